This is an optimization exercise on Yosys and OpenROAD, whose aim is small area, not a production implementation.
The RTL was checked by simulation tests, not by an equivalence proof against the original design.
Order is by start time. A run may have started before the one above it ended, and the first run may already hold edits.
The series may have gaps, and a smaller design here may also do less where the tests do not look.
The clock cells of runs 5 to 8 come from the design's own scripts or RTL, not from TritonCTS.
No driver is modelled on the clock port, so clock power and skew are understated where the tree is cut down; a real chip needs a root buffer or a tree.
Power is estimated from default activity; no workload was simulated.

`flow/run.sh`:
```
#!/bin/bash
# synth_recipe.tcl (not shown) runs the flow's synth.tcl, then flattens the netlist and writes it again
# the make line also repeats each setting of config.mk as NAME=value (left out here)
make -C /OpenROAD-flow-scripts/flow DESIGN_CONFIG=/design/flow/config.mk WORK_HOME=/design/flow/orfs CLKGATE_MAP_FILE= SYNTH_SCRIPT=/design/flow/synth_recipe.tcl finish
```
`flow/config.mk`:
```
export PLATFORM = sky130hd
export DESIGN_NAME = wb_regfile
export DESIGN_NICKNAME = wb_regfile
export VERILOG_FILES = /design/flow/design.v
export SDC_FILE = /design/flow/constraint.sdc
export NUM_CORES = 8
export LEC_CHECK = 0
export CAP_MARGIN = 20
export CORE_MARGIN = 2
export CORE_UTILIZATION = 30
export SLEW_MARGIN = 20
```
`flow/constraint.sdc`:
```
create_clock -name core_clock -period 8.0 [get_ports {clk}]
set_input_delay 1.6000 -clock core_clock [delete_from_list [all_inputs] [get_ports {clk}]]
set_output_delay 1.6000 -clock core_clock [all_outputs]
set_load 0.01 [all_outputs]
```
`flow/design.v`:
```
module wb_regfile #(
  parameter logic [31:0] RESET_PC = 32'h0000_0000
) (
  input  logic        clk,
  input  logic        reset,
  input  logic        in_Jump,
  input  logic        in_MemtoReg,
  input  logic        in_RegWrite,
  input  logic [27:0] in_JumpAddress,
  input  logic [31:0] in_AddFour,
  input  logic [31:0] in_Adder,
  input  logic        in_ANDGate,
  input  logic [31:0] in_ReadData,
  input  logic [31:0] in_ALU,
  input  logic [4:0]  in_WriteRegister,
  input  logic        in_Stall,
  input  logic [4:0]  in_ReadRegister1,
  input  logic [4:0]  in_ReadRegister2,
  output logic [31:0] out_ReadData1,
  output logic [31:0] out_ReadData2,
  output logic [31:0] out_WriteData,
  output logic [31:0] out_PC,
  output logic [31:0] out_WBCount
);
  logic [31:0] regs_q [32];
  logic [31:0] regs_d [32];
  logic [31:0] pc_q, pc_d;
  logic [31:0] wb_count_q, wb_count_d;
  logic        commit;
  always_comb begin
    out_WriteData = in_MemtoReg ? in_ReadData : in_ALU;
    commit        = in_RegWrite && (in_WriteRegister != 5'd0) && !reset;
  end
  always_comb begin
    for (int i = 0; i < 32; i++) begin
      regs_d[i] = regs_q[i];
    end
    wb_count_d = wb_count_q;
    if (commit) begin
      regs_d[in_WriteRegister] = out_WriteData;
      wb_count_d               = wb_count_q + 32'd1;
    end
  end
  always_comb begin
    pc_d = in_AddFour;
    if (in_Stall) begin
      pc_d = pc_q;
    end else if (in_Jump) begin
      pc_d = {in_AddFour[31:28], in_JumpAddress};
    end else if (in_ANDGate) begin
      pc_d = in_Adder;
    end
  end
  always_ff @(posedge clk) begin
    if (reset) begin
      for (int i = 0; i < 32; i++) begin
        regs_q[i] <= 32'd0;
      end
      pc_q       <= RESET_PC;
      wb_count_q <= 32'd0;
    end else begin
      for (int i = 0; i < 32; i++) begin
        regs_q[i] <= regs_d[i];
      end
      pc_q       <= pc_d;
      wb_count_q <= wb_count_d;
    end
  end
  always_comb begin
    if (in_ReadRegister1 == 5'd0) begin
      out_ReadData1 = 32'd0;
    end else if (commit && (in_ReadRegister1 == in_WriteRegister)) begin
      out_ReadData1 = out_WriteData;
    end else begin
      out_ReadData1 = regs_q[in_ReadRegister1];
    end
    if (in_ReadRegister2 == 5'd0) begin
      out_ReadData2 = 32'd0;
    end else if (commit && (in_ReadRegister2 == in_WriteRegister)) begin
      out_ReadData2 = out_WriteData;
    end else begin
      out_ReadData2 = regs_q[in_ReadRegister2];
    end
  end
  assign out_PC      = pc_q;
  assign out_WBCount = wb_count_q;
endmodule
```
==> metrics.log, run 1 <==
[metrics] Die Width: 420.5 um
[metrics] maximum number of pins on one net before global-route repair: 124
[metrics] max-slew violations: 0
[metrics] path type of the worst min-delay path: reg2reg
[metrics] Max Fclk: between 0.1 and 0.15 GHz
[metrics] Min Hold Slack: 483.1 ps
[metrics] via/cell ratio: 6.774
[metrics] worst reg2reg path depth: 6
[metrics] Design Area, Final: 63110 um2
[metrics] CTS Root Buffer Type: clkbuf_16
[metrics] arrival time reported for the critical path endpoint: 5850 ps
[metrics] CTS tree: built
[metrics] share of final-layout standard cells stronger than drive strength 1: 13.25%
[metrics] synthesized instance count: 6210
[metrics] Area after DPL: 58820 um2
[metrics] die height: about 420 um
[metrics] Worst Max-Slew Pin Slew: 1329 ps
[metrics] final setup violation count: 0
[metrics] max_cap viols: 0
[metrics] final weighted congestion in routability-driven placement: 1.039
[metrics] Yosys reg bits: about 1100
[metrics] number of DRC markers in iteration 0: 11820
[metrics] launching element type of the critical path: primary input
[metrics] cell area after synthesis: between 50000 and 60000 um2
[metrics] minimum clock period: 7452 ps
[metrics] TritonRoute pass-1 iters: 16
[metrics] Sinks on Clock Net: ~1100
[metrics] Worst Path Max Fanout: 17
[metrics] instance count along the most critical hold path: 2
[metrics] Layout Nets: 6434
[metrics] I/O pins: 338
[metrics] Synth warnings: 3
[metrics] area grow syn2layout: 21.30%
[metrics] Post-synth EDFFs: 0
[metrics] via count: 58980
[metrics] Resized cells post-CTS: 0
[metrics] IO Port Bufs: 337
[metrics] sum of routed wire length over all layers: 311400 um
[metrics] per-instance average area after synthesis: 8.378 um2
[metrics] Die Footprint: 176800 um2
[metrics] hold violation total from the final report: 0
[metrics] number of buffers added to fix hold violations after cts: 0
[metrics] sequential element share of the synthesized area: 40.63%
[metrics] type of element capturing the critical path: output pin
[metrics] most common cell after layout, fill and taps aside: nor2_1
[metrics] outcome: complete, no violations
[metrics] DRC Markers: 0
[metrics] destination of the worst hold path: wb_count_q[31]
[metrics] clock buffers created by TritonCTS: around 110
[metrics] fill count: ~18000
[metrics] global-route wire length before repair: around 420000 um
[metrics] worst-skew pair later-pin latency: around 800 ps
[metrics] Min-Delay Startpoint: wb_count_q[31]
[metrics] period utilisation layout: 93.15%
[metrics] register-to-register path setup slack: 5880 ps
[metrics] leakage power figure: around 21 nW
[metrics] GR Overflow Total: 0
[metrics] clock buffer depth: 3
[metrics] Initial Util: a little over 30%
[metrics] setup skew after layout: 9.356 ps
[metrics] Data required, critical path: 6400 ps
[metrics] total routing resource utilization after global routing: 33.86%
[metrics] total negative setup slack: 0 ps
[metrics] worst vdd rail ir drop: between 0.15 and 0.2 mV
[metrics] most frequent cells in the layout: nor2_1 (1109), dfxtp_1 (1056), a211oi_1 (827), a22oi_1 (585), and3_1 (404)
[metrics] average detailed-routed wire length per instance: around 36 um
[metrics] share of the core filled with cells: 36.71%
[metrics] number of antenna violations at the first check in global routing: 35
[metrics] share of synthesized registers carrying an async set or reset: 0%
[metrics] number of library cell types mapped by synthesis: 82
[metrics] via count of the first global-routing pass: 52730
[metrics] residual antenna-violating net count after detailed routing: 0
[metrics] CTS clk-pin slew, worst paths: 60 ps
[metrics] area of the core region: ~170000 um2
[metrics] kind of critical path: in2out
[metrics] post-detailed-placement half-perimeter wirelength: between 150000 and 200000 um
[metrics] setup repair after global routing missed its margin: no
[metrics] Max-slew headroom: 11.21%
[metrics] power density over the cells: 194.2 nW/um2
[metrics] main flop type after synthesis: dfxtp_1
[metrics] H-tree depth: 3
[metrics] endpoint of the worst register-to-register path: wb_count_q[31]
[metrics] Site Rows: 152
[metrics] net count after synthesis: 6389
[metrics] Critical R2R Launch: wb_count_q[17]
[metrics] Setup Buffers After CTS: 0
[report_power, final]
part / switching (mW) / internal [mW] / leakage, nW
clock network: 2.45 / 3.22 / 1.90
logic: 0.888 / 0.351 / 10.9
registers: 0.0454 / 5.30 / 8.52
[cells in the mapped netlist, types with 9 or more instances]
master | instances | share of area (%)
dfxtp_1 | 1056 | 41
o22ai_1 | 57 | 0.69
nor2_1 | 1167 | 8.4
mux2i_1 | 70 | 1.3
and3_1 | 406 | 4.9
or3_1 | 12 | 0.14
buf_1 | 22 | 0.16
nand3b_1 | 42 | 0.61
a21oi_1 | 109 | 1.0
buf_4 | 18 | 0.26
nand3_1 | 128 | 1.2
nor2_2 | 29 | 0.35
nand2_1 | 207 | 1.5
o21ai_0 | 63 | 0.61
xor2_1 | 27 | 0.45
buf_6 | 14 | 0.30
a22oi_1 | 585 | 8.4
a32oi_1 | 9 | 0.15
a221oi_1 | 20 | 0.34
a211oi_1 | 827 | 12
nor4_1 | 62 | 0.75
a22o_1 | 11 | 0.19
nand4_1 | 111 | 1.3
nor2b_1 | 10 | 0.12
clkbuf_1 | 486 | 3.5
inv_1 | 42 | 0.30
a2111oi_0 | 128 | 2.2
a31oi_1 | 16 | 0.19
buf_2 | 161 | 1.5
nor3_1 | 18 | 0.17
a211oi_2 | 156 | 3.8
[flip-flops by register name, indices dropped and copies added (netlist names)]
signal and cells:
regs_q 992, wb_count_q 32, pc_q 32
[per-stage QoR]
step	power, mW	std cells	worst slack, ps
global placement	6.602	8430	842.3
CTS	12.11	8648	810.6
finish	12.26	8707	548.0
detailed placement	6.614	8439	806.3
floorplan	5.980	6210	3075
global route	12.41	8671	552.3
[logic make-up after synthesis]
| family | Yosys count | share of synthesized area, % |
|---|---|---|
| and+or+nand+nor | 2276 | 20.99 |
| muxes | 72 | 1.390 |
| adders and majority gates | 1 | 0.02404 |
| buffers and inverters | 745 | 6.127 |
| xor gates and xnor gates | 34 | 0.5723 |
| DFF | 1056 | 40.63 |
| AOI/OAI and AO/OA | 2026 | 30.27 |
[worst max-delay path: stages]
cell and delay [ps]:
buf_2 410, nand2b_1 720, nor2_4 420, buf_4 350, a2111oi_0 410, nand3_1 140, nor4_1 910, buf_4 240
o22ai_1 60, clkdlybuf4s50_1 550
[worst max-delay path by stage]
stage,from,to,slack (ps),cells after the start
floorplan,in_ReadRegister1[4],out_ReadData1[31],3080,9
global placement,in_ReadRegister2[1],out_ReadData2[19],840,10
detailed placement,in_ReadRegister2[1],out_ReadData2[0],810,10
CTS,in_ReadRegister2[1],out_ReadData2[19],810,10
global route,in_ReadRegister1[1],out_ReadData1[19],550,11
finish,in_ReadRegister2[1],out_ReadData2[0],550,10
[layout make-up]
cell class                 instances  area, um2  share of cell area (%)
tap                             2310       2890                   4.580
timing repair buffer             633       6127                   9.708
antenna                           48      120.1                  0.1903
sequential                      1056      21140                   33.50
clock buffer                     165       3304                   5.236
inverter                          42      157.7                  0.2498
multi-input combinational       4409      28790                   45.62
clock inverter                    44      578.1                  0.9159
[metal layers]
layer	track usage [%]	routed length, um	vias up
met2	46.51	121600	5850
met3	14.71	46930	1906
met1	41.14	112300	27740
li1	-	-	23470
met5	0.2501	130	-
met4	25.87	30340	12
==> inputs of run 2 (changes only) <==
==> flow/design.v (replaced) <==
module wb_ao22 (input logic a, b, c, d, output logic y);
  assign y = (a & b) | (c & d);
endmodule
module wb_aoi22 (input logic a, b, c, d, output logic y);
  assign y = ~((a & b) | (c & d));
endmodule
module wb_aoi222 (input logic a, b, c, d, e, f, output logic y);
  assign y = ~((a & b) | (c & d) | (e & f));
endmodule
module wb_nand2 (input logic a, b, output logic y);
  assign y = ~(a & b);
endmodule
module wb_nor2 (input logic a, b, output logic y);
  assign y = ~(a | b);
endmodule
module wb_rdbit (
  input  logic [31:0] sel,
  input  logic [31:0] val,
  output logic        y
);
  logic [10:0] n;
  for (genvar g = 0; g < 10; g++) begin : g_aoi
    wb_aoi222 u (.a(sel[3*g]), .b(val[3*g]), .c(sel[3*g+1]), .d(val[3*g+1]),
                 .e(sel[3*g+2]), .f(val[3*g+2]), .y(n[g]));
  end
  wb_aoi22 u_last (.a(sel[30]), .b(val[30]), .c(sel[31]), .d(val[31]), .y(n[10]));
  assign y = ~(&n);
endmodule
module wb_dec5 (
  input  logic       en,
  input  logic [4:0] a,
  output logic [31:1] y
);
  logic [3:0] lo_n;
  logic [7:0] hi_n;
  always_comb begin
    for (int j = 0; j < 4; j++) lo_n[j] = !(a[1:0] == 2'(j));
    for (int k = 0; k < 8; k++) hi_n[k] = !(en && a[4:2] == 3'(k));
  end
  for (genvar i = 1; i < 32; i++) begin : g_y
    wb_nor2 u (.a(lo_n[i % 4]), .b(hi_n[i / 4]), .y(y[i]));
  end
endmodule
module wb_cntbit (input logic q, ci, reset, output logic d, co);
  assign d  = !reset && (q ^ ci);
  assign co = q && ci;
endmodule
module wb_regfile #(
  parameter logic [31:0] RESET_PC = 32'h0000_0000
) (
  input  logic        clk,
  input  logic        reset,
  input  logic        in_Jump,
  input  logic        in_MemtoReg,
  input  logic        in_RegWrite,
  input  logic [27:0] in_JumpAddress,
  input  logic [31:0] in_AddFour,
  input  logic [31:0] in_Adder,
  input  logic        in_ANDGate,
  input  logic [31:0] in_ReadData,
  input  logic [31:0] in_ALU,
  input  logic [4:0]  in_WriteRegister,
  input  logic        in_Stall,
  input  logic [4:0]  in_ReadRegister1,
  input  logic [4:0]  in_ReadRegister2,
  output logic [31:0] out_ReadData1,
  output logic [31:0] out_ReadData2,
  output logic [31:0] out_WriteData,
  output logic [31:0] out_PC,
  output logic [31:0] out_WBCount
);
  logic [1023:32] rf_q, rf_d;
  logic [31:0]    pc_q, pc_d;
  logic [31:0]    wb_count_q, wb_count_d;
  logic           commit;
  logic [31:1]    wen, hold;
  assign out_WriteData = in_MemtoReg ? in_ReadData : in_ALU;
  assign commit        = in_RegWrite && (in_WriteRegister != 5'd0) && !reset;
  wb_dec5 u_wdec (.en(commit), .a(in_WriteRegister), .y(wen));
  for (genvar i = 1; i < 32; i++) begin : g_hold
    wb_nor2 u (.a(reset), .b(wen[i]), .y(hold[i]));
  end
  for (genvar i = 1; i < 32; i++) begin : g_reg
    for (genvar b = 0; b < 32; b++) begin : g_bit
      wb_ao22 u_d (.a(wen[i]), .b(out_WriteData[b]), .c(hold[i]),
                   .d(rf_q[32*i+b]), .y(rf_d[32*i+b]));
    end
  end
  logic        byp1, byp2;
  logic [31:0] sel1, sel2;
  assign byp1 = commit && (in_ReadRegister1 == in_WriteRegister);
  assign byp2 = commit && (in_ReadRegister2 == in_WriteRegister);
  assign sel1[0] = byp1;
  assign sel2[0] = byp2;
  wb_dec5 u_rdec1 (.en(!byp1), .a(in_ReadRegister1), .y(sel1[31:1]));
  wb_dec5 u_rdec2 (.en(!byp2), .a(in_ReadRegister2), .y(sel2[31:1]));
  for (genvar b = 0; b < 32; b++) begin : g_rd
    logic [31:0] val;
    assign val[0] = out_WriteData[b];
    for (genvar i = 1; i < 32; i++) begin : g_v
      assign val[i] = rf_q[32*i+b];
    end
    wb_rdbit u_rd1 (.sel(sel1), .val(val), .y(out_ReadData1[b]));
    wb_rdbit u_rd2 (.sel(sel2), .val(val), .y(out_ReadData2[b]));
  end
  logic s_hold, s_jump, s_br, s_seq, s_hi;
  assign s_hold = !reset && in_Stall;
  assign s_jump = !reset && !in_Stall && in_Jump;
  assign s_br   = !reset && !in_Stall && !in_Jump && in_ANDGate;
  assign s_seq  = !reset && !in_Stall && !in_Jump && !in_ANDGate;
  assign s_hi   = s_jump || s_seq;
  for (genvar b = 0; b < 28; b++) begin : g_pc_lo
    logic n1, n2;
    wb_aoi222 u_a (.a(s_hold), .b(pc_q[b]), .c(s_jump), .d(in_JumpAddress[b]),
                   .e(s_br), .f(in_Adder[b]), .y(n1));
    wb_nand2 u_b (.a(s_seq), .b(in_AddFour[b]), .y(n2));
    wb_nand2 u_c (.a(n1), .b(n2), .y(pc_d[b]));
  end
  for (genvar b = 28; b < 32; b++) begin : g_pc_hi
    logic n1;
    wb_aoi222 u_a (.a(s_hold), .b(pc_q[b]), .c(s_hi), .d(in_AddFour[b]),
                   .e(s_br), .f(in_Adder[b]), .y(n1));
    assign pc_d[b] = !n1;
  end
  logic [32:0] cnt_c;
  assign cnt_c[0] = commit;
  for (genvar b = 0; b < 32; b++) begin : g_cnt
    wb_cntbit u (.q(wb_count_q[b]), .ci(cnt_c[b]), .reset(reset),
                 .d(wb_count_d[b]), .co(cnt_c[b+1]));
  end
  always_ff @(posedge clk) begin
    rf_q       <= rf_d;
    pc_q       <= pc_d;
    wb_count_q <= wb_count_d;
  end
  assign out_PC      = pc_q;
  assign out_WBCount = wb_count_q;
endmodule
==> flow/flow/run.sh (new file) <==
#!/bin/bash
# Own layout flow: the standard synthesis, then every combinational cell
# set to its smallest drive strength (the layout's repair steps size up where
# needed), then the standard layout with small port buffers and a clock
# tree of clkbuf_8 without dummy loads. Each tool's output goes to its own log.
set -euo pipefail
R=orfs/results/${FLOW_PLATFORM}/wb_regfile/base
LIB=${FLOW_HOME}/platforms/${FLOW_PLATFORM}/lib/sky130_fd_sc_hd__tt_025C_1v80.lib
bash standard.sh synth > flow_synth.log 2>&1
python3 flow/downsize.py "$LIB" "$R/1_2_yosys.v" > flow_downsize.log 2>&1
rm -f "$R/1_synth.odb" "$R/1_synth.sdc"
export BUFFER_PORTS_ARGS="-buffer_cell sky130_fd_sc_hd__buf_1"
export CTS_ARGS="-sink_clustering_enable -repair_clock_nets -buf_list sky130_fd_sc_hd__clkbuf_8 -sink_clustering_size 15 -sink_clustering_max_diameter 60 -dont_use_dummy_load"
bash standard.sh > flow_layout.log 2>&1
==> flow/flow/downsize.py (new file) <==
"""Rewrite a mapped netlist so that every combinational cell uses the smallest
drive strength of its kind. Yosys's ABC step sizes the cells that drive module
outputs for a large assumed load; the layout's own repair steps size cells up
again where the real loads need it. Flip-flops are left alone."""
import re
import sys

LIB = sys.argv[1]
NETLIST = sys.argv[2]

area = {}
cell = None
with open(LIB) as f:
    for line in f:
        m = re.match(r'\s*cell\s*\(\s*"?(\w+)"?\s*\)', line)
        if m:
            cell = m.group(1)
        m = re.match(r'\s*area\s*:\s*([\d.]+)', line)
        if m and cell:
            area[cell] = float(m.group(1))

dont_use = re.compile(r'lpflow|probe')
groups = {}
for c, a in area.items():
    m = re.match(r'(sky130_fd_sc_hd__\w+?)_(\d+)$', c)
    if not m or dont_use.search(c):
        continue
    groups.setdefault(m.group(1), []).append((a, 0 if m.group(2) == '1' else 1, c))
smallest = {base: min(v)[2] for base, v in groups.items()}

def target(c):
    m = re.match(r'(sky130_fd_sc_hd__\w+?)_(\d+)$', c)
    if not m:
        return c
    base = m.group(1)
    if re.search(r'__(df|edf|sdf|dl|sedf|conb|tap|fill|decap|diode)', c):
        return c
    return smallest.get(base, c)

swaps = {}
out = []
with open(NETLIST) as f:
    for line in f:
        m = re.match(r'(\s*)(sky130_fd_sc_hd__\w+)(\s+\S+\s*\(.*)', line, re.S)
        if m:
            t = target(m.group(2))
            if t != m.group(2):
                swaps[(m.group(2), t)] = swaps.get((m.group(2), t), 0) + 1
                line = m.group(1) + t + m.group(3)
        out.append(line)
with open(NETLIST, 'w') as f:
    f.writelines(out)
for (a, b), n in sorted(swaps.items()):
    print(f"{n:6d} {a} -> {b}")
==> flow/standard.sh (new file) <==
#!/bin/bash
# synth_recipe.tcl (not shown) runs the flow's synth.tcl, then flattens the netlist and writes it again
# the make line also repeats each setting of config.mk as NAME=value (left out here)
make -C /OpenROAD-flow-scripts/flow DESIGN_CONFIG=/design/flow/config.mk WORK_HOME=/design/flow/orfs CLKGATE_MAP_FILE= SYNTH_SCRIPT=/design/flow/synth_recipe.tcl "${@:-finish}"
==> flow/config.mk (replaced) <==
export PLATFORM = sky130hd
export DESIGN_NAME = wb_regfile
export DESIGN_NICKNAME = wb_regfile
export VERILOG_FILES = /design/flow/design.v
export SDC_FILE = /design/flow/constraint.sdc
export NUM_CORES = 8
export LEC_CHECK = 0
export CAP_MARGIN = 0
export CORE_MARGIN = 2
export CORE_UTILIZATION = 60
export PLACE_DENSITY = 0.7
export SLEW_MARGIN = 0
export SYNTH_HIERARCHICAL = 1
removed: flow/run.sh
==> run 2 against run 1 <==
First-iteration DRC count fell by 4.3%; critical endpoint is now wb_count_q[31]; routed wire length down 39%; synthesized area decreased by 22%; via count shrank 27%; the layout now fails its checks (capacitance limit, slew limit); clock-buffer cell count decreased by 83; largest power group is now registers.
==> metrics.log, run 2 <==
[metrics] IO Port Bufs: 337 (unchanged)
[metrics] number of DRC markers in iteration 0: 11320 (-4.3%)
[metrics] via/cell ratio: 8.925 (+32%)
[metrics] number of antenna violations at the first check in global routing: 18 (-49%)
[metrics] average detailed-routed wire length per instance: 39.56 um (+11%)
[metrics] synthesized instance count: 3417 (-45%)
[metrics] die height: 264.8 um (-37%)
[metrics] Max-slew headroom: -1.124% (-12 points)
[metrics] Site Rows: 95 (-38%)
[metrics] Max Fclk: 0.1289 GHz (-4.0%)
[metrics] Sinks on Clock Net: 1056 (unchanged)
[metrics] register-to-register path setup slack: 1430 ps (-4450 ps)
[metrics] worst vdd rail ir drop: 0.1465 mV (-17%)
[metrics] Setup Buffers After CTS: 0 (unchanged)
[metrics] arrival time reported for the critical path endpoint: 8360 ps (+2510 ps)
[metrics] total negative setup slack: 0 ps (unchanged)
[metrics] area grow syn2layout: 12.32%
[metrics] TritonRoute pass-1 iters: 17 (+1)
[metrics] Worst path slowest cell: ha_1
[metrics] GR Overflow Total: 0 (unchanged)
[metrics] Synth warnings: 8 (+5)
[metrics] period utilisation layout: 97.01% (+3.9 points)
[metrics] setup skew after layout: 18.55 ps (+9.197 ps)
[metrics] Worst Max-Slew Pin Slew: 1513 ps (+184.5 ps)
[metrics] CTS clk-pin slew, worst paths: 100 ps (+40 ps)
[metrics] global-route wire length before repair: 271400 um (-36%)
[metrics] PnR worst setup slack: 239.4 ps (-308.5 ps)
[metrics] Die Width: 264.8 um (-37%)
[metrics] kind of critical path: in2reg
[metrics] Data required, critical path: 8600 ps (+2200 ps)
[metrics] final weighted congestion in routability-driven placement: 0.9774 (-6.0%)
[metrics] leakage power figure: 16.45 nW (-23%)
[metrics] setup repair after global routing missed its margin: no
[metrics] minimum clock period: 7761 ps (+308.5 ps)
[metrics] outcome: finished with violations
[metrics] via count: 42890 (-27%)
[metrics] max reg flops: 992 (unchanged)
[metrics] Min Hold Slack: 498.3 ps (+15.20 ps)
[metrics] largest incremental delay on the critical path: 260 ps (-650 ps)
[metrics] SO Viols: capacitance limit, slew limit
[metrics] hold violation total from the final report: 0 (unchanged)
[metrics] area of the core region: 67280 um2 (-61%)
[metrics] most frequent cells in the layout: dfxtp_1 (1056), a22o_1 (992), a222oi_1 (672), buf_1 (335), nand4_1 (133)
[metrics] power density over the cells: 189.7 nW/um2 (-2.3%)
[metrics] net count after synthesis: 3627 (-43%)
[metrics] worst-skew pair later-pin latency: 720 ps (-70 ps)
[metrics] Die Footprint: 70140 um2 (-60%)
[metrics] DRC Markers: 0 (unchanged)
[metrics] filler-free cell count of the finished design: 4805 (-45%)
[metrics] per-instance average area after synthesis: 11.95 um2 (+43%)
[metrics] residual antenna-violating net count after detailed routing: 0 (unchanged)
[metrics] maximum number of pins on one net before global-route repair: 38 (-69%)
[metrics] max_cap viols: 3 (+3)
[metrics] share of final-layout standard cells stronger than drive strength 1: 8.478% (-4.8 points)
[metrics] max-slew violations: 66 (+66)
[metrics] H-tree depth: 3 (unchanged)
[metrics] path type of the worst min-delay path: reg2reg
[metrics] Initial Util: 60.68% (+30 points)
[metrics] clock buffer depth: 3 (unchanged)
[metrics] Worst Path Max Fanout: 2 (-15)
[metrics] launching element type of the critical path: primary input
[metrics] post-detailed-placement half-perimeter wirelength: 109900 um (-43%)
[metrics] register bank with the most flops: rf_q
[metrics] sum of routed wire length over all layers: 190100 um (-39%)
[metrics] CTS tree: built
[metrics] CTS Root Buffer Type: clkbuf_8
[metrics] DP Worst Slack: -555.1 ps (-1361 ps)
[metrics] Layout Nets: 4128 (-36%)
[metrics] I/O pins: 338 (unchanged)
[metrics] most common cell after layout, fill and taps aside: dfxtp_1
[metrics] Top cell by count, worst path: ha_1
[metrics] type of element capturing the critical path: flip-flop
[metrics] via count of the first global-routing pass: 41330 (-22%)
[metrics] total routing resource utilization after global routing: 51.50% (+18 points)
[metrics] placed insts: 4707 (-44%)
[metrics] final setup violation count: 0 (unchanged)
[metrics] largest registers in the final layout: rf_q (992), pc_q (32), wb_count_q (32)
[metrics] cell area after synthesis: 40820 um2 (-22%)
[metrics] clock buffers created by TritonCTS: 82 (-27%)
==> run 2: layer usage <==
metal | vias to the layer above | global-route usage, % | part of all wire [%]
li1 | 16650 | - | -
met2 | 4675 | 71.46 | 40
met4 | 8 | 44.97 | 10
met5 | - | 1.317 | 0.040
met1 | 20340 | 61.67 | 33
met3 | 1218 | 20.30 | 17
==> run 2: what timing repair did <==
item                                    CTS  global route
endpoints found under the setup margin    0             2
resized for setup                         0             6
hold buffers                              0             0
==> run 2: final timing paths <==
check                 startpoint              to  cells after the start
max          in_WriteRegister[2]  wb_count_q[31]                     37
min                     pc_q[29]        pc_q[29]                      2
max reg2reg        wb_count_q[0]  wb_count_q[31]                     33
min reg2reg             pc_q[29]        pc_q[29]                      2
==> run 2: report_power, final <==
group,switching [mW],internal [mW]
combinational,0.575,0.142
clock,1.72,0.919
sequential,0.0396,5.30
total,2.33,6.37
==> run 2: final cells by class <==
| cell class | instances | area, um2 |
|---|---|---|
| clock buffer | 82 | 1129 |
| tap | 873 | 1092 |
| timing repair buffer | 453 | 2153 |
| fill | 5119 | 21420 |
| sequential | 1056 | 21140 |
| multi-input combinational | 2321 | 20280 |
| inverter | 4 | 15.01 |
| antenna | 16 | 40.04 |
==> run 2: per-stage QoR <==
| stage | util, % | instance area, um2 | total power, mW |
|---|---|---|---|
| 2_1_floorplan | - | 40820 | 5.753 |
| 3_3_place_gp | 66.37 | 44650 | 6.102 |
| 3_5_place_dp | 66.37 | 44650 | 6.122 |
| 4_1_cts | 68.05 | 45780 | 8.605 |
| 5_1_grt | 68.11 | 45820 | 8.850 |
| 6_report | 68.16 | 45850 | 8.699 |
==> run 2: worst max-delay path, delay by kind of cell <==
family                     cells  cell delay, ps
and+or+nand+nor                2             370
adders and majority gates     32            5970
buffers and inverters          2             270
AOI/OAI and AO/OA              1             130
==> inputs of run 3 (changes only) <==
--- a/flow/config.mk
+++ b/flow/config.mk
@@ -5,9 +5,9 @@
 export SDC_FILE = /design/flow/constraint.sdc
 export NUM_CORES = 8
 export LEC_CHECK = 0
-export CAP_MARGIN = 0
+export CAP_MARGIN = 20
 export CORE_MARGIN = 2
 export CORE_UTILIZATION = 60
 export PLACE_DENSITY = 0.7
-export SLEW_MARGIN = 0
+export SLEW_MARGIN = 20
 export SYNTH_HIERARCHICAL = 1
==> run 3 against run 2 <==
Now clean on timing, DRC and antenna; maximum frequency is 0.17% higher; critical path depth stayed put; cell area grew 1.7%; largest power group unchanged; largest cell class unchanged; synthesized cell count did not move.
==> metrics.log, run 3 <==
[metrics] Top cell by count, worst path: ha_1
[metrics] Sinks on Clock Net: 1056 (unchanged)
[metrics] kind of critical path: in2reg
[metrics] register cell area after layout: 21140 um2 (unchanged)
[metrics] Die Footprint: 70140 um2 (unchanged)
[metrics] H-tree depth: 3 (unchanged)
[metrics] die height: 264.8 um (unchanged)
[metrics] Min Hold Slack: 495.9 ps (-2.377 ps)
[metrics] worst vdd rail ir drop: 0.1377 mV (-6.0%)
[metrics] most frequent cells in the layout: dfxtp_1 (1056), a22o_1 (992), a222oi_1 (672), buf_1 (335), nand4_1 (133)
[metrics] minimum clock period: 7747 ps (-13.15 ps)
[metrics] largest registers in the final layout: rf_q (992), pc_q (32), wb_count_q (32)
[metrics] fill count: 4964 (-3.0%)
[metrics] DP Worst Slack: -536.1 ps (+18.96 ps)
[metrics] final weighted congestion in routability-driven placement: 0.9774 (unchanged)
[metrics] total routing resource utilization after global routing: 52.08% (+0.58 points)
[metrics] Layout Nets: 4160 (+0.78%)
[metrics] Max Fclk: 0.1291 GHz (+0.17%)
[metrics] residual antenna-violating net count after detailed routing: 0 (unchanged)
[metrics] Design Area, Final: 46620 um2 (+1.7%)
[metrics] per-instance average area after synthesis: 11.95 um2 (unchanged)
[metrics] share of final-layout standard cells stronger than drive strength 1: 9.195% (+0.72 points)
[metrics] max reg flops: 992 (unchanged)
[metrics] multi-input combinational cell area: 20270 um2 (about the same)
[metrics] setup skew after layout: 72.97 ps (+54.42 ps)
[metrics] outcome: complete, no violations
[metrics] IO Port Bufs: 337 (unchanged)
[metrics] max-slew violations: 0 (-100%)
[metrics] average detailed-routed wire length per instance: 39.56 um (about the same)
[metrics] Worst Max-Slew Pin Slew: 1316 ps (-197.0 ps)
[metrics] GR Overflow Total: 0 (unchanged)
[metrics] Die Width: 264.8 um (unchanged)
[metrics] number of DRC markers in iteration 0: 11680 (+3.2%)
[metrics] DRC Markers: 0 (unchanged)
[metrics] global-route wire length before repair: 273800 um (+0.87%)
[metrics] maximum number of pins on one net before global-route repair: 38 (unchanged)
[metrics] type of element capturing the critical path: flip-flop
[metrics] cell area after synthesis: 40820 um2 (unchanged)
[metrics] Data required, critical path: 8610 ps (about the same)
[metrics] number of antenna violations at the first check in global routing: 14 (-4)
[metrics] net count after synthesis: 3627 (unchanged)
[metrics] Synth warnings: 8 (unchanged)
[metrics] CTS clk-pin slew, worst paths: 90 ps (about the same)
[metrics] area of the core region: 67280 um2 (unchanged)
[metrics] setup repair after global routing missed its margin: no
[metrics] largest incremental delay on the critical path: 260 ps (about the same)
[metrics] arrival time reported for the critical path endpoint: 8360 ps (about the same)
[metrics] via count: 43230 (+0.80%)
[metrics] clock buffers created by TritonCTS: 82 (unchanged)
[metrics] clock buffer depth: 3 (unchanged)
[metrics] CTS tree: built
[metrics] Max-slew headroom: 12.04% (+13 points)
[metrics] via count of the first global-routing pass: 41370 (+0.090%)
[metrics] power density over the cells: 187.3 nW/um2 (-1.3%)
[metrics] path type of the worst min-delay path: reg2reg
[metrics] period utilisation layout: 96.84% (-0.16 points)
[metrics] share of the core filled with cells: 69.30% (+1.1 points)
[metrics] launching element type of the critical path: primary input
[metrics] final setup violation count: 0 (unchanged)
[metrics] sum of routed wire length over all layers: 191400 um (+0.68%)
[metrics] I/O pins: 338 (unchanged)
[metrics] max_cap viols: 0 (-3)
[metrics] Area after DPL: 44890 um2 (+0.52%)
[metrics] leakage power figure: 16.79 nW (+2.1%)
[metrics] PnR worst setup slack: 252.6 ps (+13.15 ps)
[metrics] area grow syn2layout: 14.20%
[metrics] Site Rows: 95 (unchanged)
[metrics] most common cell after layout, fill and taps aside: dfxtp_1
[metrics] hold violation total from the final report: 0 (unchanged)
[metrics] Worst Path Max Fanout: 2 (unchanged)
[metrics] worst-skew pair later-pin latency: 750 ps (+30 ps)
[metrics] via/cell ratio: 8.935 (+0.11%)
[metrics] TritonRoute pass-1 iters: 15 (-2)
[metrics] post-detailed-placement half-perimeter wirelength: 111400 um (+1.4%)
[metrics] Initial Util: 60.68% (unchanged)
[metrics] overall power: 8.733 mW (+0.38%)
[metrics] synthesized instance count: 3417 (unchanged)
[metrics] CTS Root Buffer Type: clkbuf_8
[metrics] register bank with the most flops: rf_q
[metrics] Worst path slowest cell: ha_1
## run 3: through the flow
step | setup TNS, ps | std cells
2_1_floorplan | 0 | 3417
3_3_place_gp | -1091 | 4707
3_5_place_dp | -1089 | 4716
4_1_cts | 0 | 4798
5_1_grt | 0 | 4823
6_report | 0 | 4838
## run 3: per-layer routing
| metal | vias up | track usage [%] | wire length, um |
|---|---|---|---|
| met5 | - | 0.9009 | 142 |
| met3 | 1258 | 21.54 | 32500 |
| li1 | 16710 | - | - |
| met4 | 12 | 42.48 | 19400 |
| met2 | 4691 | 72.46 | 76320 |
| met1 | 20560 | 62.77 | 63020 |
## run 3: path summary, 6_finish.rpt
| check | from | slack (ps) | depth (start not counted) | to |
|---|---|---|---|---|
| max | in_WriteRegister[0] | 250 | 37 | wb_count_q[31] |
| min | pc_q[16] | 500 | 2 | pc_q[16] |
| max reg2reg | wb_count_q[0] | 1360 | 33 | wb_count_q[31] |
| min reg2reg | pc_q[16] | 500 | 2 | pc_q[16] |
## run 3: final cells by class
cell class                 count  share of cell area, %
antenna                       17                0.09125
clock buffer                  82                  2.421
inverter                       4                0.03221
multi-input combinational   2321                  43.48
sequential                  1056                  45.35
tap                          873                  2.343
timing repair buffer         485                  6.288
## run 3: worst max-delay path: cells and delay by family
kind | cells | cell delay [ps]
fa+ha+maj | 32 | 6020
simple gates | 2 | 320
buf+inv | 2 | 270
compound gates | 1 | 140
## run 3: repair_timing
item | 4_1_cts | 5_1_grt
hold buffers | 0 | 0
resized for setup | 0 | 3
setup endpoints to repair | 0 | 1
setup buffers | 0 | 0
## run 3: where the power goes
part	leakage [nW]	switching, mW	internal [mW]
Combinational	7.68	0.583	0.162
Sequential	8.52	0.0394	5.30
Clock	0.590	1.73	0.919
Total	16.8	2.35	6.39
==> inputs of run 4 (changes only) <==
--- a/flow/design.v
+++ b/flow/design.v
@@ -9,9 +9,6 @@
 endmodule
 module wb_nand2 (input logic a, b, output logic y);
   assign y = ~(a & b);
-endmodule
-module wb_nor2 (input logic a, b, output logic y);
-  assign y = ~(a | b);
 endmodule
 module wb_rdbit (
   input  logic [31:0] sel,
@@ -26,19 +23,35 @@
   wb_aoi22 u_last (.a(sel[30]), .b(val[30]), .c(sel[31]), .d(val[31]), .y(n[10]));
   assign y = ~(&n);
 endmodule
+module wb_and2 (input logic a, b, output logic y);
+  assign y = a & b;
+endmodule
+module wb_o21a (input logic a, b, c, output logic y);
+  assign y = (a | b) & c;
+endmodule
+module wb_predec (
+  input  logic       en,
+  input  logic [4:0] a,
+  output logic [3:0] lo, lo_n,
+  output logic [7:0] hi, hi_n
+);
+  always_comb begin
+    for (int j = 0; j < 4; j++) lo[j] = a[1:0] == 2'(j);
+    for (int k = 0; k < 8; k++) hi[k] = en && a[4:2] == 3'(k);
+    lo_n = ~lo;
+    hi_n = ~hi;
+  end
+endmodule
 module wb_dec5 (
   input  logic       en,
   input  logic [4:0] a,
   output logic [31:1] y
 );
-  logic [3:0] lo_n;
-  logic [7:0] hi_n;
-  always_comb begin
-    for (int j = 0; j < 4; j++) lo_n[j] = !(a[1:0] == 2'(j));
-    for (int k = 0; k < 8; k++) hi_n[k] = !(en && a[4:2] == 3'(k));
-  end
+  logic [3:0] lo, lo_n;
+  logic [7:0] hi, hi_n;
+  wb_predec u_pre (.en(en), .a(a), .lo(lo), .lo_n(lo_n), .hi(hi), .hi_n(hi_n));
   for (genvar i = 1; i < 32; i++) begin : g_y
-    wb_nor2 u (.a(lo_n[i % 4]), .b(hi_n[i / 4]), .y(y[i]));
+    wb_and2 u (.a(lo[i % 4]), .b(hi[i / 4]), .y(y[i]));
   end
 endmodule
 module wb_cntbit (input logic q, ci, reset, output logic d, co);
@@ -76,9 +89,15 @@
   logic [31:1]    wen, hold;
   assign out_WriteData = in_MemtoReg ? in_ReadData : in_ALU;
   assign commit        = in_RegWrite && (in_WriteRegister != 5'd0) && !reset;
-  wb_dec5 u_wdec (.en(commit), .a(in_WriteRegister), .y(wen));
-  for (genvar i = 1; i < 32; i++) begin : g_hold
-    wb_nor2 u (.a(reset), .b(wen[i]), .y(hold[i]));
+  logic [3:0] wlo, wlo_n;
+  logic [7:0] whi, whi_n;
+  logic       reset_n;
+  assign reset_n = !reset;
+  wb_predec u_wpre (.en(commit), .a(in_WriteRegister), .lo(wlo), .lo_n(wlo_n),
+                    .hi(whi), .hi_n(whi_n));
+  for (genvar i = 1; i < 32; i++) begin : g_wsel
+    wb_and2 u_w (.a(wlo[i % 4]), .b(whi[i / 4]), .y(wen[i]));
+    wb_o21a u_h (.a(wlo_n[i % 4]), .b(whi_n[i / 4]), .c(reset_n), .y(hold[i]));
   end
   for (genvar i = 1; i < 32; i++) begin : g_reg
     for (genvar b = 0; b < 32; b++) begin : g_bit
==> flow/flow/run.sh (replaced) <==
#!/bin/bash
# Own layout flow: the standard synthesis, then every combinational cell
# resized by its load (flow/size.py; the layout's repair steps still size up
# where needed), then the standard layout with small port buffers and a clock
# tree of clkbuf_8 without dummy loads. Each tool's output goes to its own log.
set -euo pipefail
R=orfs/results/${FLOW_PLATFORM}/wb_regfile/base
LIB=${FLOW_HOME}/platforms/${FLOW_PLATFORM}/lib/sky130_fd_sc_hd__tt_025C_1v80.lib
bash standard.sh synth > flow_synth.log 2>&1
python3 flow/size.py "$LIB" "$R/1_2_yosys.v" > flow_size.log 2>&1
rm -f "$R/1_synth.odb" "$R/1_synth.sdc"
export BUFFER_PORTS_ARGS="-buffer_cell sky130_fd_sc_hd__buf_1"
export CTS_ARGS="-sink_clustering_enable -repair_clock_nets -buf_list sky130_fd_sc_hd__clkbuf_8 -sink_clustering_size 15 -sink_clustering_max_diameter 60 -dont_use_dummy_load"
bash standard.sh > flow_layout.log 2>&1
==> flow/flow/size.py (new file) <==
"""Resize the combinational cells of a mapped netlist by their load.

Yosys's ABC step sizes cells for an assumed load, not the real one: it makes
cells that drive module outputs large and leaves cells that drive a whole row
or column of the register array small. This script gives every combinational
cell the smallest-area variant of its kind (same function and pins) whose
max_capacitance covers an estimate of its load (input pin capacitance plus a
wire allowance per pin), preferring the stronger variant when areas tie.
Flip-flops are left alone. The layout's repair steps still fix whatever this
estimate gets wrong."""
import re
import sys
from collections import defaultdict

LIB, NETLIST = sys.argv[1], sys.argv[2]
WIRE_PER_PIN = 2.0e-3   # pF of wire allowance per load pin
WIRE_BASE = 5.0e-3      # pF per net
MARGIN = 0.8            # use at most this fraction of max_capacitance

text = open(LIB).read()
cells = {}
for m in re.finditer(r'\n    cell \("(\w+)"\) \{', text):
    name = m.group(1)
    j = text.find('\n    cell (', m.end())
    body = text[m.end():j if j > 0 else len(text)]
    area = float(re.search(r'area : ([\d.]+)', body).group(1))
    pins = {}
    for pm in re.finditer(r'\n        pin \("(\w+)"\) \{(.*?)\n        \}', body, re.S):
        pb = pm.group(2)
        d = re.search(r'direction : "?(\w+)', pb)
        c = re.search(r'\n\s*capacitance : ([\d.]+)', pb)
        mc = re.search(r'max_capacitance : ([\d.]+)', pb)
        pins[pm.group(1)] = (d.group(1) if d else '', float(c.group(1)) if c else 0.0,
                             float(mc.group(1)) if mc else None)
    cells[name] = (area, pins, 'ff' in body[:2000] and re.search(r'\n\s*ff \(', body) is not None)

skip = re.compile(r'__(df|edf|sdf|dl|sedf|conb|tap|fill|decap|diode|probe)|lpflow')
variants = defaultdict(list)
for name, (area, pins, seq) in cells.items():
    m = re.match(r'(sky130_fd_sc_hd__\w+?)_(\d+)$', name)
    if m and not skip.search(name) and not seq:
        outs = [p for p, v in pins.items() if v[0] == 'output']
        mc = min((pins[p][2] or 0.0) for p in outs) if outs else 0.0
        variants[m.group(1)].append((area, -mc, name, mc))

net_text = open(NETLIST).read()
inst_re = re.compile(r'(\n\s*)(sky130_fd_sc_hd__\w+)(\s+\S+\s*\()(.*?)(\);)', re.S)
pin_re = re.compile(r'\.(\w+)\(\s*(.*?)\s*\)\s*(?:,|$)', re.S)

insts = []
load = defaultdict(float)
npins = defaultdict(int)
for m in inst_re.finditer(net_text):
    cell = m.group(2)
    conns = pin_re.findall(m.group(4))
    insts.append((m, cell, conns))
    pins = cells.get(cell, (0, {}, False))[1]
    for p, n in conns:
        if p in pins and pins[p][0] == 'input':
            load[n] += pins[p][1]
            npins[n] += 1
# output ports get a port buffer
ports = set()
for m in re.finditer(r'\n\s*output\s+(\[(\d+):(\d+)\]\s*)?(\w+);', net_text):
    if m.group(1):
        for b in range(int(m.group(3)), int(m.group(2)) + 1):
            ports.add(f'{m.group(4)}[{b}]')
    else:
        ports.add(m.group(4))
for m in re.finditer(r'\n\s*assign\s+(.*?)\s*=\s*(.*?);', net_text):
    lhs, rhs = m.group(1), m.group(2)
    if lhs in ports or lhs.split('[')[0] in {p.split('[')[0] for p in ports}:
        ports.add(rhs)
for p in ports:
    load[p] += 0.0024
    npins[p] += 1

def choose(cell, cap):
    m = re.match(r'(sky130_fd_sc_hd__\w+?)_(\d+)$', cell)
    if not m or m.group(1) not in variants or skip.search(cell):
        return cell
    opts = sorted(variants[m.group(1)])
    need = cap / MARGIN
    for area, _, name, mc in opts:
        if mc >= need:
            return name
    return max(opts, key=lambda v: v[3])[2]

out = []
last = 0
swaps = defaultdict(int)
for m, cell, conns in insts:
    pins = cells.get(cell, (0, {}, False))[1]
    outs = [n for p, n in conns if p in pins and pins[p][0] == 'output']
    cap = max((load[n] + WIRE_PER_PIN * npins[n] + WIRE_BASE for n in outs), default=0.0)
    new = choose(cell, cap)
    if new != cell:
        swaps[(cell, new)] += 1
    out.append(net_text[last:m.start(2)])
    out.append(new)
    last = m.end(2)
out.append(net_text[last:])
open(NETLIST, 'w').write(''.join(out))
for (a, b), n in sorted(swaps.items()):
    print(f'{n:6d} {a} -> {b}')
removed: flow/flow/downsize.py
==> run 4 against run 3 <==
Combinational power decreased by 2%; core utilization is 3.1 points lower; register-to-register slack improved by 490 ps; largest cell class unchanged; largest power group unchanged.
==> metrics.log, run 4 <==
[metrics] arrival time reported for the critical path endpoint: 8360 ps (about the same)
[metrics] Die Footprint: 71370 um2 (+1.8%)
[metrics] part of the total power dissipated in sequential elements: 61.2% (about the same)
[metrics] register bank with the most flops: rf_q
[metrics] max_cap viols: 0 (unchanged)
[metrics] most frequent cells in the layout: dfxtp_1 (1056), a22o_1 (992), a222oi_1 (672), buf_1 (334), nand4_1 (131)
[metrics] Worst Path Max Fanout: 3 (+1)
[metrics] overall power: 8.735 mW (about the same)
[metrics] max-slew violations: 0 (unchanged)
[metrics] DP Worst Slack: -593.0 ps (-56.96 ps)
[metrics] placed insts: 4713 (-0.064%)
[metrics] register-to-register path setup slack: 1850 ps (+490 ps)
[metrics] Combinational Power Share: 8.3% (-0.2 points)
[metrics] Worst Max-Slew Pin Slew: 1362 ps (+45.51 ps)
[metrics] via count of the first global-routing pass: 41880 (+1.2%)
[metrics] Die Width: 267.2 um (+0.87%)
[metrics] I/O pins: 338 (unchanged)
[metrics] Site Rows: 96 (+1.1%)
[metrics] kind of critical path: in2reg
[metrics] register cell area after layout: 21140 um2 (unchanged)
[metrics] residual antenna-violating net count after detailed routing: 0 (unchanged)
[metrics] via/cell ratio: 9.067 (+1.5%)
[metrics] clock buffer depth: 3 (unchanged)
[metrics] period utilisation layout: 96.74% (-0.098 points)
[metrics] synthesized instance count: 3440 (+0.67%)
[metrics] Data required, critical path: 8620 ps (about the same)
[metrics] Sinks on Clock Net: 1056 (unchanged)
[metrics] worst vdd rail ir drop: 0.1425 mV (+3.5%)
[metrics] largest incremental delay on the critical path: 430 ps (+170 ps)
[metrics] DRC Markers: 0 (unchanged)
[metrics] final setup violation count: 0 (unchanged)
[metrics] path type of the worst min-delay path: reg2reg
[metrics] Max Fclk: 0.1292 GHz (+0.10%)
[metrics] Synth warnings: 8 (unchanged)
[metrics] Top cell by count, worst path: ha_1
[metrics] Min-Delay Startpoint: rf_q[830]
[metrics] sum of routed wire length over all layers: 198000 um (+3.5%)
[metrics] Initial Util: 60.58% (-0.10 points)
[metrics] maximum number of pins on one net before global-route repair: 36 (-5.3%)
[metrics] part of the total power dissipated in the clock network: 30.5% (+0.2 points)
[metrics] area grow syn2layout: 9.335%
[metrics] GR Overflow Total: 0 (unchanged)
[metrics] Internal Dissipation: 6.354 mW (-0.49%)
[metrics] average detailed-routed wire length per instance: 41.18 um (+4.1%)
[metrics] largest registers in the final layout: rf_q (992), pc_q (32), wb_count_q (32)
[metrics] total routing resource utilization after global routing: 52.48% (+0.40 points)
[metrics] number of antenna violations at the first check in global routing: 18 (+4)
[metrics] worst-skew pair later-pin latency: 740 ps (about the same)
[metrics] filler-free cell count of the finished design: 4809 (-0.60%)
[metrics] most common cell after layout, fill and taps aside: dfxtp_1
[metrics] beginning of the critical path: in_WriteRegister[2]
[metrics] max reg flops: 992 (unchanged)
[metrics] CTS clk-pin slew, worst paths: 100 ps (about the same)
[metrics] area of the core region: 68590 um2 (+1.9%)
[metrics] setup repair after global routing missed its margin: no
[metrics] global-route wire length before repair: 276100 um (+0.82%)
[metrics] die height: 267.2 um (+0.87%)
[metrics] multi-input combinational cell area: 20270 um2 (about the same)
[metrics] PnR worst setup slack: 260.4 ps (+7.814 ps)
[metrics] post-detailed-placement half-perimeter wirelength: 108700 um (-2.4%)
[metrics] share of the core filled with cells: 66.23% (-3.1 points)
[metrics] share of final-layout standard cells stronger than drive strength 1: 8.543% (-0.65 points)
[metrics] leakage power figure: 16.39 nW (-2.4%)
[metrics] via count: 43600 (+0.87%)
[metrics] Layout Nets: 4075 (-2.0%)
[metrics] fill count: 5289 (+6.5%)
[metrics] cell area after synthesis: 41550 um2 (+1.8%)
[metrics] clock buffers created by TritonCTS: 81 (-1.2%)
[metrics] power density over the cells: 192.3 nW/um2 (+2.7%)
[metrics] number of DRC markers in iteration 0: 12110 (+3.7%)
[metrics] CTS Root Buffer Type: clkbuf_8
[metrics] hold violation total from the final report: 0 (unchanged)
[metrics] Worst path slowest cell: o311a_4
[metrics] H-tree depth: 3 (unchanged)
[metrics] launching element type of the critical path: primary input
[metrics] power spent charging and discharging nets: 2.381 mW (+1.4%)
[metrics] type of element capturing the critical path: flip-flop
[metrics] Critical R2R Launch: wb_count_q[0]
[metrics] CTS tree: built
[metrics] per-instance average area after synthesis: 12.08 um2 (+1.1%)
[metrics] outcome: complete, no violations
[metrics] Max-slew headroom: 9.215% (-2.8 points)
[metrics] TritonRoute pass-1 iters: 17 (+2)
[metrics] IO Port Bufs: 337 (unchanged)
[metrics] minimum clock period: 7740 ps (-7.814 ps)
[metrics] switching portion of total power: 27.26% (+0.37 points)
[metrics] net count after synthesis: 3650 (+0.63%)
[metrics] final weighted congestion in routability-driven placement: 0.9424 (-3.6%)
[metrics] setup skew after layout: 19.73 ps (-53.24 ps)
==> run 4: repair_timing <==
action / 4_1_cts / 5_1_grt
hold buffers: 0 / 0
endpoints found under the setup margin: 0 / 1
gates resized for setup: 0 / 2
setup buffers: 0 / 0
==> run 4: area by class of cell <==
cell class                      instances  share of cell area, %
Inverter                                5                0.04131
Clock buffer                           81                  2.454
Antenna cell                           15                0.08263
Sequential cell                      1056                  46.54
Tap cell                              931                  2.564
Multi-Input combinational cell       2331                  44.62
Timing Repair Buffer                  390                  3.696
==> run 4: path summary, 6_finish.rpt <==
check,cells past startpoint,end
worst max-delay path,36,wb_count_q[31]
worst max register to register,33,wb_count_q[31]
worst min register to register,1,rf_q[830]
worst min-delay path,1,rf_q[830]
==> run 4: power groups by stage <==
stage / sequential (mW) / combinational [mW] / clock (mW)
5_1_grt: 5.35 / 0.706 / 2.79
6_report: 5.34 / 0.727 / 2.66
4_1_cts: 5.34 / 0.659 / 2.61
3_3_place_gp: 5.46 / 0.640 / 0
3_5_place_dp: 5.46 / 0.658 / 0
2_1_floorplan: 5.46 / 0.313 / 0
==> run 4: worst max-delay path: cells and delay by family <==
family / cells / cell delay [ps]
compound gates: 1 / 430
fa+ha+maj: 32 / 5610
buf+inv: 1 / 180
simple gates: 2 / 530
==> run 4: through the flow <==
stage	area [um2]	hold slack [ps]	setup TNS, ps
after floorplan	41600	459.9	0
after global placement	44270	472.3	-1249
after detailed placement	44270	475.0	-1296
after CTS	45380	503.9	0
after global routing	45400	514.5	0
final	45430	508.8	0
==> run 4: routing by layer <==
layer | track usage (%) | share of wire (%) | wire length [um] | vias up
li1 | - | - | - | 16560
met1 | 60.81 | 33 | 64520 | 20690
met2 | 73.34 | 40 | 78700 | 4891
met3 | 22.79 | 17 | 33760 | 1444
met4 | 46.37 | 11 | 20920 | 14
met5 | 0.5544 | 0.068 | 134 | -
==> inputs of run 5 (changes only) <==
--- a/flow/design.v
+++ b/flow/design.v
@@ -122,7 +122,8 @@
     wb_rdbit u_rd1 (.sel(sel1), .val(val), .y(out_ReadData1[b]));
     wb_rdbit u_rd2 (.sel(sel2), .val(val), .y(out_ReadData2[b]));
   end
-  logic s_hold, s_jump, s_br, s_seq, s_hi;
+  logic        s_hold, s_jump, s_br, s_seq, s_hi;
+  logic [31:0] pc_n;
   assign s_hold = !reset && in_Stall;
   assign s_jump = !reset && !in_Stall && in_Jump;
   assign s_br   = !reset && !in_Stall && !in_Jump && in_ANDGate;
@@ -133,13 +134,20 @@
     wb_aoi222 u_a (.a(s_hold), .b(pc_q[b]), .c(s_jump), .d(in_JumpAddress[b]),
                    .e(s_br), .f(in_Adder[b]), .y(n1));
     wb_nand2 u_b (.a(s_seq), .b(in_AddFour[b]), .y(n2));
-    wb_nand2 u_c (.a(n1), .b(n2), .y(pc_d[b]));
+    wb_nand2 u_c (.a(n1), .b(n2), .y(pc_n[b]));
   end
   for (genvar b = 28; b < 32; b++) begin : g_pc_hi
     logic n1;
     wb_aoi222 u_a (.a(s_hold), .b(pc_q[b]), .c(s_hi), .d(in_AddFour[b]),
                    .e(s_br), .f(in_Adder[b]), .y(n1));
-    assign pc_d[b] = !n1;
+    assign pc_n[b] = !n1;
+  end
+  for (genvar b = 0; b < 32; b++) begin : g_pc_rst
+    if (RESET_PC[b]) begin : g_one
+      assign pc_d[b] = pc_n[b] | reset;
+    end else begin : g_zero
+      assign pc_d[b] = pc_n[b];
+    end
   end
   logic [32:0] cnt_c;
   assign cnt_c[0] = commit;
==> flow/flow/run.sh (replaced) <==
#!/bin/bash
# Own layout flow: the standard synthesis, then every combinational cell
# resized by its load (flow/size.py; the layout's repair steps still size up
# where needed), then the standard layout with small port buffers and a clock
# tree of clkbuf_16 without dummy loads, whose two lowest levels are then
# turned into inverters (flow/clkinv.tcl). Each tool's output goes to its own log.
set -euo pipefail
R=orfs/results/${FLOW_PLATFORM}/wb_regfile/base
LIB=${FLOW_HOME}/platforms/${FLOW_PLATFORM}/lib/sky130_fd_sc_hd__tt_025C_1v80.lib
bash standard.sh synth > flow_synth.log 2>&1
python3 flow/size.py "$LIB" "$R/1_2_yosys.v" > flow_size.log 2>&1
rm -f "$R/1_synth.odb" "$R/1_synth.sdc"
export BUFFER_PORTS_ARGS="-buffer_cell sky130_fd_sc_hd__buf_1"
export POST_CTS_TCL="$PWD/flow/post_cts.tcl"
export CTS_ARGS="-sink_clustering_enable -repair_clock_nets -buf_list sky130_fd_sc_hd__clkbuf_16 -sink_clustering_size 25 -sink_clustering_max_diameter 100 -dont_use_dummy_load"
bash standard.sh > flow_layout.log 2>&1
==> flow/flow/clkinv.tcl (new file) <==
# Replace the last two levels of the clock tree (the buffers that drive the
# flip-flops, and the buffers that drive only those) by inverters, so every
# flip-flop still sees two inversions and the clock polarity is unchanged.
# Inverters drive as well as buffers of the same strength for less area.
proc clk_tree_to_inverters { leaf_master mid_master } {
  set block [ord::get_db_block]
  set db [ord::get_db]
  set leafm [$db findMaster $leaf_master]
  set midm [$db findMaster $mid_master]
  set is_buf {}
  foreach inst [$block getInsts] {
    set m [[$inst getMaster] getName]
    if {[string match "*__clkbuf_*" $m]} {
      set out [[$inst findITerm X] getNet]
      if {$out eq "NULL"} continue
      if {[$out getSigType] ne "CLOCK"} continue
      dict set is_buf [$inst getName] $inst
    }
  }
  # children of each buffer
  set leaves {}
  set parents {}
  dict for {name inst} $is_buf {
    set out [[$inst findITerm X] getNet]
    set nbuf 0; set nff 0; set nother 0
    foreach it [$out getITerms] {
      if {[$it isOutputSignal]} continue
      set ci [$it getInst]
      if {[dict exists $is_buf [$ci getName]]} { incr nbuf } elseif {[string match "*__df*" [[$ci getMaster] getName]]} { incr nff } else { incr nother }
    }
    dict set kind $name [list $nbuf $nff $nother]
  }
  # leaves: drive flip-flops only; parents: drive leaves only
  dict for {name inst} $is_buf {
    lassign [dict get $kind $name] nbuf nff nother
    if {$nff > 0 && $nbuf == 0 && $nother == 0} { lappend leaves $name }
  }
  set ok 1
  dict for {name inst} $is_buf {
    lassign [dict get $kind $name] nbuf nff nother
    if {$nbuf == 0} continue
    set out [[$inst findITerm X] getNet]
    set all_leaf 1; set any_leaf 0
    foreach it [$out getITerms] {
      if {[$it isOutputSignal]} continue
      set cn [[$it getInst] getName]
      if {[lsearch -exact $leaves $cn] >= 0} { set any_leaf 1 } else { set all_leaf 0 }
    }
    if {$any_leaf && !$all_leaf} { set ok 0 }
    if {$any_leaf && $all_leaf} { lappend parents $name }
  }
  # every leaf must have a parent in the set
  foreach l $leaves {
    set in [[[dict get $is_buf $l] findITerm A] getNet]
    set drv ""
    foreach it [$in getITerms] { if {[$it isOutputSignal]} { set drv [[$it getInst] getName] } }
    if {[lsearch -exact $parents $drv] < 0} { set ok 0 }
  }
  puts "clk_tree_to_inverters: [llength $leaves] leaves, [llength $parents] parents, ok=$ok"
  if {!$ok} { return 0 }
  foreach l $leaves { replace_with_inverter $block [dict get $is_buf $l] $leafm }
  foreach p $parents { replace_with_inverter $block [dict get $is_buf $p] $midm }
  global_connect
  return 1
}

proc replace_with_inverter { block inst master } {
  set name [$inst getName]
  set loc [$inst getLocation]
  set orient [$inst getOrient]
  set in [[$inst findITerm A] getNet]
  set out [[$inst findITerm X] getNet]
  odb::dbInst_destroy $inst
  set new [odb::dbInst_create $block $master $name]
  [$new findITerm A] connect $in
  [$new findITerm Y] connect $out
  $new setOrient $orient
  $new setLocation [lindex $loc 0] [lindex $loc 1]
  $new setPlacementStatus PLACED
}
==> flow/flow/post_cts.tcl (new file) <==
# POST_CTS hook: turn the two lowest levels of the clock tree into inverters.
source [file join [file dirname [info script]] clkinv.tcl]
clk_tree_to_inverters sky130_fd_sc_hd__inv_12 sky130_fd_sc_hd__inv_12
==> run 5 against run 4 <==
Cell area fell by 0.67%; power fell by 2.9%; synthesized area did not move; maximum frequency barely moved; via count fell by 1.0%; combinational power barely moved; critical path depth did not move; clock power fell by 9.8%; first-iteration DRC count fell by 0.23%; die area did not move; worst setup slack got worse by 5.6 ps; synthesized cell count did not move; critical path type unchanged; largest power group unchanged; highest routed layer unchanged.
==> metrics.log, run 5 <==
[metrics] average detailed-routed wire length per instance: 41.41 um (+0.57%)
[metrics] Internal Dissipation: 5.778 mW (-9.1%)
[metrics] die height: 267.2 um (unchanged)
[metrics] most common cell after layout, fill and taps aside: dfxtp_1
[metrics] outcome: complete, no violations
[metrics] Worst path slowest cell: or3_4
[metrics] Design Area, Final: 45120 um2 (-0.67%)
[metrics] instance count along the most critical hold path: 1 (unchanged)
[metrics] share of final-layout standard cells stronger than drive strength 1: 7.831% (-0.71 points)
[metrics] sum of routed wire length over all layers: 197700 um (-0.19%)
[metrics] max reg flops: 992 (unchanged)
[metrics] maximum number of pins on one net before global-route repair: 36 (unchanged)
[metrics] destination of the worst hold path: rf_q[709]
[metrics] Synth warnings: 8 (unchanged)
[metrics] I/O pins: 338 (unchanged)
[metrics] Combinational Power Share: 8.6% (+0.3 points)
[metrics] Layout Nets: 4043 (-0.79%)
[metrics] Area after DPL: 44270 um2 (unchanged)
[metrics] leakage power figure: 16.17 nW (-1.3%)
[metrics] Max Fclk: 0.1291 GHz (about the same)
[metrics] worst reg2reg path depth: 33 (unchanged)
[metrics] area grow syn2layout: 8.601%
[metrics] Max-slew headroom: 9.379% (+0.16 points)
[metrics] final weighted congestion in routability-driven placement: 0.9424 (unchanged)
[metrics] area of the core region: 68590 um2 (unchanged)
[metrics] type of element capturing the critical path: flip-flop
[metrics] per-instance average area after synthesis: 12.08 um2 (unchanged)
[metrics] Sinks on Clock Net: 1056 (unchanged)
[metrics] beginning of the critical path: in_WriteRegister[2]
[metrics] most frequent cells in the layout: dfxtp_1 (1056), a22o_1 (992), a222oi_1 (672), buf_1 (334), nand4_1 (131)
[metrics] DRC Markers: 0 (unchanged)
[metrics] part of the total power dissipated in the clock network: 28.3% (-2.2 points)
[metrics] max_cap viols: 0 (unchanged)
[metrics] hold violation total from the final report: 0 (unchanged)
[metrics] Die Footprint: 71370 um2 (unchanged)
[metrics] via count of the first global-routing pass: 41720 (-0.39%)
[metrics] max-slew violations: 0 (unchanged)
[metrics] total routing resource utilization after global routing: 52.31% (-0.18 points)
[metrics] path type of the worst min-delay path: reg2reg
[metrics] largest incremental delay on the critical path: 390 ps (-40 ps)
[metrics] cell area after synthesis: 41550 um2 (unchanged)
[metrics] TritonRoute pass-1 iters: 17 (unchanged)
[metrics] setup skew after layout: 18.35 ps (-1.387 ps)
[metrics] setup repair after global routing missed its margin: no
[metrics] Site Rows: 96 (unchanged)
[metrics] Data required, critical path: 8510 ps (-110 ps)
[metrics] Initial Util: 60.58% (unchanged)
[metrics] power spent charging and discharging nets: 2.704 mW (+14%)
[metrics] switching portion of total power: 31.87% (+4.6 points)
[metrics] Min Hold Slack: 507.5 ps (-1.239 ps)
[metrics] power density over the cells: 188.0 nW/um2 (-2.2%)
[metrics] Critical R2R Launch: wb_count_q[0]
[metrics] final setup violation count: 0 (unchanged)
[metrics] launching element type of the critical path: primary input
[metrics] post-detailed-placement half-perimeter wirelength: 108700 um (unchanged)
[metrics] minimum clock period: 7745 ps (+5.615 ps)
[metrics] global-route wire length before repair: 275400 um (-0.23%)
[metrics] residual antenna-violating net count after detailed routing: 0 (unchanged)
[metrics] number of DRC markers in iteration 0: 12080 (-0.23%)
[metrics] Worst Path Max Fanout: 3 (unchanged)
[metrics] endpoint of the worst register-to-register path: wb_count_q[31]
[metrics] arrival time reported for the critical path endpoint: 8250 ps (-110 ps)
[metrics] IO Port Bufs: 337 (unchanged)
[metrics] via count: 43160 (-1.0%)
[metrics] worst vdd rail ir drop: 0.2309 mV (+62%)
[metrics] register bank with the most flops: rf_q
[metrics] worst-skew pair later-pin latency: 620 ps (-120 ps)
[metrics] number of antenna violations at the first check in global routing: 14 (-4)
[metrics] net count after synthesis: 3650 (unchanged)
[metrics] GR Overflow Total: 0 (unchanged)
[metrics] register-to-register path setup slack: 1860 ps (about the same)
[metrics] largest registers in the final layout: rf_q (992), pc_q (32), wb_count_q (32)
[metrics] CTS clk-pin slew, worst paths: 110 ps (about the same)
[metrics] Top cell by count, worst path: ha_1
[metrics] period utilisation layout: 96.82% (about the same)
[metrics] Die Width: 267.2 um (unchanged)
[metrics] kind of critical path: in2reg
[metrics] Worst Max-Slew Pin Slew: 1359 ps (-2.450 ps)
[metrics] via/cell ratio: 9.041 (-0.28%)
[metrics] part of the total power dissipated in sequential elements: 63.1% (+1.9 points)
[metrics] Min-Delay Startpoint: rf_q[709]
[metrics] fill count: 5297 (+0.15%)
[metrics] synthesized instance count: 3440 (unchanged)
[metrics] overall power: 8.482 mW (-2.9%)
-- run 5: power groups by stage --
stage	logic (mW)	registers [mW]	clock network (mW)
finish	0.729	5.35	2.40
global route	0.707	5.36	2.53
detailed placement	0.658	5.46	0
global placement	0.640	5.46	0
floorplan	0.313	5.46	0
-- run 5: how the worst max path moves through the flow --
stage	end	cells past startpoint
3_3_place_gp	wb_count_q[31]	36
6_report	wb_count_q[31]	36
5_1_grt	wb_count_q[31]	36
3_5_place_dp	wb_count_q[31]	36
2_1_floorplan	wb_count_q[31]	35
-- run 5: area by class of cell, clock buffers not listed --
cell class              count  area, um2  area share [%]
flip-flops and latches   1056      21140           46.85
multi-input cells        2331      20280           44.94
repair buffers            391       1702           3.771
well taps                 931       1165           2.582
inverters                  52      783.3           1.736
diodes                     11      27.53         0.06100
-- run 5: worst max-delay path, delay by kind of cell --
kind,cells,cell delay [ps]
adders and majority gates,32,5590
and+or+nand+nor,2,510
AOI/OAI and AO/OA,1,370
buffers and inverters,1,170
-- run 5: metal layers --
layer / GRT usage (%) / part of all wire (%) / vias up
li1: - / - / 16530
met1: 60.15 / 32 / 20480
met2: 73.56 / 40 / 4739
met3: 22.78 / 17 / 1390
met4: 45.95 / 11 / 18
met5: 2.148 / 0.16 / -
-- run 5: stage by stage --
step / worst slack, ps / instances / setup TNS, ps / utilization [%]
2_1_floorplan: 9.696 / 3440 / 0 / -
3_3_place_gp: -577.2 / 4713 / -1249 / 64.54
3_5_place_dp: -593.0 / 4713 / -1296 / 64.54
5_1_grt: 17.53 / 4767 / 0 / 65.77
6_report: 254.8 / 4773 / 0 / 65.79
==> inputs of run 6 (changes only) <==
==> flow/flow/run.sh (replaced) <==
#!/bin/bash
# Own layout flow: the standard synthesis, then every combinational cell
# resized by its load (flow/size.py; the layout's repair steps still size up
# where needed), then the standard layout with small port buffers and a clock
# tree of clkbuf_8 without dummy loads, whose two lowest levels are then
# turned into inverters (flow/clkinv.tcl). Each tool's output goes to its own log.
set -euo pipefail
R=orfs/results/${FLOW_PLATFORM}/wb_regfile/base
LIB=${FLOW_HOME}/platforms/${FLOW_PLATFORM}/lib/sky130_fd_sc_hd__tt_025C_1v80.lib
bash standard.sh synth > flow_synth.log 2>&1
python3 flow/size.py "$LIB" "$R/1_2_yosys.v" > flow_size.log 2>&1
rm -f "$R/1_synth.odb" "$R/1_synth.sdc"
export BUFFER_PORTS_ARGS="-buffer_cell sky130_fd_sc_hd__buf_1"
export POST_CTS_TCL="$PWD/flow/post_cts.tcl"
export CTS_ARGS="-sink_clustering_enable -repair_clock_nets -buf_list sky130_fd_sc_hd__clkbuf_8 -sink_clustering_size 15 -sink_clustering_max_diameter 60 -dont_use_dummy_load"
bash standard.sh > flow_layout.log 2>&1
==> flow/flow/post_cts.tcl (replaced) <==
# POST_CTS hook: turn the two lowest levels of the clock tree into inverters.
source [file join [file dirname [info script]] clkinv.tcl]
clk_tree_to_inverters sky130_fd_sc_hd__inv_8 sky130_fd_sc_hd__inv_8
==> run 6 against run 5 <==
Clock skew down 3.7 ps; cell area increased by 0.25%; critical path depth unchanged; maximum frequency hardly changed; cell count is 0.71% higher; worst setup slack got worse by 5.4 ps; sequential share of layout area is 0.12 points lower; power rose by 1.6%; sequential power is essentially flat; first-iteration DRC count is 2.0% higher; largest power group unchanged.
==> metrics.log, run 6 <==
[metrics] largest incremental delay on the critical path: 430 ps (+40 ps)
[metrics] TritonRoute pass-1 iters: 20 (+3)
[metrics] DP Worst Slack: -593.0 ps (unchanged)
[metrics] post-detailed-placement half-perimeter wirelength: 108700 um (unchanged)
[metrics] I/O pins: 338 (unchanged)
[metrics] DRC Markers: 0 (unchanged)
[metrics] final weighted congestion in routability-driven placement: 0.9424 (unchanged)
[metrics] Area after DPL: 44270 um2 (unchanged)
[metrics] synthesized instance count: 3440 (unchanged)
[metrics] number of antenna violations at the first check in global routing: 18 (+4)
[metrics] max-slew violations: 0 (unchanged)
[metrics] endpoint of the worst register-to-register path: wb_count_q[31]
[metrics] max_cap viols: 0 (unchanged)
[metrics] Worst path slowest cell: o311a_4
[metrics] Data required, critical path: 8620 ps (+110 ps)
[metrics] minimum clock period: 7751 ps (+5.375 ps)
[metrics] power density over the cells: 190.4 nW/um2 (+1.3%)
[metrics] kind of critical path: in2reg
[metrics] final setup violation count: 0 (unchanged)
[metrics] Site Rows: 96 (unchanged)
[metrics] total routing resource utilization after global routing: 52.41% (+0.098 points)
[metrics] Layout Nets: 4076 (+0.82%)
[metrics] worst-skew pair later-pin latency: 750 ps (+130 ps)
[metrics] cell area after synthesis: 41550 um2 (unchanged)
[metrics] IO Port Bufs: 337 (unchanged)
[metrics] Die Footprint: 71370 um2 (unchanged)
[metrics] share of final-layout standard cells stronger than drive strength 1: 8.566% (+0.74 points)
[metrics] filler-free cell count of the finished design: 4807 (+0.71%)
[metrics] area grow syn2layout: 8.869%
[metrics] Synth warnings: 8 (unchanged)
[metrics] type of element capturing the critical path: flip-flop
[metrics] launching element type of the critical path: primary input
[metrics] global-route wire length before repair: 275900 um (+0.19%)
[metrics] placed insts: 4713 (unchanged)
[metrics] setup repair after global routing missed its margin: no
[metrics] Min-Delay Startpoint: rf_q[535]
[metrics] worst vdd rail ir drop: 0.1631 mV (-29%)
[metrics] instance count along the most critical hold path: 1 (unchanged)
[metrics] register bank with the most flops: rf_q
[metrics] PnR worst setup slack: 249.4 ps (-5.375 ps)
[metrics] via count: 43360 (+0.48%)
[metrics] path type of the worst min-delay path: reg2reg
[metrics] average detailed-routed wire length per instance: 41.13 um (-0.69%)
[metrics] die height: 267.2 um (unchanged)
[metrics] largest registers in the final layout: rf_q (992), pc_q (32), wb_count_q (32)
[metrics] net count after synthesis: 3650 (unchanged)
[metrics] Max Fclk: 0.1290 GHz (about the same)
[metrics] Design Area, Final: 45230 um2 (+0.25%)
[metrics] Critical R2R Launch: wb_count_q[0]
[metrics] Sinks on Clock Net: 1056 (unchanged)
[metrics] period utilisation layout: 96.88% (about the same)
[metrics] total negative setup slack: 0 ps (unchanged)
[metrics] outcome: complete, no violations
[metrics] area of the core region: 68590 um2 (unchanged)
[metrics] number of DRC markers in iteration 0: 12320 (+2.0%)
[metrics] register-to-register path setup slack: 1830 ps (-30 ps)
[metrics] GR Overflow Total: 0 (unchanged)
[metrics] residual antenna-violating net count after detailed routing: 0 (unchanged)
[metrics] hold violation total from the final report: 0 (unchanged)
[metrics] per-instance average area after synthesis: 12.08 um2 (unchanged)
[metrics] setup skew after layout: 14.63 ps (-3.720 ps)
[metrics] arrival time reported for the critical path endpoint: 8370 ps (+120 ps)
[metrics] CTS clk-pin slew, worst paths: 90 ps (-20 ps)
[metrics] most common cell after layout, fill and taps aside: dfxtp_1
[metrics] via count of the first global-routing pass: 41860 (+0.35%)
[metrics] Die Width: 267.2 um (unchanged)
[metrics] Max-slew headroom: 9.238% (-0.14 points)
[metrics] maximum number of pins on one net before global-route repair: 36 (unchanged)
[metrics] destination of the worst hold path: rf_q[535]
[metrics] worst reg2reg path depth: 33 (unchanged)
[metrics] Top cell by count, worst path: ha_1
[metrics] leakage power figure: 16.31 nW (+0.84%)
[metrics] Worst Max-Slew Pin Slew: 1361 ps (+2.111 ps)
[metrics] most frequent cells in the layout: dfxtp_1 (1056), a22o_1 (992), a222oi_1 (672), buf_1 (334), nand4_1 (131)
[metrics] Worst Path Max Fanout: 2 (-1)
[metrics] sum of routed wire length over all layers: 197700 um (about the same)
[metrics] overall power: 8.614 mW (+1.6%)
[metrics] via/cell ratio: 9.020 (-0.23%)
[metrics] Initial Util: 60.58% (unchanged)
[metrics] max reg flops: 992 (unchanged)
-- run 6: per-layer routing --
layer  wire [um]  track usage, %  vias to the layer above
li1            -               -                    16610
met1       63090           60.16                    20570
met2       78190           73.04                     4756
met3       34650           23.57                     1405
met4       21620           46.77                       18
met5         155          0.7623                        -
-- run 6: stage by stage --
step / hold slack [ps] / utilization, %
2_1_floorplan: 459.9 / -
3_3_place_gp: 472.3 / 64.54
3_5_place_dp: 475.0 / 64.54
5_1_grt: 514.0 / 65.94
6_report: 504.2 / 65.95
-- run 6: worst max path at each step --
stage | start | endpoint | slack [ps] | cells after the start
6_report | in_WriteRegister[2] | wb_count_q[31] | 250 | 36
5_1_grt | in_WriteRegister[2] | wb_count_q[31] | 30 | 36
3_5_place_dp | in_WriteRegister[2] | wb_count_q[31] | -590 | 36
3_3_place_gp | in_WriteRegister[2] | wb_count_q[31] | -580 | 36
2_1_floorplan | in_WriteRegister[2] | wb_count_q[31] | 10 | 35
-- run 6: final cells by class, clock buffers not listed --
cell class | count | area [um2]
fillers | 5310 | 23350
repair buffers | 391 | 1699
inverters | 85 | 919.6
diodes | 12 | 30.03
multi-input cells | 2331 | 20270
well taps | 931 | 1165
flip-flops and latches | 1056 | 21140
-- run 6: power breakdown --
group	total, mW	switching (mW)	internal, mW	leakage [nW]
clock	2.54	2.19	0.351	0.491
combinational	0.727	0.587	0.140	7.30
sequential	5.35	0.0392	5.31	8.52
total	8.61	2.82	5.80	16.3
-- run 6: worst max-delay path, delay by kind of cell --
kind | cells | cell delay (ps)
and+or+nand+nor | 2 | 530
AOI/OAI and AO/OA | 1 | 430
buffers and inverters | 1 | 200
adders and majority gates | 32 | 5610
==> inputs of run 7 (changes only) <==
--- a/flow/design.v
+++ b/flow/design.v
@@ -54,9 +54,26 @@
     wb_and2 u (.a(lo[i % 4]), .b(hi[i / 4]), .y(y[i]));
   end
 endmodule
-module wb_cntbit (input logic q, ci, reset, output logic d, co);
-  assign d  = !reset && (q ^ ci);
-  assign co = q && ci;
+module wb_cnt_even (input logic q, ci, reset_n, output logic d, co_n);
+  logic x;
+  wb_nand2 u_c (.a(q), .b(ci), .y(x));
+  assign co_n = x;
+  assign d    = (q | ci) & x & reset_n;
+endmodule
+module wb_cnt_odd (input logic q, ci_n, reset, output logic d, co);
+  logic t;
+  wb_and2b u_c (.a_n(ci_n), .b(q), .y(co));
+  wb_xor2  u_x (.a(q), .b(ci_n), .y(t));
+  wb_nor2  u_d (.a(reset), .b(t), .y(d));
+endmodule
+module wb_and2b (input logic a_n, b, output logic y);
+  assign y = !a_n && b;
+endmodule
+module wb_xor2 (input logic a, b, output logic y);
+  assign y = a ^ b;
+endmodule
+module wb_nor2 (input logic a, b, output logic y);
+  assign y = ~(a | b);
 endmodule
 module wb_regfile #(
   parameter logic [31:0] RESET_PC = 32'h0000_0000
@@ -151,9 +168,11 @@
   end
   logic [32:0] cnt_c;
   assign cnt_c[0] = commit;
-  for (genvar b = 0; b < 32; b++) begin : g_cnt
-    wb_cntbit u (.q(wb_count_q[b]), .ci(cnt_c[b]), .reset(reset),
-                 .d(wb_count_d[b]), .co(cnt_c[b+1]));
+  for (genvar b = 0; b < 32; b += 2) begin : g_cnt
+    wb_cnt_even u_e (.q(wb_count_q[b]), .ci(cnt_c[b]), .reset_n(reset_n),
+                     .d(wb_count_d[b]), .co_n(cnt_c[b+1]));
+    wb_cnt_odd  u_o (.q(wb_count_q[b+1]), .ci_n(cnt_c[b+1]), .reset(reset),
+                     .d(wb_count_d[b+1]), .co(cnt_c[b+2]));
   end
   always_ff @(posedge clk) begin
     rf_q       <= rf_d;
==> flow/flow/run.sh (replaced) <==
#!/bin/bash
# Own layout flow: the standard synthesis, then every combinational cell
# resized by its load (flow/size.py; the layout's repair steps still size up
# where needed), then the standard layout with small port buffers and a clock
# tree of clkbuf_16 without dummy loads, whose two lowest levels are then
# turned into inverters (flow/clkinv.tcl). Each tool's output goes to its own log.
set -euo pipefail
R=orfs/results/${FLOW_PLATFORM}/wb_regfile/base
LIB=${FLOW_HOME}/platforms/${FLOW_PLATFORM}/lib/sky130_fd_sc_hd__tt_025C_1v80.lib
bash standard.sh synth > flow_synth.log 2>&1
python3 flow/size.py "$LIB" "$R/1_2_yosys.v" > flow_size.log 2>&1
rm -f "$R/1_synth.odb" "$R/1_synth.sdc"
export BUFFER_PORTS_ARGS="-buffer_cell sky130_fd_sc_hd__buf_1"
export POST_CTS_TCL="$PWD/flow/post_cts.tcl"
export CTS_ARGS="-sink_clustering_enable -repair_clock_nets -buf_list sky130_fd_sc_hd__clkbuf_16 -sink_clustering_size 25 -sink_clustering_max_diameter 100 -dont_use_dummy_load"
bash standard.sh > flow_layout.log 2>&1
==> flow/flow/post_cts.tcl (replaced) <==
# POST_CTS hook: turn the two lowest levels of the clock tree into inverters.
source [file join [file dirname [info script]] clkinv.tcl]
clk_tree_to_inverters sky130_fd_sc_hd__inv_12 sky130_fd_sc_hd__inv_12
==> run 7 against run 6 <==
Still clean; synthesized area decreased by 0.21%; synthesized cell count increased by 0.44%; combinational power increased by 3.3%; critical path depth decreased by 25; die area decreased by 0.21%.
==> metrics.log, run 7 <==
[metrics] Internal Dissipation: 5.781 mW (-0.30%)
[metrics] area grow syn2layout: 8.431%
[metrics] Combinational Power Share: 8.8% (+0.4 points)
[metrics] filler-free cell count of the finished design: 4748 (-1.2%)
[metrics] placed insts: 4684 (-0.62%)
[metrics] Die Width: 266.9 um (-0.10%)
[metrics] length of routed met2 wiring: 79790 um (+2.0%)
[metrics] instance count along the most critical hold path: 1 (unchanged)
[metrics] worst-skew pair later-pin latency: 540 ps (-210 ps)
[metrics] DRC Markers: 0 (unchanged)
[metrics] Worst Max-Slew Pin Slew: 1361 ps (-0.8723 ps)
[metrics] Sinks on Clock Net: 1056 (unchanged)
[metrics] switching portion of total power: 31.96% (-0.73 points)
[metrics] Initial Util: 60.56% (about the same)
[metrics] most common cell after layout, fill and taps aside: dfxtp_1
[metrics] endpoint of the worst register-to-register path: wb_count_q[31]
[metrics] average detailed-routed wire length per instance: 43.02 um (+4.6%)
[metrics] power spent charging and discharging nets: 2.715 mW (-3.6%)
[metrics] sum of routed wire length over all layers: 204300 um (+3.3%)
[metrics] most frequent cells in the layout: dfxtp_1 (1056), a22o_1 (992), a222oi_1 (672), buf_1 (336), nand4_1 (131)
[metrics] per-instance average area after synthesis: 12.00 um2 (-0.64%)
[metrics] highest routed metal layer: met5
[metrics] Data required, critical path: 6400 ps (-2220 ps)
[metrics] via/cell ratio: 9.237 (+2.4%)
[metrics] outcome: complete, no violations
[metrics] type of element capturing the critical path: output pin
[metrics] fill count: 5428 (+2.2%)
[metrics] die height: 266.9 um (-0.10%)
[metrics] launching element type of the critical path: primary input
[metrics] Layout Nets: 4031 (-1.1%)
[metrics] path type of the worst min-delay path: reg2reg
[metrics] worst vdd rail ir drop: 0.2847 mV (+75%)
[metrics] maximum number of pins on one net before global-route repair: 48 (+33%)
[metrics] metal3 WL: 37050 um (+6.9%)
[metrics] final setup violation count: 0 (unchanged)
[metrics] Synth warnings: 8 (unchanged)
[metrics] total routing resource utilization after global routing: 54.11% (+1.7 points)
[metrics] share of final-layout standard cells stronger than drive strength 1: 7.868% (-0.70 points)
[metrics] via count: 43860 (+1.1%)
[metrics] CTS clk-pin slew, worst paths: 110 ps (+20 ps)
[metrics] IO Port Bufs: 337 (unchanged)
[metrics] TritonRoute pass-1 iters: 22 (+10%)
[metrics] setup skew after layout: 8.303 ps (-6.324 ps)
[metrics] max reg flops: 992 (unchanged)
[metrics] number of DRC markers in iteration 0: 12110 (-1.7%)
[metrics] post-detailed-placement half-perimeter wirelength: 113300 um (+4.2%)
[metrics] GR Overflow Total: 0 (unchanged)
[metrics] destination of the worst hold path: rf_q[891]
[metrics] share of the core filled with cells: 65.67% (-0.29 points)
[metrics] Worst Path Max Fanout: 32 (+30)
[metrics] register bank with the most flops: rf_q
[metrics] final weighted congestion in routability-driven placement: 1.031 (+9.4%)
[metrics] number of antenna violations at the first check in global routing: 17 (-1)
[metrics] Die Footprint: 71220 um2 (-0.21%)
[metrics] leakage power figure: 15.90 nW (-2.5%)
[metrics] Site Rows: 96 (unchanged)
[metrics] Critical R2R Launch: wb_count_q[0]
[metrics] I/O pins: 338 (unchanged)
[metrics] Min-Delay Startpoint: rf_q[891]
[metrics] minimum clock period: 7771 ps (+20.56 ps)
[metrics] Max-slew headroom: 9.296% (+0.058 points)
[metrics] period utilisation layout: 97.14% (+0.26 points)
[metrics] part of the total power dissipated in the clock network: 28.2% (-1.3 points)
[metrics] Min Hold Slack: 511.6 ps (+7.368 ps)
[metrics] worst reg2reg path depth: 33 (unchanged)
[metrics] power density over the cells: 189.0 nW/um2 (-0.77%)
[metrics] area of the core region: 68470 um2 (-0.18%)
[metrics] global-route wire length before repair: 283100 um (+2.6%)
[metrics] detailed-routing wirelength on met1: 65240 um (+3.4%)
[metrics] max-slew violations: 0 (unchanged)
[metrics] max_cap viols: 0 (unchanged)
[metrics] part of the total power dissipated in sequential elements: 63.0% (+0.9 points)
[metrics] setup repair after global routing missed its margin: no
[metrics] largest registers in the final layout: rf_q (992), pc_q (32), wb_count_q (32)
[metrics] hold violation total from the final report: 0 (unchanged)
[metrics] residual antenna-violating net count after detailed routing: 0 (unchanged)
[metrics] total negative setup slack: 0 ps (unchanged)
[metrics] via count of the first global-routing pass: 41480 (-0.91%)
[metrics] arrival time reported for the critical path endpoint: 6170 ps (-2200 ps)
[metrics] kind of critical path: in2out
[metrics] register-to-register path setup slack: 2670 ps (+840 ps)
[metrics] synthesized instance count: 3455 (+0.44%)
[metrics] cell area after synthesis: 41460 um2 (-0.21%)
[metrics] net count after synthesis: 3633 (-0.47%)
[metrics] Max Fclk: 0.1287 GHz (-0.27%)
[run 7: final cells by class, clock buffers not listed]
| cell class | instances | area, um2 | area share, % |
|---|---|---|---|
| well taps | 882 | 1104 | 2.455 |
| multi-input cells | 2346 | 20150 | 44.81 |
| flip-flops and latches | 1056 | 21140 | 47.02 |
| inverters | 52 | 783.3 | 1.742 |
| repair buffers | 396 | 1722 | 3.829 |
| diodes | 15 | 37.54 | 0.08349 |
[run 7: metrics by stage]
stage | setup WS (ps) | total power [mW] | cell area, um2
final | 228.9 | 8.496 | 44960
after global routing | 334.4 | 8.619 | 44940
after global placement | 1077 | 6.120 | 44090
after floorplan | 1472 | 5.772 | 41460
after detailed placement | 807.1 | 6.139 | 44090
[run 7: power by group through the flow]
stage | sequential [mW] | combinational (mW) | clock [mW]
after floorplan | 5.46 | 0.313 | 0
after global placement | 5.46 | 0.659 | 0
after detailed placement | 5.46 | 0.676 | 0
after global routing | 5.36 | 0.727 | 2.53
final | 5.35 | 0.751 | 2.39
[run 7: worst max-delay path by stage]
stage,startpoint,to,slack (ps)
after floorplan,reset,wb_count_q[31],1470
after global placement,in_WriteRegister[1],wb_count_q[31],1080
after detailed placement,in_WriteRegister[1],wb_count_q[31],810
after global routing,in_WriteRegister[1],out_ReadData2[16],330
final,in_WriteRegister[1],out_ReadData2[16],230
[run 7: worst max-delay path, stage by stage]
cell and delay (ps):
buf_1 470, or3_1 210, o311a_1 160, buf_4 230, nand4_1 300, and4bb_2 370
and2_2 500, a222oi_1 510, nand4_1 940, or3_1 690, buf_1 150
[run 7: metal layers]
| layer | track usage, % | vias to the layer above |
|---|---|---|
| met5 | 3.673 | - |
| met1 | 63.40 | 20700 |
| met4 | 46.02 | 16 |
| met3 | 25.03 | 1477 |
| li1 | - | 16610 |
| met2 | 74.12 | 5054 |
==> inputs of run 8 (changes only) <==
--- a/flow/design.v
+++ b/flow/design.v
@@ -6,6 +6,12 @@
 endmodule
 module wb_aoi222 (input logic a, b, c, d, e, f, output logic y);
   assign y = ~((a & b) | (c & d) | (e & f));
+endmodule
+module wb_mux2i (input logic s, a1, a0, output logic y);
+  assign y = ~(s ? a1 : a0);
+endmodule
+module wb_inv (input logic a, output logic y);
+  assign y = ~a;
 endmodule
 module wb_nand2 (input logic a, b, output logic y);
   assign y = ~(a & b);
@@ -104,7 +110,11 @@
   logic [31:0]    wb_count_q, wb_count_d;
   logic           commit;
   logic [31:1]    wen, hold;
-  assign out_WriteData = in_MemtoReg ? in_ReadData : in_ALU;
+  logic [31:0] wd_n;
+  for (genvar b = 0; b < 32; b++) begin : g_wd
+    wb_mux2i u_m (.s(in_MemtoReg), .a1(in_ReadData[b]), .a0(in_ALU[b]), .y(wd_n[b]));
+    wb_inv   u_i (.a(wd_n[b]), .y(out_WriteData[b]));
+  end
   assign commit        = in_RegWrite && (in_WriteRegister != 5'd0) && !reset;
   logic [3:0] wlo, wlo_n;
   logic [7:0] whi, whi_n;
==> run 8 against run 7 <==
Still clean on timing, DRC and antenna; routed wire length is 2.7% lower; first-iteration DRC count is 4.5% higher; worst hold slack worse by 11 ps; worst setup slack better by 380 ps; via count is 0.24% lower; sequential power hardly changed; largest cell class unchanged.
==> metrics.log, run 8 <==
[metrics] outcome: complete, no violations
[metrics] Worst Max-Slew Pin Slew: 1337 ps (-23.44 ps)
[metrics] via count: 43750 (-0.24%)
[metrics] register bank with the most flops: rf_q
[metrics] I/O pins: 338 (unchanged)
[metrics] arrival time reported for the critical path endpoint: 5790 ps (-380 ps)
[metrics] max_cap viols: 0 (unchanged)
[metrics] most common cell after layout, fill and taps aside: dfxtp_1
[metrics] Max-slew headroom: 10.86% (+1.6 points)
[metrics] multi-input combinational cell area: 20090 um2 (-0.27%)
[metrics] setup skew after layout: 9.646 ps (+1.343 ps)
[metrics] path type of the worst min-delay path: reg2reg
[metrics] max-slew violations: 0 (unchanged)
[metrics] via count of the first global-routing pass: 41700 (+0.53%)
[metrics] die height: 267.1 um (about the same)
[metrics] share of the core filled with cells: 65.50% (-0.17 points)
[metrics] max reg flops: 992 (unchanged)
[metrics] kind of critical path: in2out
[metrics] via/cell ratio: 9.109 (-1.4%)
[metrics] fill count: 5344 (-1.5%)
[metrics] CTS clk-pin slew, worst paths: 50 ps (-60 ps)
[metrics] post-detailed-placement half-perimeter wirelength: 112800 um (-0.39%)
[metrics] per-instance average area after synthesis: 11.92 um2 (-0.65%)
[metrics] worst-skew pair later-pin latency: 570 ps (+30 ps)
[metrics] instance count along the most critical hold path: 2 (+1)
[metrics] worst reg2reg path depth: 33 (unchanged)
[metrics] Data required, critical path: 6400 ps (about the same)
[metrics] sum of routed wire length over all layers: 198800 um (-2.7%)
[metrics] TritonRoute pass-1 iters: 17 (-23%)
[metrics] total negative setup slack: 0 ps (unchanged)
[metrics] Worst Path Max Fanout: 19 (-41%)
[metrics] average detailed-routed wire length per instance: 41.40 um (-3.8%)
[metrics] minimum clock period: 7388 ps (-383.4 ps)
[metrics] leakage power figure: 16.01 nW (+0.73%)
[metrics] Synth warnings: 8 (unchanged)
[metrics] hold violation total from the final report: 0 (unchanged)
[metrics] synthesized instance count: 3483 (+0.81%)
[metrics] largest registers in the final layout: rf_q (992), pc_q (32), wb_count_q (32)
[metrics] area grow syn2layout: 8.171%
[metrics] cell area after synthesis: 41530 um2 (+0.16%)
[metrics] filler-free cell count of the finished design: 4803 (+1.2%)
[metrics] period utilisation layout: 92.35% (-4.8 points)
[metrics] placed insts: 4748 (+1.4%)
[metrics] setup repair after global routing missed its margin: no
[metrics] most frequent cells in the layout: dfxtp_1 (1056), a22o_1 (992), a222oi_1 (672), buf_1 (333), nand4_1 (131)
[metrics] number of antenna violations at the first check in global routing: 16 (-1)
[metrics] global-route wire length before repair: 278700 um (-1.5%)
[metrics] share of final-layout standard cells stronger than drive strength 1: 7.451% (-0.42 points)
[metrics] final weighted congestion in routability-driven placement: 1.008 (-2.2%)
[metrics] number of DRC markers in iteration 0: 12660 (+4.5%)
[metrics] Max Fclk: 0.1354 GHz (+5.2%)
[metrics] area of the core region: 68590 um2 (+0.18%)
[metrics] IO Port Bufs: 337 (unchanged)
[metrics] residual antenna-violating net count after detailed routing: 0 (unchanged)
[metrics] type of element capturing the critical path: output pin
[metrics] Initial Util: 60.55% (about the same)
[metrics] GR Overflow Total: 0 (unchanged)
[metrics] register cell area after layout: 21140 um2 (unchanged)
[metrics] launching element type of the critical path: primary input
[metrics] worst vdd rail ir drop: 0.2694 mV (-5.4%)
[metrics] total routing resource utilization after global routing: 52.87% (-1.2 points)
[metrics] Layout Nets: 4045 (+0.35%)
[metrics] Die Width: 267.1 um (about the same)
[metrics] net count after synthesis: 3661 (+0.77%)
[metrics] Sinks on Clock Net: 1056 (unchanged)
[metrics] power density over the cells: 187.8 nW/um2 (-0.63%)
[metrics] final setup violation count: 0 (unchanged)
[metrics] Die Footprint: 71330 um2 (+0.15%)
[metrics] Site Rows: 96 (unchanged)
[metrics] DRC Markers: 0 (unchanged)
[metrics] maximum number of pins on one net before global-route repair: 48 (unchanged)
==> run 8: changes by cell type in the layout (fill, tap and decap cells not counted), sizes merged <==
cell and change:
buf -21, mux2i +32, clkbuf +3, inv +32, mux2 -32, diode -8
==> run 8: per-stage QoR <==
| step | hold slack [ps] | total power [mW] | area, um2 | worst slack [ps] |
|---|---|---|---|---|
| final | 500.1 | 8.435 | 44920 | 612.2 |
| after global routing | 518.2 | 8.582 | 44900 | 200.9 |
| after detailed placement | 478.9 | 6.112 | 44100 | 298.1 |
| after global placement | 471.9 | 6.093 | 44100 | 496.9 |
| after floorplan | 459.9 | 5.772 | 41530 | 1474 |
==> run 8: layer usage <==
layer / global-route usage [%] / up-vias / share of wire [%]
met1: 61.47 / 20910 / 33
met3: 28.59 / 1366 / 19
met4: 39.33 / 16 / 9.3
met2: 72.85 / 4830 / 39
met5: 0 / - / 0.058
li1: - / 16630 / -
==> run 8: power by group <==
part	total, mW	switching (mW)	internal, mW
logic	0.711	0.581	0.130
registers	5.35	0.0404	5.31
clock network	2.37	2.05	0.325
==> run 8: critical path: stages <==
cell	delay (ps)
clkbuf_2	300
or3_1	170
o311a_1	420
nand4_1	350
and4bb_2	390
and2_2	430
buf_4	350
a222oi_1	580
nand3_1	460
or3_1	530
buf_1	170
==> run 8: final cells by class, clock buffers not listed <==
cell class                 count  area share [%]
tap                          931           2.593
sequential                  1056           47.06
inverter                      84           2.011
antenna                        7         0.03900
timing repair buffer         378           3.512
multi-input combinational   2346           44.73
==> run 8: path summary, 6_finish.rpt <==
| kind | slack [ps] | to | start |
|---|---|---|---|
| worst max-delay path | 610 | out_ReadData1[22] | in_WriteRegister[3] |
| worst min-delay path | 500 | pc_q[5] | pc_q[5] |
| worst max register to register | 2650 | wb_count_q[31] | wb_count_q[0] |
| worst min register to register | 500 | pc_q[5] | pc_q[5] |

static timing again, ports no longer ideal:
In the flow no input, the clock included, has a driving cell. The finished layouts below were timed again as built, in two steps.
Step 1 sets driving cells, clkbuf_16 on the clock port and buf_2 on the other inputs (assumed; they add their load-dependent delay and slew).
Step 2 moves the port delays by t, midway between the first and last clock arrival at a register: inputs arrive t later, outputs are due t later. That takes back most of the time a late clock gives input paths.
Three values: ideal ports, drivers, drivers and shift; two values: the first two.
run	shift t [ns]	setup slack, ns	worst setup path after step 2	clock arrival spread, ns	cell pins on the clock port's net
run 1	0.873	0.548 / 0.418 / 0.418	input to output	0.052 / 0.052	1
run 2	0.768	0.239 / 0.278 / -0.490	input to register	0.101 / 0.100	1
run 3	0.791	0.253 / 0.298 / -0.493	input to register	0.082 / 0.082	1
run 4	0.790	0.260 / 0.291 / -0.483	input to register	0.050 / 0.051	1
run 5	0.654	0.255 / 0.298 / -0.357	input to register	0.077 / 0.077	1
run 6	0.800	0.249 / 0.263 / -0.503	input to register	0.062 / 0.063	1
run 7	0.616	0.229 / 0.205 / 0.205	input to output	0.078 / 0.078	1
run 8	0.633	0.612 / 0.586 / 0.431	input to register	0.078 / 0.079	1
For run 6, which loses most, drivers alone change the setup slack by +0.014 ns; drivers and shift together by -0.752 ns.
